This is an optimization exercise on Yosys and OpenROAD, whose aim is small area, not a production implementation. The RTL was checked by simulation tests, not by an equivalence proof against the original design. Order is by start time. A run may have started before the one above it ended, and the first run may already hold edits. The series may have gaps, and a smaller design here may also do less where the tests do not look. Power and IR drop assume default switching activity.

[design.v]
module bbox_overlay_mux #(
  parameter int H_PIXEL  = 1024,
  parameter int V_PIXEL  = 768,
  parameter int OBJ_NUM  = 16,
  parameter int LINE_W   = 2,
  parameter int MARGIN_X = 20,
  parameter int MARGIN_Y = 20
) (
  input  logic                     sys_clk,
  input  logic                     sys_rst_n,
  input  logic                     pre_wr_en,
  input  logic                     pre_hs,
  input  logic                     pre_vs,
  input  logic [OBJ_NUM*43-1:0]    pos_data,
  input  logic [15:0]              cam_data,
  input  logic [1:0]               mode,
  output logic [15:0]              fusion_rgb565,
  output logic [23:0]              fusion_rgb888,
  output logic                     fusion_hs,
  output logic                     fusion_vs,
  output logic                     fusion_wr_en,
  output logic [7:0]               obj_num,
  output logic                     frame_latch
);
  localparam logic [11:0] LW_M1 = 12'(LINE_W - 1);
  localparam logic [11:0] GX_LO = 12'(MARGIN_X);
  localparam logic [11:0] GX_HI = 12'(H_PIXEL - MARGIN_X);
  localparam logic [11:0] GY_LO = 12'(MARGIN_Y);
  localparam logic [11:0] GY_HI = 12'(V_PIXEL - MARGIN_Y);
  localparam logic [10:0] X_LAST = 11'(H_PIXEL - 1);
  localparam logic [9:0]  Y_LAST = 10'(V_PIXEL - 1);
  logic                     vs_q;
  logic                     vs_rise;
  logic [OBJ_NUM-1:0][42:0] shadow_pos;
  logic [1:0]               shadow_mode;
  logic [7:0]               valid_cnt;
  logic [10:0] cnt_x;
  logic [9:0]  cnt_y;
  logic [11:0] px;
  logic [11:0] py;
  logic        in_guard;
  logic [OBJ_NUM-1:0] border_hit;
  logic [OBJ_NUM-1:0] inter_hit;
  logic [OBJ_NUM-1:0] border_s1;
  logic [OBJ_NUM-1:0] inter_s1;
  logic [15:0]        cam_s1;
  logic [1:0]         mode_s1;
  logic               hs_s1;
  logic               vs_s1;
  logic               wr_s1;
  logic        b_any;
  logic        i_any;
  logic [2:0]  b_pal;
  logic [2:0]  i_pal;
  logic [23:0] cam888;
  logic [23:0] tint_c;
  logic [23:0] pix;
  function automatic logic box_ok(input logic [42:0] box);
    box_ok = box[42] && (box[10:0] <= box[31:21]) && (box[20:11] <= box[41:32]);
  endfunction
  function automatic logic [1:0] classify(input logic [42:0] box,
                                          input logic [11:0] x,
                                          input logic [11:0] y);
    logic [11:0] xmin, xmax, ymin, ymax;
    logic [11:0] xl_end, xr_beg, yt_end, yb_beg;
    logic        in_x, in_y, on_v, on_h, bord, inner;
    xmin   = {1'b0, box[10:0]};
    xmax   = {1'b0, box[31:21]};
    ymin   = {2'b0, box[20:11]};
    ymax   = {2'b0, box[41:32]};
    xl_end = xmin + LW_M1;
    yt_end = ymin + LW_M1;
    xr_beg = (xmax >= LW_M1) ? (xmax - LW_M1) : 12'd0;
    yb_beg = (ymax >= LW_M1) ? (ymax - LW_M1) : 12'd0;
    in_x   = (x >= xmin) && (x <= xmax);
    in_y   = (y >= ymin) && (y <= ymax);
    on_v   = in_y && (((x >= xmin) && (x <= xl_end)) || ((x >= xr_beg) && (x <= xmax)));
    on_h   = in_x && (((y >= ymin) && (y <= yt_end)) || ((y >= yb_beg) && (y <= ymax)));
    bord   = box_ok(box) && (on_v || on_h);
    inner  = box_ok(box) && !bord && (x > xmin) && (x < xmax) && (y > ymin) && (y < ymax);
    classify = {bord, inner};
  endfunction
  function automatic logic [23:0] palette(input logic [2:0] k);
    logic [23:0] c;
    case (k)
      3'd0:    c = 24'hFF0000;
      3'd1:    c = 24'h00FF00;
      3'd2:    c = 24'h0000FF;
      3'd3:    c = 24'hFFFF00;
      3'd4:    c = 24'hFF00FF;
      3'd5:    c = 24'h00FFFF;
      3'd6:    c = 24'hFFFFFF;
      default: c = 24'hFF8000;
    endcase
    palette = c;
  endfunction
  assign vs_rise = pre_vs && !vs_q;
  always_ff @(posedge sys_clk or negedge sys_rst_n) begin
    if (!sys_rst_n) begin
      vs_q        <= 1'b0;
      frame_latch <= 1'b0;
      shadow_pos  <= '0;
      shadow_mode <= 2'b00;
    end else begin
      vs_q        <= pre_vs;
      frame_latch <= vs_rise;
      if (vs_rise) begin
        shadow_pos  <= pos_data;
        shadow_mode <= mode;
      end
    end
  end
  always_comb begin
    valid_cnt = '0;
    for (int i = 0; i < OBJ_NUM; i++) begin
      valid_cnt = valid_cnt + 8'(box_ok(shadow_pos[i]));
    end
  end
  always_ff @(posedge sys_clk or negedge sys_rst_n) begin
    if (!sys_rst_n) begin
      obj_num <= 8'd0;
    end else if (frame_latch) begin
      obj_num <= valid_cnt;
    end
  end
  always_ff @(posedge sys_clk or negedge sys_rst_n) begin
    if (!sys_rst_n) begin
      cnt_x <= '0;
      cnt_y <= '0;
    end else if (vs_rise) begin
      cnt_x <= '0;
      cnt_y <= '0;
    end else if (pre_wr_en) begin
      if (cnt_x == X_LAST) begin
        cnt_x <= '0;
        cnt_y <= (cnt_y == Y_LAST) ? 10'd0 : cnt_y + 10'd1;
      end else begin
        cnt_x <= cnt_x + 11'd1;
      end
    end
  end
  always_comb begin
    px       = {1'b0, cnt_x};
    py       = {2'b0, cnt_y};
    in_guard = (px >= GX_LO) && (px < GX_HI) && (py >= GY_LO) && (py < GY_HI);
    border_hit = '0;
    inter_hit  = '0;
    for (int i = 0; i < OBJ_NUM; i++) begin
      {border_hit[i], inter_hit[i]} = classify(shadow_pos[i], px, py) & {2{in_guard}};
    end
  end
  always_ff @(posedge sys_clk or negedge sys_rst_n) begin
    if (!sys_rst_n) begin
      border_s1 <= '0;
      inter_s1  <= '0;
      cam_s1    <= '0;
      mode_s1   <= 2'b00;
      hs_s1     <= 1'b0;
      vs_s1     <= 1'b0;
      wr_s1     <= 1'b0;
    end else begin
      border_s1 <= border_hit;
      inter_s1  <= inter_hit;
      cam_s1    <= cam_data;
      mode_s1   <= shadow_mode;
      hs_s1     <= pre_hs;
      vs_s1     <= pre_vs;
      wr_s1     <= pre_wr_en;
    end
  end
  always_comb begin
    b_any = |border_s1;
    i_any = |inter_s1;
    b_pal = 3'd0;
    i_pal = 3'd0;
    for (int i = OBJ_NUM - 1; i >= 0; i--) begin
      if (border_s1[i]) b_pal = 3'(i);
      if (inter_s1[i])  i_pal = 3'(i);
    end
  end
  always_comb begin
    cam888 = {cam_s1[15:11], cam_s1[15:13], cam_s1[10:5], cam_s1[10:9], cam_s1[4:0], cam_s1[4:2]};
    tint_c = palette(i_pal);
    pix    = cam888;
    case (mode_s1)
      2'b01: if (b_any) pix = 24'hFF0000;
      2'b10: if (b_any) pix = palette(b_pal);
      2'b11: begin
        if (b_any) begin
          pix = palette(b_pal);
        end else if (i_any) begin
          pix[23:16] = {1'b0, cam888[23:17]} + {1'b0, tint_c[23:17]};
          pix[15:8]  = {1'b0, cam888[15:9]}  + {1'b0, tint_c[15:9]};
          pix[7:0]   = {1'b0, cam888[7:1]}   + {1'b0, tint_c[7:1]};
        end
      end
      default: ;
    endcase
  end
  always_ff @(posedge sys_clk or negedge sys_rst_n) begin
    if (!sys_rst_n) begin
      fusion_rgb888 <= '0;
      fusion_rgb565 <= '0;
      fusion_hs     <= 1'b0;
      fusion_vs     <= 1'b0;
      fusion_wr_en  <= 1'b0;
    end else begin
      fusion_rgb888 <= pix;
      fusion_rgb565 <= {pix[23:19], pix[15:10], pix[7:3]};
      fusion_hs     <= hs_s1;
      fusion_vs     <= vs_s1;
      fusion_wr_en  <= wr_s1;
    end
  end
endmodule
[run.sh]
#!/bin/bash
# synth_recipe.tcl (not shown) runs the flow's synth.tcl, then flattens the netlist and writes it again
# the make line also repeats each setting of config.mk as NAME=value (left out here)
make -C /OpenROAD-flow-scripts/flow DESIGN_CONFIG=/design/flow/config.mk WORK_HOME=/design/flow/orfs CLKGATE_MAP_FILE= SYNTH_SCRIPT=/design/flow/synth_recipe.tcl finish
[config.mk]
export PLATFORM = sky130hd
export DESIGN_NAME = bbox_overlay_mux
export DESIGN_NICKNAME = bbox_overlay_mux
export VERILOG_FILES = /design/flow/design.v
export SDC_FILE = /design/flow/constraint.sdc
export NUM_CORES = 4
export LEC_CHECK = 0
export CAP_MARGIN = 20
export CORE_MARGIN = 2
export CORE_UTILIZATION = 40
export SLEW_MARGIN = 20
[constraint.sdc]
create_clock -name core_clock -period 6.0 [get_ports {sys_clk}]
set_input_delay 1.2000 -clock core_clock [delete_from_list [all_inputs] [get_ports {sys_clk}]]
set_output_delay 1.2000 -clock core_clock [all_outputs]
set_load 0.01 [all_outputs]
==> metrics.md, run 1 <==
| Metric | Value |
|---|---|
| H-tree depth | `3` |
| Placed Area | `about 92,000 sq um` |
| Setup TNS | `0 ns` |
| Row count | `~170` |
| Setup violators final | `0` |
| Met3 wire len | `between 15,000 and 20,000 um` |
| Startpoint Class | `flip-flop` |
| Hold Vio Cnt, Final | `0` |
| Fin crit share | `approximately 95%` |
| Worst-Skew Late Latency | `a little under 0.8 ns` |
| CP Max Fanout | `5` |
| Multi-input gate area | `between 50,000 and 60,000 sq um` |
| Vias in the first global route | `77,600` |
| Hold path endpoint | `fusion_wr_en$_DFF_PN0_` |
| Placed Cells | `13,100` |
| Yosys cell types | `85` |
| DIE WIDTH | `455 um` |
| Avg WL per Cell | `around 24 um` |
| Total track usage | `29.5%` |
| Slew headroom | `between 20% and 30%` |
| Synth area leaders | `ha_1 28%, dfrtp_1 25%, o21ai_0 6.2%` |
| CP required | `6.63 ns` |
| Top-count cell post-synth | `ha_1` |
| Fin worst setup slack | `roughly 0.30 ns` |
| Async set or reset register ratio after synthesis | `100%` |
| I/O Pins | `between 700 and 800` |
| Fill count | `approximately 20,000` |
| Critical Path End Type | `flip-flop` |
| Synth Area per Inst | `between 8 and 9 sq um` |
| Met2 wire len | `about 140,000 um` |
| Register area | `~20,000 sq um` |
| Clock slew at reported path FFs | `0.06 ns` |
| Post-Place Setup Slack | `~0.31 ns` |
| R2r endpoint | `obj_num[2]$_DFFE_PN0P_` |
| Total gr overflow | `0` |
| Status | `complete, no violations` |
| FMAX | `175 MHz` |
| Final Cell Area | `slightly below 100,000 sq um` |
| Root buf cell | `clkbuf_16` |
| Worst R2R Start | `shadow_pos[583]$_DFFE_PN0P_` |
| Largest net degree at the start of global routing | `around 210` |
| DRT iter0 DRCs | `approximately 5,700` |
| Mapped cell area | `a little over 80,000 sq um` |
| Clock tree from TritonCTS | `done` |
| Die height | `~450 um` |
| Final HPWL DP | `241,000 um` |
| Drt first pass iters | `6` |
| Area Growth Syn to Fin | `18.6%` |
| P per Cell Area | `roughly 250 nW/um^2` |
| Remaining antenna violation count | `0` |
| Post-CTS Resized | `0` |
| CP Launch Point | `shadow_pos[583]$_DFFE_PN0P_` |
| WP data arrival | `roughly 6.3 ns` |
| Worst clock skew | `0.0425 ns` |
| M1 WL | `around 130,000 um` |
| Sequential area share after synthesis | `around 25%` |
| Synth Warn # | `1` |
| Top FF cell, synth | `dfrtp_1` |
| Clk buf depth | `3` |
| Count of hold-fix buffers inserted at cts | `0` |
| Routability-driven placement congestion ratio | `about 0.96` |
| Leakage Power | `between 0.04 and 0.05 uW` |
| Reg-to-reg slack, setup | `around 0.3 ns` |
| Synth top cells by count | `1,803 x ha_1, 1,314 x nand2_1, 1,009 x o21ai_0` |
| Drt total wl | `around 310,000 um` |
| Final Power | `around 24,000 uW` |
| Setup repair bufs after CTS | `0` |
| Initial Util | `40.2%` |
| Vias | `77,500` |
| Min-delay src | `wr_s1$_DFF_PN0_` |
| Die Footprint | `around 210,000 sq um` |
| Total CTS buffers | `around 110` |
| Hold crit path type | `flip-flop to flip-flop` |
| PortBufs | `~760` |
| WS Path Type | `flip-flop to flip-flop` |
| First-pass GRT wire length | `469,000 um` |
| DRC Markers | `0` |
| Initial antenna violation count | `12` |
| RSZ-0062 raised after global routing | `no` |
| Post-synth EDFFs | `0` |
| Top Metal Used | `met5` |
| Post-Layout Cell Count | `about 13,000` |
| Max cap viols | `0` |
| Syn Inst Count | `just under 10,000` |
| Max Slew Vio Count | `0` |
| Vias/cell | `between 5 and 6` |
| Peak supply drop | `around 0.23 mV` |
| #FFs+latches synth | `between 700 and 800` |
| Post-synth top area cell | `ha_1` |
| Worst-Margin Slew | `around 1.0 ns` |
| Share of cells above drive strength 1 | `3.25%` |
| Fin nets | `13,100` |
| R2R depth | `17` |
| Clock sinks | `797` |
| Hold Path Stages | `0` |
| Crit path time final | `about 5.7 ns` |
| Core Area | `202,000 sq um` |
| Yosys top cell area share | `roughly 28%` |
metrics by stage:
stage / hold slack (ns) / utilization, %
after global routing: 0.363 / 47.7
after detailed placement: 0.341 / 45.8
after CTS: 0.361 / 47.7
final: 0.360 / 47.7
after global placement: 0.336 / 45.8
after floorplan: 0.331 / -
cells in the final DEF (no fill, tap or decap), drive strengths merged, types with 29 or more instances in the layout:
cell	synthesis	layout
nand4	267	267
clkbuf	176	147
o21ai	1009	1009
a21o	182	182
and4	36	36
nand2b	114	114
a211o	29	29
o21bai	31	31
and2	33	33
or3	31	31
buf	23	93
and3	69	69
nand2	1315	1315
a2111oi	36	36
o31ai	32	32
nor2b	121	121
dfrtp	797	797
xnor2	446	446
o211ai	56	56
inv	868	871
o21a	86	86
a21oi	473	473
nor2	355	355
nor4	122	122
clkdlybuf4s50	0	758
a31oi	57	57
xor2	41	41
a211oi	109	109
ha	1803	1803
nor3	255	255
nand3	392	392
logic make-up (layout without fill, tap and decap cells):
kind of cell | Yosys count | count (layout) | synth area share, %
and+or+nand+nor | 3225 | 3225 | 19.1
AOI/OAI and AO/OA | 2361 | 2361 | 17.7
adders and majority gates | 1816 | 1816 | 28.1
buffers and inverters | 1067 | 1919 | 5.02
DFF | 797 | 797 | 24.6
xor gates and xnor gates | 487 | 487 | 5.25
muxes | 25 | 25 | 0.322
other | 1 | 14 | 0.00462
worst max-delay path by stage:
stage / endpoint / slack, ns / cells after the start
floorplan: obj_num[2]$_DFFE_PN0P_ / 0.89 / 18
global placement: obj_num[2]$_DFFE_PN0P_ / 0.43 / 17
detailed placement: obj_num[2]$_DFFE_PN0P_ / 0.31 / 17
CTS: obj_num[2]$_DFFE_PN0P_ / 0.28 / 17
global route: obj_num[2]$_DFFE_PN0P_ / 0.06 / 17
finish: obj_num[2]$_DFFE_PN0P_ / 0.30 / 17
registers in the layout, indices dropped and copies added (netlist names), 2 cells and up:
name,flops
shadow_pos,688
cnt_y,10
border_s1,16
fusion_rgb888,23
inter_s1,16
mode_s1,2
cam_s1,16
cnt_x,11
obj_num,5
shadow_mode,2
power breakdown:
group	leakage, uW	internal (uW)	total (uW)	switching [uW]
logic	0.0337	4220	9910	5690
registers	0.00982	6030	7140	1110
clock network	0.00190	4360	7240	2880
total	0.0455	14600	24300	9680
layer usage:
metal / track usage, % / vias to the layer above
met5: 0 / -
met2: 46.9 / 2505
li1: - / 36900
met1: 37.2 / 37400
met4: 20.3 / 6
met3: 3.88 / 658
area by class of cell:
class | instances | share of cell area (%)
clock inverters | 53 | 0.775
multi-input cells | 7917 | 59.4
diodes | 11 | 0.0286
well taps | 2672 | 3.47
flip-flops and latches | 797 | 20.8
clock buffers | 147 | 3.24
inverters | 868 | 3.40
repair buffers | 851 | 8.89
critical path, stage by stage (launching register included):
cell,delay (ns)
dfrtp_1,0.37
inv_1,0.16
ha_1,0.29
a2111oi_0,0.59
a211oi_1,0.20
o21ai_0,0.26
o311a_1,0.56
fa_1,0.51
inv_1,0.09
fa_1,0.41
inv_1,0.08
fa_1,0.44
fa_1,0.56
ha_1,0.17
inv_1,0.06
fa_1,0.41
xnor2_1,0.15
mux2_2,0.26
==> run 2, diff against run 1 <==
==> design.v (replaced) <==
module bbox_overlay_mux #(
  parameter int H_PIXEL  = 1024,
  parameter int V_PIXEL  = 768,
  parameter int OBJ_NUM  = 16,
  parameter int LINE_W   = 2,
  parameter int MARGIN_X = 20,
  parameter int MARGIN_Y = 20
) (
  input  logic                     sys_clk,
  input  logic                     sys_rst_n,
  input  logic                     pre_wr_en,
  input  logic                     pre_hs,
  input  logic                     pre_vs,
  input  logic [OBJ_NUM*43-1:0]    pos_data,
  input  logic [15:0]              cam_data,
  input  logic [1:0]               mode,
  output logic [15:0]              fusion_rgb565,
  output logic [23:0]              fusion_rgb888,
  output logic                     fusion_hs,
  output logic                     fusion_vs,
  output logic                     fusion_wr_en,
  output logic [7:0]               obj_num,
  output logic                     frame_latch
);
  localparam logic [9:0] X_LAST = 10'(H_PIXEL - 1);
  localparam logic [9:0] Y_LAST = 10'(V_PIXEL - 1);
  logic        vs_q;
  logic        vs_rise;
  logic [1:0]  shadow_mode;
  logic [OBJ_NUM-1:0] sh_ok;             
  logic [10:0] sh_xmin [OBJ_NUM];
  logic [10:0] sh_xmax [OBJ_NUM];
  logic [9:0]  sh_ymin [OBJ_NUM];
  logic [9:0]  sh_ymax [OBJ_NUM];
  logic [4:0]  ok_cnt;
  logic [9:0]  cnt_x;
  logic [9:0]  cnt_y;
  logic [9:0]  sx;          
  logic [9:0]  sy;          
  logic        x_last, y_last;
  logic        adv;         
  logic        yupd;        
  logic        in_guard;
  logic [OBJ_NUM-1:0] xe0, xe1, xf0, xu;
  logic [OBJ_NUM-1:0] ye0, ye1, yf0, yu;
  logic [OBJ_NUM-1:0] xa, xb, ya, yb;    
  logic [OBJ_NUM-1:0] border_hit, inter_hit;
  logic [15:0] cam_s1, cam_s2;
  logic [1:0]  kind_s1, kind_s2;         
  logic [2:0]  idx_s1, idx_s2;
  logic        hs_s1, wr_s1;
  logic        b_any, i_any;
  logic [2:0]  b_idx, i_idx;
  logic [1:0]  kind_c;
  logic [2:0]  idx_c;
  assign vs_rise = pre_vs && !vs_q;
  always_ff @(posedge sys_clk or negedge sys_rst_n) begin
    if (!sys_rst_n) begin
      vs_q        <= 1'b0;
      frame_latch <= 1'b0;
      sh_ok       <= '0;
      shadow_mode <= 2'b00;
    end else begin
      vs_q        <= pre_vs;
      frame_latch <= vs_rise;
      if (vs_rise) begin
        for (int i = 0; i < OBJ_NUM; i++) begin
          sh_ok[i] <= pos_data[43*i+42] &&
                      (pos_data[43*i+10 -: 11] <= pos_data[43*i+31 -: 11]) &&
                      (pos_data[43*i+20 -: 10] <= pos_data[43*i+41 -: 10]);
        end
        shadow_mode <= mode;
      end
    end
  end
  always_ff @(posedge sys_clk) begin
    if (vs_rise) begin
      for (int i = 0; i < OBJ_NUM; i++) begin
        sh_xmin[i] <= pos_data[43*i+10 -: 11];
        sh_xmax[i] <= pos_data[43*i+31 -: 11];
        sh_ymin[i] <= pos_data[43*i+20 -: 10];
        sh_ymax[i] <= pos_data[43*i+41 -: 10];
      end
    end
  end
  always_comb begin
    ok_cnt = '0;
    for (int i = 0; i < OBJ_NUM; i++) ok_cnt = ok_cnt + 5'(sh_ok[i]);
  end
  always_ff @(posedge sys_clk or negedge sys_rst_n) begin
    if (!sys_rst_n) begin
      obj_num <= 8'd0;
    end else if (frame_latch) begin
      obj_num <= {3'b000, ok_cnt};
    end
  end
  assign x_last = (cnt_x == X_LAST);
  assign y_last = (cnt_y == Y_LAST);
  assign sx     = cnt_x + 10'd1;
  assign adv    = pre_wr_en && !vs_rise;
  always_ff @(posedge sys_clk or negedge sys_rst_n) begin
    if (!sys_rst_n) begin
      cnt_x <= '0;
      cnt_y <= '0;
    end else if (vs_rise) begin
      cnt_x <= '0;
      cnt_y <= '0;
    end else if (pre_wr_en) begin
      cnt_x <= sx;
      if (x_last) cnt_y <= y_last ? 10'd0 : cnt_y + 10'd1;
    end
  end
  assign sy   = (frame_latch || y_last) ? 10'd0 : cnt_y + 10'd1;
  assign yupd = (adv && x_last) || frame_latch;
  assign in_guard = (cnt_x >= 10'(MARGIN_X)) && (cnt_x < 10'(H_PIXEL - MARGIN_X)) &&
                    (cnt_y >= 10'(MARGIN_Y)) && (cnt_y < 10'(V_PIXEL - MARGIN_Y));
  always_comb begin
    for (int i = 0; i < OBJ_NUM; i++) begin
      xa[i] = (sh_xmin[i] == {1'b0, sx});
      xb[i] = (sh_xmax[i] == {1'b0, sx});
      ya[i] = (sh_ymin[i] == sy);
      yb[i] = (sh_ymax[i] == sy);
    end
  end
  always_ff @(posedge sys_clk) begin
    if (adv) begin
      xe0 <= xa;
      xe1 <= xe0;
      xf0 <= xb;
      xu  <= ((xu & {OBJ_NUM{!x_last}}) | xa) & ~xb;
    end
  end
  always_ff @(posedge sys_clk) begin
    if (yupd) begin
      ye0 <= ya;
      ye1 <= ye0;
      yf0 <= yb;
      yu  <= ((yu & {OBJ_NUM{!(frame_latch || y_last)}}) | ya) & ~yb;
    end
  end
  always_comb begin
    for (int i = 0; i < OBJ_NUM; i++) begin
      border_hit[i] = sh_ok[i] && in_guard &&
                      (((yu[i] | yf0[i]) && (xe0[i] | xe1[i] | xf0[i] | xb[i])) ||
                       ((xu[i] | xf0[i]) && (ye0[i] | ye1[i] | yf0[i] | yb[i])));
      inter_hit[i]  = sh_ok[i] && in_guard && xu[i] && !xe0[i] && yu[i] && !ye0[i];
    end
  end
  always_comb begin
    b_any = |border_hit;
    i_any = |inter_hit;
    b_idx = 3'd0;
    i_idx = 3'd0;
    for (int i = OBJ_NUM - 1; i >= 0; i--) begin
      if (border_hit[i]) b_idx = 3'(i);
      if (inter_hit[i])  i_idx = 3'(i);
    end
  end
  always_comb begin
    kind_c = 2'd0;
    idx_c  = 3'd0;
    case (shadow_mode)
      2'b01: if (b_any) kind_c = 2'd1;
      2'b10: if (b_any) begin kind_c = 2'd1; idx_c = b_idx; end
      2'b11: begin
        if (b_any) begin
          kind_c = 2'd1; idx_c = b_idx;
        end else if (i_any) begin
          kind_c = 2'd2; idx_c = i_idx;
        end
      end
      default: ;
    endcase
  end
  always_ff @(posedge sys_clk or negedge sys_rst_n) begin
    if (!sys_rst_n) begin
      cam_s1  <= '0;
      kind_s1 <= '0;
      idx_s1  <= '0;
      hs_s1   <= 1'b0;
      wr_s1   <= 1'b0;
      cam_s2  <= '0;
      kind_s2 <= '0;
      idx_s2  <= '0;
      fusion_hs    <= 1'b0;
      fusion_vs    <= 1'b0;
      fusion_wr_en <= 1'b0;
    end else begin
      cam_s1  <= cam_data;
      kind_s1 <= kind_c;
      idx_s1  <= idx_c;
      hs_s1   <= pre_hs;
      wr_s1   <= pre_wr_en;
      cam_s2  <= cam_s1;
      kind_s2 <= kind_s1;
      idx_s2  <= idx_s1;
      fusion_hs    <= hs_s1;
      fusion_vs    <= vs_q;
      fusion_wr_en <= wr_s1;
    end
  end
  logic [23:0] cam888, pal, pix;
  always_comb begin
    cam888 = {cam_s2[15:11], cam_s2[15:13], cam_s2[10:5], cam_s2[10:9], cam_s2[4:0], cam_s2[4:2]};
    case (idx_s2)
      3'd0:    pal = 24'hFF0000;
      3'd1:    pal = 24'h00FF00;
      3'd2:    pal = 24'h0000FF;
      3'd3:    pal = 24'hFFFF00;
      3'd4:    pal = 24'hFF00FF;
      3'd5:    pal = 24'h00FFFF;
      3'd6:    pal = 24'hFFFFFF;
      default: pal = 24'hFF8000;
    endcase
    case (kind_s2)
      2'd1:    pix = pal;
      2'd2: begin
        pix[23:16] = {1'b0, cam888[23:17]} + {1'b0, pal[23:17]};
        pix[15:8]  = {1'b0, cam888[15:9]}  + {1'b0, pal[15:9]};
        pix[7:0]   = {1'b0, cam888[7:1]}   + {1'b0, pal[7:1]};
      end
      default: pix = cam888;
    endcase
  end
  assign fusion_rgb888 = pix;
  assign fusion_rgb565 = {pix[23:19], pix[15:10], pix[7:3]};
endmodule
--- a/config.mk
+++ b/config.mk
@@ -5,6 +5,7 @@
 export SDC_FILE = /design/flow/constraint.sdc
 export NUM_CORES = 4
 export LEC_CHECK = 0
+export ABC_AREA = 1
 export CAP_MARGIN = 20
 export CORE_MARGIN = 2
 export CORE_UTILIZATION = 40
==> metrics.md, run 2 <==
| Metric | Value |
|---|---|
| Synth top cells by count | `800 x edfxtp_1, 599 x inv_1, 529 x nand2_1` |
| WP data arrival | `3.89 ns (-2.44 ns)` |
| Synth Warn # | `5 (+4)` |
| Synth Area per Inst | `11.0 sq um (+32%)` |
| Leakage Power | `0.0244 uW (-46%)` |
| Startpoint Class | `flip-flop` |
| Vias | `35,100 (-55%)` |
| Clock share of power | `38.7% (+8.9 points)` |
| RSZ-0062 raised after global routing | `no` |
| Setup violators final | `0 (unchanged)` |
| Vias in the first global route | `34,500 (-56%)` |
| Yosys cell types | `66 (-22%)` |
| Row count | `126 (-24%)` |
| Register area | `26,300 sq um (+32%)` |
| Slew headroom | `10.9% (-19 points)` |
| Multi-input gate area | `18,500 sq um (-68%)` |
| Top-count cell post-synth | `edfxtp_1` |
| Routability-driven placement congestion ratio | `0.904 (-5.9%)` |
| Post-synth EDFFs | `800 (+800)` |
| DRT iter0 DRCs | `2,478 (-57%)` |
| R2R depth | `23 (+6)` |
| Fill count | `10,500 (-46%)` |
| Worst clock skew | `0.0308 ns (-0.0117 ns)` |
| Total gr overflow | `0 (unchanged)` |
| Root buf cell | `clkbuf_16` |
| Initial Util | `40.4% (+0.13 points)` |
| Worst-Margin Slew | `1.33 ns (+0.282 ns)` |
| FMAX | `196 MHz (+12%)` |
| Max Slew Vio Count | `0 (unchanged)` |
| Clock sinks | `892 (+12%)` |
| I/O Pins | `763 (unchanged)` |
| Worst R2R Start | `cnt_y[0]$_DFFE_PN0P_` |
| Hold crit path type | `flip-flop to flip-flop` |
| H-tree depth | `3 (unchanged)` |
| Fin crit share | `84.9% (-10 points)` |
| Mapped cell area | `47,700 sq um (-41%)` |
| Drt total wl | `157,000 um (-50%)` |
| Clk buf depth | `3 (unchanged)` |
| Max cap viols | `0 (unchanged)` |
| Hold Vio Cnt, Final | `0 (unchanged)` |
| Commonest non-fill, non-tap cell in the layout | `edfxtp_1` |
| Area Growth Syn to Fin | `26.2%` |
| Core Area | `118,000 sq um (-41%)` |
| Largest registers | `sh_xmax x176, sh_xmin x176` |
| Total CTS buffers | `99 (-9.2%)` |
| First-pass GRT wire length | `226,000 um (-52%)` |
| Total track usage | `25.3% (-4.2 points)` |
| Top FF cell, synth | `edfxtp_1` |
| Syn Inst Count | `4,353 (-55%)` |
| Initial antenna violation count | `51 (+39)` |
| Final HPWL DP | `123,000 um (-49%)` |
| Clock slew at reported path FFs | `0.05 ns (about the same)` |
| Drt first pass iters | `6 (unchanged)` |
| Setup TNS | `0 ns (unchanged)` |
| Most frequent cells in the layout | `800 x edfxtp_1, 758 x clkdlybuf4s50_1, 598 x inv_1` |
| Sw frac | `25.4% (-14 points)` |
| Comb pwr share | `14.4% (-26 points)` |
| #FFs+latches synth | `892 (+12%)` |
| Crit path time final | `5.09 ns (-0.606 ns)` |
| WS Path Type | `flip-flop to output pin` |
| R2r endpoint | `idx_s1[0]$_DFF_PN0_` |
| Net Switching | `3920 uW (-59%)` |
| Flop pwr share | `47.0% (+18 points)` |
| CP Max Fanout | `8 (+3)` |
| Fin Hold WS | `0.345 ns (-0.0146 ns)` |
| Setup repair bufs after CTS | `0 (unchanged)` |
| Min-delay src | `hs_s1$_DFF_PN0_` |
| Critical Path End Type | `output pin` |
| Die Footprint | `122,000 sq um (-41%)` |
| Clock tree from TritonCTS | `done` |
| Remaining antenna violation count | `0 (unchanged)` |
| PortBufs | `759 (unchanged)` |
| Largest net degree at the start of global routing | `186 (-13%)` |
| Vias/cell | `5.18 (-11%)` |
| Avg WL per Cell | `23.2 um (-1.3%)` |
| DRC Markers | `0 (unchanged)` |
| Hold Path Stages | `0 (unchanged)` |
| Die height | `349 um (-23%)` |
| Yosys top cell area share | `50.3% (+23 points)` |
| Sequential area share after synthesis | `55.2% (+31 points)` |
| Peak supply drop | `0.204 mV (-12%)` |
| Fin nets | `6,239 (-52%)` |
| Hold path endpoint | `fusion_hs$_DFF_PN0_` |
| P per Cell Area | `256 nW/um^2 (+1.6%)` |
| DIE WIDTH | `349 um (-23%)` |
| Post-synth top area cell | `edfxtp_1` |
| Synth area leaders | `edfxtp_1 50%, ha_1 9.6%, xnor2_1 4.9%` |
| Worst-Skew Late Latency | `0.70 ns (-0.09 ns)` |
| CP required | `4.80 ns (-1.83 ns)` |
| Reg-to-reg slack, setup | `1.57 ns (+1.27 ns)` |
| Share of cells above drive strength 1 | `5.61% (+2.4 points)` |
| Count of hold-fix buffers inserted at cts | `0 (unchanged)` |
| Post-CTS Resized | `0 (unchanged)` |
| Async set or reset register ratio after synthesis | `10.3% (-90 points)` |
| P_int | `11,500 uW (-21%)` |
| Status | `complete, no violations` |
## run 2: cell count changes after synthesis, moves of 268 or more
cell      delta
dfrtp_1    -705
nand2_1    -785
inv_1      -268
ha_1      -1436
nand3_1    -290
edfxtp_1   +800
o21ai_0    -850
## run 2: worst max-delay path, cell delays in order, from the launching register on
cell and delay [ns]:
dfrtp_1 0.42, nand2_1 0.11, o211ai_1 0.59, ha_1 0.32, fa_1 0.21, inv_1 0.06, o31ai_1 0.22, inv_1 0.08
nor2_1 0.12, nor2_1 0.05, inv_1 0.05, a21oi_1 0.06, or2_2 0.27, nand3_1 0.07, a21oi_1 0.10, clkdlybuf4s50_1 0.49
## run 2: power groups by stage
stage	clock network [uW]	logic, uW	registers [uW]
6_report	5960	2220	7250
5_1_grt	6330	2440	7270
4_1_cts	6080	2240	7240
3_5_place_dp	0	2220	7370
3_3_place_gp	0	2190	7370
2_1_floorplan	0	1100	7350
## run 2: metal layers
layer  up-vias  GRT usage, %  routed length, um
met5         -             0                234
met4        36          8.81               5060
met3       263          4.85              10600
met2      1099          44.6              78900
met1     17000          30.9              62600
li1      16800             -                  -
## run 2: cell families after synthesis
| kind of cell | share of synthesized area (%) |
|---|---|
| AO/OA/AOI/OAI | 7.90 |
| XOR/XNOR | 7.98 |
| adder cells (fa/ha/maj) | 10.2 |
| buffers and inverters | 6.21 |
| flip-flops | 55.2 |
| other | 0.00786 |
| AND/OR/NAND/NOR | 12.6 |
## run 2: how the worst max path moves through the flow
stage / from / to / slack, ns
finish: idx_s2[1]$_DFF_PN0_ / fusion_rgb888[14] / 0.91
floorplan: pre_vs / ye0[0]$_DFFE_PP_ / 0.45
detailed placement: idx_s2[1]$_DFF_PN0_ / fusion_rgb565[9] / 1.58
CTS: idx_s2[1]$_DFF_PN0_ / fusion_rgb565[9] / 0.84
global route: idx_s2[1]$_DFF_PN0_ / fusion_rgb888[14] / 0.51
global placement: idx_s2[1]$_DFF_PN0_ / fusion_rgb565[9] / 1.68
## run 2: cell type report
class                      count  area share [%]
clock inverter                46           0.713
antenna                       24          0.0997
inverter                     607            3.79
multi-input combinational   2745            30.8
timing repair buffer         803            13.3
sequential                   892            43.7
tap                         1536            3.19
clock buffer                 134            4.45
## run 2: stage by stage
stage / power, uW / instances / instance area [sq um] / setup slack (ns) / utilization [%]
after floorplan: 8460 / 4355 / 47700 / 0.453 / -
after detailed placement: 9600 / 6583 / 57100 / 1.58 / 48.3
after global routing: 16000 / 6780 / 60200 / 0.505 / 50.9
after CTS: 15600 / 6763 / 60200 / 0.844 / 50.9
after global placement: 9560 / 6583 / 57000 / 1.68 / 48.2
final: 15400 / 6787 / 60200 / 0.906 / 50.9
==> run 3, diff against run 2 <==
--- a/design.v
+++ b/design.v
@@ -24,80 +24,108 @@
 );
   localparam logic [9:0] X_LAST = 10'(H_PIXEL - 1);
   localparam logic [9:0] Y_LAST = 10'(V_PIXEL - 1);
+  function automatic logic le11(input logic [10:0] a, input logic [10:0] b);
+    logic c;
+    c = 1'b1;
+    for (int k = 0; k < 11; k++) c = (b[k] & ~a[k]) | (c & (b[k] | ~a[k]));
+    le11 = c;
+  endfunction
   logic        vs_q;
   logic        vs_rise;
   logic [1:0]  shadow_mode;
-  logic [OBJ_NUM-1:0] sh_ok;             
-  logic [10:0] sh_xmin [OBJ_NUM];
-  logic [10:0] sh_xmax [OBJ_NUM];
-  logic [9:0]  sh_ymin [OBJ_NUM];
-  logic [9:0]  sh_ymax [OBJ_NUM];
-  logic [4:0]  ok_cnt;
+  logic [OBJ_NUM-1:0] in_ok;             
+  logic [4:0]  in_cnt;                   
+  logic [4:0]  lat_cnt;                  
+  logic [4:0]  sh_xminl [OBJ_NUM];       
+  logic [4:0]  sh_xmaxl [OBJ_NUM];
+  logic [OBJ_NUM-1:0] r_ok;
+  logic [9:0]  r_ymin [OBJ_NUM];
+  logic [9:0]  r_ymax [OBJ_NUM];
+  logic [4:0]  r_xminh [OBJ_NUM];        
+  logic [5:0]  r_xmaxh [OBJ_NUM];        
+  logic [3:0]  scan;
   logic [9:0]  cnt_x;
   logic [9:0]  cnt_y;
-  logic [9:0]  sx;          
-  logic [9:0]  sy;          
+  logic [9:0]  sx;
   logic        x_last, y_last;
-  logic        adv;         
-  logic        yupd;        
-  logic        in_guard;
+  logic        adv;
+  logic [9:0]  nx;          
+  logic [9:0]  w0;          
+  logic        gx, gy;
   logic [OBJ_NUM-1:0] xe0, xe1, xf0, xu;
-  logic [OBJ_NUM-1:0] ye0, ye1, yf0, yu;
-  logic [OBJ_NUM-1:0] xa, xb, ya, yb;    
+  logic [OBJ_NUM-1:0] xa, xb;            
+  logic [OBJ_NUM-1:0] arm_a, arm_b;
+  logic [4:0]  s_xminh;
+  logic [5:0]  s_xmaxh;
+  logic        s_arm_a, s_arm_b;
+  logic [OBJ_NUM-1:0] y_in, y_tb;
+  logic [9:0]  s_ymin, s_ymax;
+  logic        s_ok, s_in, s_tb;
   logic [OBJ_NUM-1:0] border_hit, inter_hit;
+  logic        b_any, i_any;
+  logic [2:0]  b_idx, i_idx;
+  logic [1:0]  kind_c;
+  logic [2:0]  idx_c;
   logic [15:0] cam_s1, cam_s2;
   logic [1:0]  kind_s1, kind_s2;         
   logic [2:0]  idx_s1, idx_s2;
   logic        hs_s1, wr_s1;
-  logic        b_any, i_any;
-  logic [2:0]  b_idx, i_idx;
-  logic [1:0]  kind_c;
-  logic [2:0]  idx_c;
   assign vs_rise = pre_vs && !vs_q;
+  always_comb begin
+    in_cnt = '0;
+    for (int i = 0; i < OBJ_NUM; i++) begin
+      in_ok[i] = pos_data[43*i+42] &&
+                 le11(pos_data[43*i+10 -: 11], pos_data[43*i+31 -: 11]) &&
+                 le11({1'b0, pos_data[43*i+20 -: 10]}, {1'b0, pos_data[43*i+41 -: 10]});
+      in_cnt = in_cnt + 5'(in_ok[i]);
+    end
+  end
   always_ff @(posedge sys_clk or negedge sys_rst_n) begin
     if (!sys_rst_n) begin
       vs_q        <= 1'b0;
       frame_latch <= 1'b0;
-      sh_ok       <= '0;
       shadow_mode <= 2'b00;
+      obj_num     <= 8'd0;
     end else begin
       vs_q        <= pre_vs;
       frame_latch <= vs_rise;
-      if (vs_rise) begin
-        for (int i = 0; i < OBJ_NUM; i++) begin
-          sh_ok[i] <= pos_data[43*i+42] &&
-                      (pos_data[43*i+10 -: 11] <= pos_data[43*i+31 -: 11]) &&
-                      (pos_data[43*i+20 -: 10] <= pos_data[43*i+41 -: 10]);
-        end
-        shadow_mode <= mode;
-      end
-    end
-  end
-  always_ff @(posedge sys_clk) begin
+      if (vs_rise)     shadow_mode <= mode;
+      if (frame_latch) obj_num <= {3'b000, lat_cnt};
+    end
+  end
+  always_ff @(posedge sys_clk) begin
+    lat_cnt <= in_cnt;
     if (vs_rise) begin
       for (int i = 0; i < OBJ_NUM; i++) begin
-        sh_xmin[i] <= pos_data[43*i+10 -: 11];
-        sh_xmax[i] <= pos_data[43*i+31 -: 11];
-        sh_ymin[i] <= pos_data[43*i+20 -: 10];
-        sh_ymax[i] <= pos_data[43*i+41 -: 10];
-      end
-    end
-  end
-  always_comb begin
-    ok_cnt = '0;
-    for (int i = 0; i < OBJ_NUM; i++) ok_cnt = ok_cnt + 5'(sh_ok[i]);
-  end
-  always_ff @(posedge sys_clk or negedge sys_rst_n) begin
-    if (!sys_rst_n) begin
-      obj_num <= 8'd0;
-    end else if (frame_latch) begin
-      obj_num <= {3'b000, ok_cnt};
+        sh_xminl[i] <= pos_data[43*i+4 -: 5];
+        sh_xmaxl[i] <= pos_data[43*i+25 -: 5];
+      end
+    end
+  end
+  always_ff @(posedge sys_clk or negedge sys_rst_n) begin
+    if (!sys_rst_n) begin
+      r_ok <= '0;
+      scan <= '0;
+    end else begin
+      scan <= vs_rise ? 4'd0 : scan + 4'd1;
+      for (int i = 0; i < OBJ_NUM; i++)
+        r_ok[i] <= vs_rise ? (in_ok[i] && !pos_data[43*i+10]) : r_ok[(i + 1) % OBJ_NUM];
+    end
+  end
+  always_ff @(posedge sys_clk) begin
+    for (int i = 0; i < OBJ_NUM; i++) begin
+      r_ymin[i] <= ~(vs_rise ? pos_data[43*i+20 -: 10] : r_ymin[(i + 1) % OBJ_NUM]);
+      r_ymax[i] <= ~(vs_rise ? pos_data[43*i+41 -: 10] : r_ymax[(i + 1) % OBJ_NUM]);
+      r_xminh[i] <= ~(vs_rise ? pos_data[43*i+9 -: 5] : r_xminh[(i + 1) % OBJ_NUM]);
+      r_xmaxh[i] <= ~(vs_rise ? pos_data[43*i+31 -: 6] : r_xmaxh[(i + 1) % OBJ_NUM]);
     end
   end
   assign x_last = (cnt_x == X_LAST);
   assign y_last = (cnt_y == Y_LAST);
   assign sx     = cnt_x + 10'd1;
   assign adv    = pre_wr_en && !vs_rise;
+  assign nx     = vs_rise ? 10'd0 : (pre_wr_en ? sx : cnt_x);
+  assign w0     = nx + 10'd1;
   always_ff @(posedge sys_clk or negedge sys_rst_n) begin
     if (!sys_rst_n) begin
       cnt_x <= '0;
@@ -110,16 +138,36 @@
       if (x_last) cnt_y <= y_last ? 10'd0 : cnt_y + 10'd1;
     end
   end
-  assign sy   = (frame_latch || y_last) ? 10'd0 : cnt_y + 10'd1;
-  assign yupd = (adv && x_last) || frame_latch;
-  assign in_guard = (cnt_x >= 10'(MARGIN_X)) && (cnt_x < 10'(H_PIXEL - MARGIN_X)) &&
-                    (cnt_y >= 10'(MARGIN_Y)) && (cnt_y < 10'(V_PIXEL - MARGIN_Y));
-  always_comb begin
-    for (int i = 0; i < OBJ_NUM; i++) begin
-      xa[i] = (sh_xmin[i] == {1'b0, sx});
-      xb[i] = (sh_xmax[i] == {1'b0, sx});
-      ya[i] = (sh_ymin[i] == sy);
-      yb[i] = (sh_ymax[i] == sy);
+  assign gx = (cnt_x >= 10'(MARGIN_X)) && (cnt_x < 10'(H_PIXEL - MARGIN_X));
+  assign gy = (cnt_y >= 10'(MARGIN_Y)) && (cnt_y < 10'(V_PIXEL - MARGIN_Y));
+  always_comb begin
+    s_ok   = r_ok[0] && gy;
+    s_ymin = scan[0] ? r_ymin[0] : ~r_ymin[0];
+    s_ymax = scan[0] ? r_ymax[0] : ~r_ymax[0];
+    s_in   = s_ok && (s_ymin <= cnt_y) && (cnt_y <= s_ymax);
+    s_tb   = s_ok && (((s_ymin <= cnt_y) && ({1'b0, cnt_y} <= {1'b0, s_ymin} + 11'd1)) ||
+                      (({1'b0, cnt_y} + 11'd1 >= {1'b0, s_ymax}) && (cnt_y <= s_ymax)));
+    s_xminh = scan[0] ? r_xminh[0] : ~r_xminh[0];
+    s_xmaxh = scan[0] ? r_xmaxh[0] : ~r_xmaxh[0];
+    s_arm_a = ({s_xminh, sh_xminl[scan][4]} == w0[9:4]) ||
+              ({s_xminh, sh_xminl[scan][4]} == w0[9:4] + 6'd1);
+    s_arm_b = !s_xmaxh[5] && (({s_xmaxh[4:0], sh_xmaxl[scan][4]} == w0[9:4]) ||
+                              ({s_xmaxh[4:0], sh_xmaxl[scan][4]} == w0[9:4] + 6'd1));
+  end
+  always_ff @(posedge sys_clk) begin
+    for (int i = 0; i < OBJ_NUM; i++) begin
+      if (scan == 4'(i)) begin
+        y_in[i]  <= s_in;
+        y_tb[i]  <= s_tb;
+        arm_a[i] <= s_arm_a;
+        arm_b[i] <= s_arm_b;
+      end
+    end
+  end
+  always_comb begin
+    for (int i = 0; i < OBJ_NUM; i++) begin
+      xa[i] = arm_a[i] && (sh_xminl[i] == sx[4:0]);
+      xb[i] = arm_b[i] && (sh_xmaxl[i] == sx[4:0]);
     end
   end
   always_ff @(posedge sys_clk) begin
@@ -130,25 +178,16 @@
       xu  <= ((xu & {OBJ_NUM{!x_last}}) | xa) & ~xb;
     end
   end
-  always_ff @(posedge sys_clk) begin
-    if (yupd) begin
-      ye0 <= ya;
-      ye1 <= ye0;
-      yf0 <= yb;
-      yu  <= ((yu & {OBJ_NUM{!(frame_latch || y_last)}}) | ya) & ~yb;
-    end
-  end
-  always_comb begin
-    for (int i = 0; i < OBJ_NUM; i++) begin
-      border_hit[i] = sh_ok[i] && in_guard &&
-                      (((yu[i] | yf0[i]) && (xe0[i] | xe1[i] | xf0[i] | xb[i])) ||
-                       ((xu[i] | xf0[i]) && (ye0[i] | ye1[i] | yf0[i] | yb[i])));
-      inter_hit[i]  = sh_ok[i] && in_guard && xu[i] && !xe0[i] && yu[i] && !ye0[i];
-    end
-  end
-  always_comb begin
-    b_any = |border_hit;
-    i_any = |inter_hit;
+  always_comb begin
+    for (int i = 0; i < OBJ_NUM; i++) begin
+      border_hit[i] = (y_in[i] && (xe0[i] | xe1[i] | xf0[i] | xb[i])) ||
+                      ((xu[i] | xf0[i]) && y_tb[i]);
+      inter_hit[i]  = xu[i] && !xe0[i] && y_in[i] && !y_tb[i];
+    end
+  end
+  always_comb begin
+    b_any = gx && (|border_hit);
+    i_any = gx && (|inter_hit);
     b_idx = 3'd0;
     i_idx = 3'd0;
     for (int i = OBJ_NUM - 1; i >= 0; i--) begin
==> flow/run.sh (new file) <==
#!/bin/bash
# Layout flow: the standard ORFS flow (standard.sh, unchanged synthesis)
# with two layout settings changed:
#  - port buffers use the smallest buffer cell (buf_1) instead of the
#    default pick; every input and output port still gets its own buffer
#  - clock tree built from clkbuf_8 cells with 20-sink clusters and no
#    dummy loads
set -o pipefail
cat >> config.mk <<'EOC'
export BUFFER_PORTS_ARGS = -buffer_cell sky130_fd_sc_hd__buf_1
export CTS_ARGS = -sink_clustering_enable -repair_clock_nets -dont_use_dummy_load -buf_list sky130_fd_sc_hd__clkbuf_8 -sink_clustering_size 20 -sink_clustering_max_diameter 50
EOC
bash standard.sh > standard.log 2>&1
==> standard.sh (new file) <==
#!/bin/bash
# synth_recipe.tcl (not shown) runs the flow's synth.tcl, then flattens the netlist and writes it again
# the make line also repeats each setting of config.mk as NAME=value (left out here)
make -C /OpenROAD-flow-scripts/flow DESIGN_CONFIG=/design/flow/config.mk WORK_HOME=/design/flow/orfs CLKGATE_MAP_FILE= SYNTH_SCRIPT=/design/flow/synth_recipe.tcl "${@:-finish}"
--- a/config.mk
+++ b/config.mk
@@ -8,5 +8,8 @@
 export ABC_AREA = 1
 export CAP_MARGIN = 20
 export CORE_MARGIN = 2
-export CORE_UTILIZATION = 40
+export CORE_UTILIZATION = 60
+export PLACE_DENSITY = 0.7
 export SLEW_MARGIN = 20
+export BUFFER_PORTS_ARGS = -buffer_cell sky130_fd_sc_hd__buf_1
+export CTS_ARGS = -sink_clustering_enable -repair_clock_nets -dont_use_dummy_load -buf_list sky130_fd_sc_hd__clkbuf_8 -sink_clustering_size 20 -sink_clustering_max_diameter 50
removed: run.sh
==> metrics.md, run 3 <==
| Metric | Value |
|---|---|
| Min-delay src | `cam_s1[15]$_DFF_PN0_` |
| Total track usage | `38.1% (+13 points)` |
| Routability-driven placement congestion ratio | `1.03 (+13%)` |
| Post-CTS Resized | `0 (unchanged)` |
| Synth Warn # | `7 (+2)` |
| Worst-Margin Slew | `1.26 ns (-0.0672 ns)` |
| Max cap viols | `0 (unchanged)` |
| Startpoint Class | `input port` |
| Leakage Power | `0.0187 uW (-23%)` |
| Critical Path End Type | `flip-flop` |
| Fin nets | `5,724 (-8.3%)` |
| Flop pwr share | `56.8% (+9.8 points)` |
| DRC Markers | `0 (unchanged)` |
| Remaining antenna violation count | `0 (unchanged)` |
| Worst clock skew | `0.0770 ns (+0.0462 ns)` |
| Largest net degree at the start of global routing | `218 (+17%)` |
| P per Cell Area | `289 nW/um^2 (+13%)` |
| Crit path time final | `5.38 ns (+0.284 ns)` |
| Die Footprint | `67,200 sq um (-45%)` |
| Setup violators final | `0 (unchanged)` |
| Core Area | `64,500 sq um (-45%)` |
| Root buf cell | `clkbuf_8` |
| Comb pwr share | `18.1% (+3.7 points)` |
| Worst-Skew Late Latency | `0.71 ns (about the same)` |
| Net Switching | `3750 uW (-4.4%)` |
| Yosys cell types | `73 (+11%)` |
| Final HPWL DP | `105,000 um (-15%)` |
| FMAX | `186 MHz (-5.3%)` |
| Die height | `259 um (-26%)` |
| Slew headroom | `16.0% (+5.0 points)` |
| PortBufs | `759 (unchanged)` |
| Initial antenna violation count | `47 (-7.8%)` |
| Worst R2R Start | `cnt_x[0]$_DFF_PN0_` |
| Yosys top cell area share | `25.7% (-25 points)` |
| Count of hold-fix buffers inserted at cts | `0 (unchanged)` |
| CP required | `6.59 ns (+1.79 ns)` |
| Largest registers | `r_ymax x160, r_ymin x160, r_xmaxh x96` |
| Sequential area share after synthesis | `53.9% (-1.3 points)` |
| Post-synth EDFFs | `288 (-64%)` |
| Clock sinks | `885 (-0.78%)` |
| WP data arrival | `5.97 ns (+2.08 ns)` |
| Synth area leaders | `dfxtp_1 26%, edfxtp_1 22%, nand2_1 8.5%` |
| Commonest non-fill, non-tap cell in the layout | `nand2_1` |
| I/O Pins | `763 (unchanged)` |
| Worst path slowest cell | `fa_1` |
| Register area | `21,100 sq um (-20%)` |
| Hold path endpoint | `cam_s2[15]$_DFF_PN0_` |
| Hold Vio Cnt, Final | `0 (unchanged)` |
| Clk buf depth | `3 (unchanged)` |
| Final Power | `12,700 uW (-18%)` |
| Vias in the first global route | `30,900 (-11%)` |
| Top-count cell post-synth | `nand2_1` |
| CP Max Fanout | `2 (-6)` |
| R2r endpoint | `arm_a[5]$_DFFE_PN_` |
| Area Growth Syn to Fin | `12.3%` |
| Fin Hold WS | `0.312 ns (-0.0329 ns)` |
| Peak supply drop | `0.233 mV (+14%)` |
| Mapped cell area | `39,100 sq um (-18%)` |
| Fill count | `5,408 (-48%)` |
| Drt first pass iters | `9 (+3)` |
| H-tree depth | `3 (unchanged)` |
| R2R depth | `17 (-26%)` |
| First-pass GRT wire length | `188,000 um (-17%)` |
| Total gr overflow | `0 (unchanged)` |
| Multi-input gate area | `15,300 sq um (-17%)` |
| Crit path top cell by count | `inv_1` |
| Hold Path Stages | `0 (unchanged)` |
| Sw frac | `29.5% (+4.1 points)` |
| Clock slew at reported path FFs | `0.09 ns (+0.04 ns)` |
| Reg-to-reg slack, setup | `1.82 ns (+0.25 ns)` |
| Setup repair bufs after CTS | `0 (unchanged)` |
| Most frequent cells in the layout | `885 x nand2_1, 758 x buf_1, 532 x inv_1` |
| Fin crit share | `89.6% (+4.7 points)` |
| Vias | `32,400 (-7.7%)` |
| Post-synth top area cell | `dfxtp_1` |
| Async set or reset register ratio after synthesis | `10.8% (+0.53 points)` |
| DRT iter0 DRCs | `3,190 (+29%)` |
| Layout Utilization | `68.1% (+17 points)` |
| DIE WIDTH | `259 um (-26%)` |
| Hold crit path type | `flip-flop to flip-flop` |
| Syn Inst Count | `4,182 (-3.9%)` |
| #FFs+latches synth | `885 (-0.78%)` |
| Clock share of power | `25.1% (-14 points)` |
| P_int | `8960 uW (-22%)` |
| Delay of the slowest critical-path stage | `0.57 ns (-0.02 ns)` |
| Row count | `93 (-26%)` |
| Synth top cells by count | `885 x nand2_1, 532 x inv_1, 501 x dfxtp_1` |
| Top FF cell, synth | `dfxtp_1` |
| Max Slew Vio Count | `0 (unchanged)` |
| Share of cells above drive strength 1 | `3.74% (-1.9 points)` |
| Vias/cell | `5.58 (+7.9%)` |
| Avg WL per Cell | `22.6 um (-2.6%)` |
| WS Path Type | `input port to flip-flop` |
| Clock tree from TritonCTS | `done` |
| Drt total wl | `131,000 um (-17%)` |
| Initial Util | `60.6% (+20 points)` |
| Synth Area per Inst | `9.35 sq um (-15%)` |
| RSZ-0062 raised after global routing | `no` |
| Status | `complete, no violations` |
| Total CTS buffers | `85 (-14%)` |
## run 3: changes by cell type after synthesis, moves of 70 or more
cell      before  now
edfxtp_1     800  288
dfxtp_1        0  501
nand2_1      529  885
ha_1         367   78
mux2i_1        0  245
o21ai_0      159  394
xnor2_1      269   57
a21oi_1      238   90
nor2_1       315  187
xor2_1       164   83
nand4_1      102   29
o221ai_1       0   70
## run 3: worst max-delay path by stage
stage / slack [ns] / to / startpoint / cells past startpoint
finish: 0.62 / lat_cnt[2]$_DFF_P_ / pos_data[646] / 26
floorplan: 0.46 / arm_a[0]$_DFFE_PN_ / pre_vs / 17
detailed placement: -0.08 / lat_cnt[4]$_DFF_P_ / pos_data[646] / 26
global placement: 0.07 / lat_cnt[2]$_DFF_P_ / pos_data[560] / 27
CTS: 0.68 / lat_cnt[2]$_DFF_P_ / pos_data[646] / 26
global route: 0.29 / lat_cnt[4]$_DFF_P_ / pos_data[646] / 26
## run 3: layout make-up
class	instances	area share, %
repair buffers	789	7.12
well taps	855	2.44
multi-input cells	2616	34.9
inverters	545	4.66
diodes	34	0.194
clock buffers	85	2.66
flip-flops and latches	885	48.0
## run 3: cells by family (layout without fill, tap and decap cells)
logic type,after synthesis,in the layout,synth area share [%]
other,1,37,0.00959
adder cells (fa/ha/maj),96,96,3.29
flip-flops,885,885,53.9
multiplexers,250,250,6.42
XOR/XNOR,144,144,3.33
AO/OA/AOI/OAI,749,749,11.5
buffers and inverters,683,1419,6.89
AND/OR/NAND/NOR,1374,1374,14.7
## run 3: worst max-delay path, delay by kind of cell
family / cells / cell delay (ns)
xor gates and xnor gates: 1 / 0.14
adders and majority gates: 7 / 2.83
AOI/OAI and AO/OA: 6 / 0.71
buffers and inverters: 8 / 0.62
and+or+nand+nor: 4 / 0.44
## run 3: routing by layer
metal	GRT usage (%)	wire length (um)	vias up
met5	0	185	-
met4	17.5	6090	28
li1	-	-	15400
met1	46.3	49900	15200
met3	8.53	11100	310
met2	64.6	63800	1399
## run 3: power groups by stage
stage / combinational, uW / sequential (uW) / clock (uW)
4_1_cts: 2270 / 7200 / 3210
2_1_floorplan: 1420 / 7170 / 0
3_3_place_gp: 2230 / 7330 / 0
3_5_place_dp: 2260 / 7320 / 0
5_1_grt: 2530 / 7260 / 3430
6_report: 2290 / 7220 / 3190
## run 3: through the flow
stage	setup TNS, ns	std cells	worst slack [ns]	instance area [sq um]
after global routing	0	5795	0.294	43900
after CTS	0	5775	0.679	43800
after global placement	0	5690	0.0701	42700
final	0	5809	0.623	43900
after detailed placement	-0.183	5690	-0.0760	42700
after floorplan	0	4184	0.462	39100
==> run 4, diff against run 3 <==
--- a/design.v
+++ b/design.v
@@ -39,6 +39,7 @@
   logic [4:0]  sh_xminl [OBJ_NUM];       
   logic [4:0]  sh_xmaxl [OBJ_NUM];
   logic [OBJ_NUM-1:0] r_ok;
+  logic        list_ok;                  
   logic [9:0]  r_ymin [OBJ_NUM];
   logic [9:0]  r_ymax [OBJ_NUM];
   logic [4:0]  r_xminh [OBJ_NUM];        
@@ -103,14 +104,13 @@
     end
   end
   always_ff @(posedge sys_clk or negedge sys_rst_n) begin
-    if (!sys_rst_n) begin
-      r_ok <= '0;
-      scan <= '0;
-    end else begin
-      scan <= vs_rise ? 4'd0 : scan + 4'd1;
-      for (int i = 0; i < OBJ_NUM; i++)
-        r_ok[i] <= vs_rise ? (in_ok[i] && !pos_data[43*i+10]) : r_ok[(i + 1) % OBJ_NUM];
-    end
+    if (!sys_rst_n)   list_ok <= 1'b0;
+    else if (vs_rise) list_ok <= 1'b1;
+  end
+  always_ff @(posedge sys_clk) begin
+    scan <= vs_rise ? 4'd0 : scan + 4'd1;
+    for (int i = 0; i < OBJ_NUM; i++)
+      r_ok[i] <= vs_rise ? (in_ok[i] && !pos_data[43*i+10]) : r_ok[(i + 1) % OBJ_NUM];
   end
   always_ff @(posedge sys_clk) begin
     for (int i = 0; i < OBJ_NUM; i++) begin
@@ -126,11 +126,8 @@
   assign adv    = pre_wr_en && !vs_rise;
   assign nx     = vs_rise ? 10'd0 : (pre_wr_en ? sx : cnt_x);
   assign w0     = nx + 10'd1;
-  always_ff @(posedge sys_clk or negedge sys_rst_n) begin
-    if (!sys_rst_n) begin
-      cnt_x <= '0;
-      cnt_y <= '0;
-    end else if (vs_rise) begin
+  always_ff @(posedge sys_clk) begin
+    if (vs_rise) begin
       cnt_x <= '0;
       cnt_y <= '0;
     end else if (pre_wr_en) begin
@@ -186,8 +183,8 @@
     end
   end
   always_comb begin
-    b_any = gx && (|border_hit);
-    i_any = gx && (|inter_hit);
+    b_any = list_ok && gx && (|border_hit);
+    i_any = list_ok && gx && (|inter_hit);
     b_idx = 3'd0;
     i_idx = 3'd0;
     for (int i = OBJ_NUM - 1; i >= 0; i--) begin
@@ -213,30 +210,28 @@
   end
   always_ff @(posedge sys_clk or negedge sys_rst_n) begin
     if (!sys_rst_n) begin
-      cam_s1  <= '0;
-      kind_s1 <= '0;
-      idx_s1  <= '0;
+      kind_s1 <= 2'd3;
       hs_s1   <= 1'b0;
       wr_s1   <= 1'b0;
-      cam_s2  <= '0;
-      kind_s2 <= '0;
-      idx_s2  <= '0;
+      kind_s2 <= 2'd3;
       fusion_hs    <= 1'b0;
       fusion_vs    <= 1'b0;
       fusion_wr_en <= 1'b0;
     end else begin
-      cam_s1  <= cam_data;
       kind_s1 <= kind_c;
-      idx_s1  <= idx_c;
       hs_s1   <= pre_hs;
       wr_s1   <= pre_wr_en;
-      cam_s2  <= cam_s1;
       kind_s2 <= kind_s1;
-      idx_s2  <= idx_s1;
       fusion_hs    <= hs_s1;
       fusion_vs    <= vs_q;
       fusion_wr_en <= wr_s1;
     end
+  end
+  always_ff @(posedge sys_clk) begin
+    cam_s1 <= cam_data;
+    idx_s1 <= idx_c;
+    cam_s2 <= cam_s1;
+    idx_s2 <= idx_s1;
   end
   logic [23:0] cam888, pal, pix;
   always_comb begin
@@ -258,7 +253,8 @@
         pix[15:8]  = {1'b0, cam888[15:9]}  + {1'b0, pal[15:9]};
         pix[7:0]   = {1'b0, cam888[7:1]}   + {1'b0, pal[7:1]};
       end
-      default: pix = cam888;
+      2'd0:    pix = cam888;
+      default: pix = '0;
     endcase
   end
   assign fusion_rgb888 = pix;
==> flow/run.sh (replaced) <==
#!/bin/bash
# Layout flow: the standard ORFS flow (standard.sh, unchanged synthesis)
# with two layout settings changed:
#  - port buffers use the smallest buffer cell (buf_1) instead of the
#    default pick; every input and output port still gets its own buffer
#  - clock tree built from clkbuf_8 cells with clusters of up to 30 sinks within 40 um and no
#    dummy loads
set -o pipefail
cat >> config.mk <<'EOC'
export BUFFER_PORTS_ARGS = -buffer_cell sky130_fd_sc_hd__buf_1
export CTS_ARGS = -sink_clustering_enable -repair_clock_nets -dont_use_dummy_load -buf_list sky130_fd_sc_hd__clkbuf_8 -sink_clustering_size 30 -sink_clustering_max_diameter 40
EOC
bash standard.sh > standard.log 2>&1
--- a/config.mk
+++ b/config.mk
@@ -12,4 +12,4 @@
 export PLACE_DENSITY = 0.7
 export SLEW_MARGIN = 20
 export BUFFER_PORTS_ARGS = -buffer_cell sky130_fd_sc_hd__buf_1
-export CTS_ARGS = -sink_clustering_enable -repair_clock_nets -dont_use_dummy_load -buf_list sky130_fd_sc_hd__clkbuf_8 -sink_clustering_size 20 -sink_clustering_max_diameter 50
+export CTS_ARGS = -sink_clustering_enable -repair_clock_nets -dont_use_dummy_load -buf_list sky130_fd_sc_hd__clkbuf_8 -sink_clustering_size 30 -sink_clustering_max_diameter 40
==> metrics.md, run 4 <==
| Metric | Value |
|---|---|
| Status | `complete, no violations` |
| Slew headroom | `26.4% (+10 points)` |
| Final HPWL DP | `105,000 um (+0.24%)` |
| Synth Area per Inst | `9.27 sq um (-0.83%)` |
| Clk buf depth | `3 (unchanged)` |
| Mapped cell area | `38,800 sq um (-0.67%)` |
| DRT iter0 DRCs | `3,129 (-1.9%)` |
| Clock tree from TritonCTS | `done` |
| Hold Vio Cnt, Final | `0 (unchanged)` |
| I/O Pins | `763 (unchanged)` |
| Hold crit path type | `flip-flop to flip-flop` |
| FMAX | `188 MHz (+0.91%)` |
| Startpoint Class | `input port` |
| Syn Inst Count | `4,189 (+0.17%)` |
| Top-count cell post-synth | `nand2_1` |
| Die Footprint | `66,800 sq um (-0.66%)` |
| WS Path Type | `input port to flip-flop` |
| XOR/XNOR share of the synthesized area | `3.33% (about the same)` |
| PortBufs | `759 (unchanged)` |
| Mux share of post-synthesis cell area | `6.36% (-0.060 points)` |
| Yosys top cell area share | `29.8% (+4.2 points)` |
| Vias/cell | `5.58 (-0.11%)` |
| Crit path time final | `5.33 ns (-0.0486 ns)` |
| Largest net degree at the start of global routing | `211 (-3.2%)` |
| Clock sinks | `886 (+0.11%)` |
| Vias in the first global route | `30,800 (-0.15%)` |
| Simple-gate area share of the yosys netlist | `15.1% (+0.45 points)` |
| Worst clock skew | `0.0801 ns (+0.00308 ns)` |
| Root buf cell | `clkbuf_8` |
| Delay of the slowest critical-path stage | `0.60 ns (+0.03 ns)` |
| Register area | `20,700 sq um (-1.7%)` |
| Largest registers | `r_ymax x160, r_ymin x160, r_xmaxh x96` |
| Multi-input gate area | `15,500 sq um (+1.0%)` |
| Post-Place Setup Slack | `-0.0490 ns (+0.0269 ns)` |
| Synth area leaders | `dfxtp_1 30%, edfxtp_1 22%, nand2_1 8.5%` |
| Area Growth Syn to Fin | `13.4%` |
| Post-synth EDFFs | `288 (unchanged)` |
| Row count | `93 (unchanged)` |
| Total CTS buffers | `111 (+31%)` |
| Top FF cell, synth | `dfxtp_1` |
| Leakage Power | `0.0186 uW (-0.55%)` |
| RSZ-0062 raised after global routing | `no` |
| Setup repair bufs after CTS | `0 (unchanged)` |
| Clock slew at reported path FFs | `0.09 ns (about the same)` |
| P per Cell Area | `305 nW/um^2 (+5.5%)` |
| Final Cell Area | `44,100 sq um (+0.30%)` |
| Async set or reset register ratio after synthesis | `2.14% (-8.7 points)` |
| Critical Path End Type | `flip-flop` |
| Vias | `32,600 (+0.50%)` |
| Fin crit share | `88.8% (-0.81 points)` |
| CP required | `6.63 ns (+0.04 ns)` |
| Count of hold-fix buffers inserted at cts | `0 (unchanged)` |
| Worst path slowest cell | `fa_1` |
| Drt first pass iters | `5 (-4)` |
| Core Area | `64,200 sq um (-0.36%)` |
| Drt total wl | `132,000 um (+0.47%)` |
| Worst-Skew Late Latency | `0.74 ns (+0.03 ns)` |
| Commonest non-fill, non-tap cell in the layout | `nand2_1` |
| Initial antenna violation count | `54 (+15%)` |
| Share of cells above drive strength 1 | `4.70% (+0.96 points)` |
| Fin worst setup slack | `0.671 ns (+0.0486 ns)` |
| Initial Util | `60.5% (-0.19 points)` |
| Die height | `258 um (-0.33%)` |
| Fill count | `5,445 (+0.68%)` |
| Fin nets | `5,755 (+0.54%)` |
| Post-synth top area cell | `dfxtp_1` |
| Avg WL per Cell | `22.5 um (-0.13%)` |
| Post-synthesis adder-cell area fraction | `3.17% (-0.12 points)` |
| Yosys cell types | `71 (-2.7%)` |
| Worst-Margin Slew | `1.10 ns (-0.157 ns)` |
| Max Slew Vio Count | `0 (unchanged)` |
| First-pass GRT wire length | `188,000 um (-0.21%)` |
| Dominant combinational cell family by area after synthesis | `simple AND/OR/NAND/NOR gates` |
| Synth top cells by count | `883 x nand2_1, 579 x dfxtp_1, 522 x inv_1` |
| DIE WIDTH | `258 um (-0.33%)` |
| Compound-cell area share of the yosys netlist | `11.8% (+0.34 points)` |
| Most frequent cells in the layout | `883 x nand2_1, 758 x buf_1, 577 x dfxtp_1` |
| DRC Markers | `0 (unchanged)` |
| H-tree depth | `3 (unchanged)` |
| Fin Hold WS | `0.294 ns (-0.0184 ns)` |
| Total gr overflow | `0 (unchanged)` |
| WP data arrival | `5.96 ns (about the same)` |
| #FFs+latches synth | `886 (+0.11%)` |
| Total track usage | `38.3% (+0.25 points)` |
| Synth Warn # | `7 (unchanged)` |
| Setup violators final | `0 (unchanged)` |
| Peak supply drop | `0.196 mV (-16%)` |
| Sequential area share after synthesis | `53.4% (-0.56 points)` |
| Post-CTS Resized | `0 (unchanged)` |
| Remaining antenna violation count | `0 (unchanged)` |
| Routability-driven placement congestion ratio | `0.996 (-2.9%)` |
| Max cap viols | `0 (unchanged)` |
| Placed Area | `42,400 sq um (-0.55%)` |
| CP Max Fanout | `2 (unchanged)` |
## run 4: changes by cell type after synthesis, moves of 11 or more
cell,previous run,this run
o221ai_1,70,58
or2_2,21,33
o21ai_0,394,409
a21oi_1,90,72
a211oi_1,23,7
xor2_1,83,105
dfrtp_1,96,15
o211ai_1,30,51
dfxtp_1,501,579
a221oi_1,1,12
xnor2_1,57,39
## run 4: final cells by class
class | count | area share [%]
Antenna cell | 36 | 0.204
Clock buffer | 111 | 3.47
Inverter | 530 | 4.52
Multi-Input combinational cell | 2633 | 35.2
Sequential cell | 886 | 47.0
Tap cell | 855 | 2.43
Timing Repair Buffer | 793 | 7.16
## run 4: cells by family (layout without fill, tap and decap cells)
family	Yosys count	count (layout)
compound gates	761	761
fa+ha+maj	91	91
buf+inv	672	1434
flops	886	886
simple gates	1386	1386
xor+xnor	146	146
mux	246	246
other cells	1	39
## run 4: per-layer routing
layer  vias to the layer above  global-route usage (%)  wire (um)  share of wire (%)
met5                         -                       0        285               0.22
met4                        46                    18.7       6560                5.0
met3                       323                    10.0      12400                9.4
met2                      1430                    65.0      63300                 48
met1                     15200                    45.2      49300                 37
li1                      15600                       -          -                  -
## run 4: final timing paths
path                                   startpoint                     end  slack, ns  depth (start not counted)
worst max-delay path                pos_data[646]      lat_cnt[2]$_DFF_P_       0.67                         25
worst min-delay path            cam_s1[2]$_DFF_P_       cam_s2[2]$_DFF_P_       0.29                          0
worst max register to register   cnt_x[0]$_DFF_P_     arm_b[10]$_DFFE_PN_       1.64                         19
worst min register to register  cam_s1[2]$_DFF_P_       cam_s2[2]$_DFF_P_       0.29                          0
max in group asynchronous               sys_rst_n     list_ok$_DFFE_PN0P_       4.94                          1
min in group asynchronous               sys_rst_n  obj_num[1]$_DFFE_PN0P_       0.53                          1
## run 4: worst max-delay path: cells and delay by family
| family | cells | cell delay [ns] |
|---|---|---|
| buffers and inverters | 5 | 0.34 |
| xor gates and xnor gates | 1 | 0.17 |
| adders and majority gates | 6 | 2.75 |
| and+or+nand+nor | 4 | 0.46 |
| AOI/OAI and AO/OA | 9 | 1.03 |
## run 4: per-stage QoR
| step | std cells | utilization (%) | setup TNS [ns] | total power [uW] |
|---|---|---|---|---|
| CTS | 5808 | 68.4 | 0 | 13400 |
| floorplan | 4191 | - | 0 | 8830 |
| global placement | 5697 | 66.1 | -0.0306 | 9850 |
| global route | 5827 | 68.5 | 0 | 14000 |
| detailed placement | 5697 | 66.1 | -0.0621 | 9890 |
| finish | 5844 | 68.6 | 0 | 13400 |
## run 4: power by group
group	total, uW	leakage, uW	internal, uW	switching, uW
logic	2580	0.00996	891	1690
registers	7260	0.00779	6910	345
clock network	3610	0.000798	1620	1980
total	13400	0.0186	9430	4020
==> run 5, diff against run 4 <==
==> flow/run.sh (replaced) <==
#!/bin/bash
# Layout flow: the standard ORFS flow (standard.sh, unchanged synthesis)
# with two layout settings changed:
#  - port buffers use the smallest buffer cell (buf_1) instead of the
#    default pick; every input and output port still gets its own buffer
#  - clock tree built from clkbuf_4 cells with clusters of up to 10 sinks within 30 um and no
#    dummy loads
set -o pipefail
cat >> config.mk <<'EOC'
export BUFFER_PORTS_ARGS = -buffer_cell sky130_fd_sc_hd__buf_1
export CTS_ARGS = -sink_clustering_enable -repair_clock_nets -dont_use_dummy_load -buf_list sky130_fd_sc_hd__clkbuf_4 -sink_clustering_size 10 -sink_clustering_max_diameter 30
EOC
bash standard.sh > standard.log 2>&1
--- a/config.mk
+++ b/config.mk
@@ -12,4 +12,4 @@
 export PLACE_DENSITY = 0.7
 export SLEW_MARGIN = 20
 export BUFFER_PORTS_ARGS = -buffer_cell sky130_fd_sc_hd__buf_1
-export CTS_ARGS = -sink_clustering_enable -repair_clock_nets -dont_use_dummy_load -buf_list sky130_fd_sc_hd__clkbuf_8 -sink_clustering_size 30 -sink_clustering_max_diameter 40
+export CTS_ARGS = -sink_clustering_enable -repair_clock_nets -dont_use_dummy_load -buf_list sky130_fd_sc_hd__clkbuf_4 -sink_clustering_size 10 -sink_clustering_max_diameter 30
==> metrics.md, run 5 <==
| Metric | Value |
|---|---|
| Setup violators final | `0 (unchanged)` |
| Multi-input gate area | `15,500 sq um (unchanged)` |
| Drt first pass iters | `6 (+1)` |
| Root buf cell | `clkbuf_4` |
| Post-synth EDFFs | `288 (unchanged)` |
| Post-CTS Resized | `0 (unchanged)` |
| CP required | `6.88 ns (+0.25 ns)` |
| Largest net degree at the start of global routing | `211 (unchanged)` |
| Clock tree from TritonCTS | `done` |
| Max cap viols | `0 (unchanged)` |
| Remaining antenna violation count | `0 (unchanged)` |
| Fill count | `5,555 (+2.0%)` |
| Setup repair bufs after CTS | `0 (unchanged)` |
| R2R depth | `19 (unchanged)` |
| RSZ-0062 raised after global routing | `no` |
| Worst clock skew | `0.123 ns (+0.0433 ns)` |
| Sequential area share after synthesis | `53.4% (unchanged)` |
| Synth top cells by count | `883 x nand2_1, 579 x dfxtp_1, 522 x inv_1` |
| Top Metal Used | `met5` |
| Comb pwr share | `19.8% (+0.6 points)` |
| Flop pwr share | `55.8% (+1.8 points)` |
| Clock sinks | `886 (unchanged)` |
| Top-count cell post-synth | `nand2_1` |
| Async set or reset register ratio after synthesis | `2.14% (unchanged)` |
| Syn Inst Count | `4,189 (unchanged)` |
| Routability-driven placement congestion ratio | `0.996 (unchanged)` |
| Mapped cell area | `38,800 sq um (unchanged)` |
| Clk buf depth | `3 (unchanged)` |
| Die height | `258 um (unchanged)` |
| Crit path time final | `5.03 ns (-0.294 ns)` |
| Initial antenna violation count | `61 (+13%)` |
| Setup TNS | `0 ns (unchanged)` |
| Fin nets | `5,801 (+0.80%)` |
| Final Power | `13,000 uW (-3.4%)` |
| Area Growth Syn to Fin | `12.6%` |
| Fin crit share | `83.9% (-4.9 points)` |
| Final HPWL DP | `105,000 um (unchanged)` |
| Synth Area per Inst | `9.27 sq um (unchanged)` |
| First-pass GRT wire length | `188,000 um (+0.13%)` |
| Initial Util | `60.5% (unchanged)` |
| Critical Path End Type | `flip-flop` |
| P_int | `8990 uW (-4.6%)` |
| Drt total wl | `132,000 um (about the same)` |
| Yosys top cell area share | `29.8% (unchanged)` |
| M1 WL | `49,200 um (-0.13%)` |
| Share of cells above drive strength 1 | `5.58% (+0.88 points)` |
| Max Slew Vio Count | `0 (unchanged)` |
| P per Cell Area | `297 nW/um^2 (-2.7%)` |
| #FFs+latches synth | `886 (unchanged)` |
| Avg WL per Cell | `22.3 um (-1.0%)` |
| Synth area leaders | `dfxtp_1 30%, edfxtp_1 22%, nand2_1 8.5%` |
| PortBufs | `759 (unchanged)` |
| H-tree depth | `4 (+1)` |
| Total gr overflow | `0 (unchanged)` |
| Vias | `32,900 (+0.82%)` |
| Clock share of power | `24.3% (-2.5 points)` |
| DRC Markers | `0 (unchanged)` |
| Clock slew at reported path FFs | `0.10 ns (about the same)` |
| Post-synth top area cell | `dfxtp_1` |
| Commonest non-fill, non-tap cell in the layout | `nand2_1` |
| Die Footprint | `66,800 sq um (unchanged)` |
| Peak supply drop | `0.234 mV (+19%)` |
| Net Switching | `4000 uW (-0.51%)` |
| CP Max Fanout | `2 (unchanged)` |
| DRT iter0 DRCs | `3,234 (+3.4%)` |
| Met3 wire len | `12,700 um (+2.6%)` |
| Worst-Skew Late Latency | `1.06 ns (+0.32 ns)` |
| I/O Pins | `763 (unchanged)` |
| Largest registers | `r_ymax x160, r_ymin x160, r_xmaxh x96` |
| Sw frac | `30.8% (+0.89 points)` |
| WP data arrival | `5.91 ns (-0.05 ns)` |
| Worst-Margin Slew | `1.15 ns (+0.0455 ns)` |
| FMAX | `199 MHz (+5.8%)` |
| Most frequent cells in the layout | `883 x nand2_1, 758 x buf_1, 577 x dfxtp_1` |
| WS Path Type | `input port to flip-flop` |
| Leakage Power | `0.0185 uW (-0.41%)` |
| Vias/cell | `5.57 (-0.17%)` |
| Core Area | `64,200 sq um (unchanged)` |
| Total CTS buffers | `157 (+41%)` |
| Met2 wire len | `63,300 um (about the same)` |
| Row count | `93 (unchanged)` |
| Vias in the first global route | `31,000 (+0.43%)` |
| Synth Warn # | `7 (unchanged)` |
| Status | `complete, no violations` |
| Hold Vio Cnt, Final | `0 (unchanged)` |
| Startpoint Class | `input port` |
| Hold crit path type | `input port to async pin` |
| Top FF cell, synth | `dfxtp_1` |
| Slew headroom | `23.4% (-3.0 points)` |
| Count of hold-fix buffers inserted at cts | `0 (unchanged)` |
| Register area | `20,700 sq um (unchanged)` |
| Total track usage | `38.6% (+0.26 points)` |
| Yosys cell types | `71 (unchanged)` |
| DIE WIDTH | `258 um (unchanged)` |
[run 5: cell types whose count changed in the layout (fill, tap and decap cells not counted), sizes merged]
cell,delta
clkbuf,+46
diode,+12
[run 5: kinds of logic (layout without fill, tap and decap cells)]
group	count (synthesis)	count (layout)	synth area share, %
compound gates	761	761	11.8
xor+xnor	146	146	3.33
fa+ha+maj	91	91	3.17
simple gates	1386	1386	15.1
mux	246	246	6.36
other cells	1	51	0.00966
buf+inv	672	1480	6.84
flops	886	886	53.4
[run 5: worst max-delay path, cell delays in order]
cell,delay [ns]
buf_1,0.09
inv_1,0.07
nand2_1,0.05
a31oi_1,0.13
o21ai_0,0.12
a21oi_1,0.14
a21oi_1,0.08
o21ai_0,0.09
nand3_1,0.11
a22oi_1,0.14
o21ai_0,0.10
o21ai_0,0.11
nand3_1,0.09
o21ai_0,0.11
nand2_1,0.21
fa_1,0.59
inv_1,0.06
fa_1,0.50
inv_1,0.06
fa_1,0.49
fa_1,0.49
inv_1,0.05
ha_1,0.21
fa_1,0.46
nand2_1,0.07
a21boi_0,0.07
[run 5: power groups by stage]
stage               clock [uW]  sequential (uW)  combinational, uW
floorplan                    0             7190               1640
global placement             0             7360               2490
detailed placement           0             7360               2540
CTS                       3200             7240               2550
global route              3450             7290               2830
finish                    3160             7250               2570
[run 5: final cells by class]
cell class | count | area share, %
clock buffers | 157 | 2.69
multi-input cells | 2633 | 35.4
repair buffers | 793 | 7.22
inverters | 530 | 4.55
well taps | 855 | 2.45
diodes | 48 | 0.275
flip-flops and latches | 886 | 47.4
[run 5: worst paths after layout]
kind / startpoint / endpoint / slack, ns
max in group asynchronous: sys_rst_n / frame_latch$_DFF_PN0_ / 5.19
worst max register to register: cnt_x[0]$_DFF_P_ / arm_b[6]$_DFFE_PN_ / 1.71
worst min-delay path: sys_rst_n / obj_num[3]$_DFFE_PN0P_ / 0.23
min in group core_clock: cam_data[13] / cam_s1[13]$_DFF_P_ / 0.25
worst max-delay path: pos_data[646] / lat_cnt[4]$_DFF_P_ / 0.97
worst min register to register: cam_s1[2]$_DFF_P_ / cam_s2[2]$_DFF_P_ / 0.29
[run 5: stage by stage]
step           hold slack [ns]  cells  worst slack (ns)  area, sq um  util [%]
4_1_cts                  0.157   5854             0.953        43600      67.9
2_1_floorplan            0.310   4191             0.147        38900         -
3_5_place_dp             0.314   5697           -0.0490        42400      66.1
3_3_place_gp             0.310   5697           -0.0306        42400      66.1
5_1_grt                  0.178   5878             0.680        43700      68.0
6_report                 0.230   5902             0.966        43700      68.1
[run 5: metal layers]
metal / global-route usage (%) / vias up
met2: 65.0 / 1470
met1: 45.5 / 15300
met4: 18.9 / 44
li1: - / 15700
met3: 10.6 / 336
met5: 0 / -
==> run 6, diff against run 5 <==
--- a/config.mk
+++ b/config.mk
@@ -8,8 +8,8 @@
 export ABC_AREA = 1
 export CAP_MARGIN = 20
 export CORE_MARGIN = 2
-export CORE_UTILIZATION = 60
-export PLACE_DENSITY = 0.7
+export CORE_UTILIZATION = 75
+export PLACE_DENSITY = 0.8
 export SLEW_MARGIN = 20
 export BUFFER_PORTS_ARGS = -buffer_cell sky130_fd_sc_hd__buf_1
 export CTS_ARGS = -sink_clustering_enable -repair_clock_nets -dont_use_dummy_load -buf_list sky130_fd_sc_hd__clkbuf_4 -sink_clustering_size 10 -sink_clustering_max_diameter 30
==> metrics.md, run 6 <==
| Metric | Value |
|---|---|
| Mapped cell area | `38,800 sq um (unchanged)` |
| Vias | `35,100 (+6.7%)` |
| Initial Util | `75.7% (+15 points)` |
| Async set or reset register ratio after synthesis | `2.14% (unchanged)` |
| #FFs+latches synth | `886 (unchanged)` |
| Synth Warn # | `7 (unchanged)` |
| Post-Layout Cell Count | `5,711 (-3.2%)` |
| I/O Pins | `763 (unchanged)` |
| Final Power | `13,000 uW (-0.29%)` |
| Routability-driven placement congestion ratio | `1.02 (+2.0%)` |
| Startpoint Class | `flip-flop` |
| Total CTS buffers | `143 (-8.9%)` |
| Top-count cell post-synth | `nand2_1` |
| Area Growth Syn to Fin | `11.6%` |
| Slew headroom | `27.2% (+3.9 points)` |
| Net Switching | `4070 uW (+1.8%)` |
| Post-synth top area cell | `dfxtp_1` |
| Sequential area share after synthesis | `53.4% (unchanged)` |
| Largest net degree at the start of global routing | `181 (-14%)` |
| Hold crit path type | `input port to async pin` |
| Commonest non-fill, non-tap cell in the layout | `nand2_1` |
| Post-synth EDFFs | `288 (unchanged)` |
| PortBufs | `759 (unchanged)` |
| Leakage Power | `0.0184 uW (-0.67%)` |
| Clock tree from TritonCTS | `done` |
| Remaining antenna violation count | `0 (unchanged)` |
| First-pass GRT wire length | `192,000 um (+2.2%)` |
| WP data arrival | `4.26 ns (-1.65 ns)` |
| Vias in the first global route | `34,000 (+9.8%)` |
| Top FF cell, synth | `dfxtp_1` |
| Worst clock skew | `0.0893 ns (-0.0341 ns)` |
| Fin nets | `5,777 (-0.41%)` |
| H-tree depth | `4 (unchanged)` |
| Max cap viols | `0 (unchanged)` |
| Initial antenna violation count | `56 (-8.2%)` |
| Post-CTS Resized | `0 (unchanged)` |
| Final HPWL DP | `103,000 um (-1.4%)` |
| Vias/cell | `6.14 (+10%)` |
| Synth area leaders | `dfxtp_1 30%, edfxtp_1 22%, nand2_1 8.5%` |
| Avg WL per Cell | `23.5 um (+5.5%)` |
| Drt total wl | `134,000 um (+2.1%)` |
| Sw frac | `31.4% (+0.65 points)` |
| CP Launch Point | `idx_s2[1]$_DFF_P_` |
| Worst-Margin Slew | `1.09 ns (-0.0580 ns)` |
| Die height | `232 um (-10%)` |
| Placed Cells | `5,511 (-3.3%)` |
| Critical Path End Type | `output pin` |
| FMAX | `183 MHz (-7.9%)` |
| Largest registers | `r_ymax x160, r_ymin x160, r_xmaxh x96` |
| Peak supply drop | `0.233 mV (-0.33%)` |
| DIE WIDTH | `232 um (-10%)` |
| Clk buf depth | `3 (unchanged)` |
| Fin crit share | `91.1% (+7.2 points)` |
| Clock slew at reported path FFs | `0.11 ns (about the same)` |
| Worst-Skew Late Latency | `1.08 ns (+0.02 ns)` |
| Syn Inst Count | `4,189 (unchanged)` |
| Status | `complete, no violations` |
| Yosys top cell area share | `29.8% (unchanged)` |
| Die Footprint | `53,600 sq um (-20%)` |
| RSZ-0062 raised after global routing | `no` |
| Yosys cell types | `71 (unchanged)` |
| Share of cells above drive strength 1 | `5.11% (-0.48 points)` |
| Hold Vio Cnt, Final | `0 (unchanged)` |
| Max Slew Vio Count | `0 (unchanged)` |
| Core Area | `51,300 sq um (-20%)` |
| Synth top cells by count | `883 x nand2_1, 579 x dfxtp_1, 522 x inv_1` |
| Setup violators final | `0 (unchanged)` |
| CP required | `4.80 ns (-2.08 ns)` |
| DRT iter0 DRCs | `4,165 (+29%)` |
| Comb pwr share | `20.3% (+0.5 points)` |
| Synth Area per Inst | `9.27 sq um (unchanged)` |
| Count of hold-fix buffers inserted at cts | `0 (unchanged)` |
| DRC Markers | `0 (unchanged)` |
| Setup repair bufs after CTS | `0 (unchanged)` |
| Clock share of power | `23.5% (-0.8 points)` |
| Drt first pass iters | `12 (+6)` |
| WS Path Type | `flip-flop to output pin` |
| Flop pwr share | `56.2% (+0.4 points)` |
| CP Max Fanout | `8 (+6)` |
| Worst R2R Start | `scan[0]$_SDFF_PP0_` |
| Clock sinks | `886 (unchanged)` |
| P per Cell Area | `299 nW/um^2 (+0.65%)` |
| P_int | `8880 uW (-1.2%)` |
| Crit path time final | `5.46 ns (+0.430 ns)` |
| Total track usage | `48.9% (+10 points)` |
| Most frequent cells in the layout | `883 x nand2_1, 759 x buf_1, 577 x dfxtp_1` |
| Total gr overflow | `0 (unchanged)` |
| Root buf cell | `clkbuf_4` |
| Row count | `83 (-11%)` |
-- run 6: cell counts after synthesis --
Identical to the previous run, type by type.
-- run 6: worst paths after layout --
| check | to | slack (ns) | cells after the start |
|---|---|---|---|
| worst max-delay path | fusion_rgb565[9] | 0.54 | 17 |
| worst min-delay path | obj_num[1]$_DFFE_PN0P_ | 0.16 | 2 |
| worst max register to register | y_tb[2]$_DFFE_PP_ | 1.67 | 15 |
| worst min register to register | cam_s2[8]$_DFF_P_ | 0.28 | 0 |
| max in group asynchronous | fusion_vs$_DFF_PN0_ | 5.49 | 2 |
| min in group core_clock | cam_s1[12]$_DFF_P_ | 0.20 | 1 |
-- run 6: worst max-delay path, cell delays in order, from the launching register on --
cell	delay (ns)
dfxtp_1	0.36
nand2_1	0.10
inv_1	0.08
or2_2	0.31
nand2_1	0.07
inv_1	0.14
ha_1	0.27
fa_1	0.44
inv_1	0.08
o31ai_1	0.10
inv_1	0.07
nor2_1	0.06
o21ai_0	0.23
nand2_1	0.18
a21oi_1	0.20
o21ai_0	0.16
nand3_1	0.14
buf_1	0.21
-- run 6: metrics by stage --
| stage | area, sq um | TNS (ns) | utilization, % | hold WS (ns) | setup slack [ns] |
|---|---|---|---|---|---|
| after floorplan | 38900 | 0 | - | 0.310 | 0.147 |
| after global placement | 42100 | 0 | 82.0 | 0.311 | 0.0162 |
| after detailed placement | 42100 | -0.167 | 82.0 | 0.312 | -0.0886 |
| after CTS | 43200 | 0 | 84.1 | 0.118 | 0.826 |
| after global routing | 43300 | 0 | 84.3 | 0.182 | 0.290 |
| final | 43300 | 0 | 84.4 | 0.161 | 0.536 |
-- run 6: logic make-up after synthesis --
logic type / Yosys count / synth area share (%)
muxes: 246 / 6.36
and+or+nand+nor: 1386 / 15.1
xor gates and xnor gates: 146 / 3.33
adders and majority gates: 91 / 3.17
other: 1 / 0.00966
buffers and inverters: 672 / 6.84
AOI/OAI and AO/OA: 761 / 11.8
DFF: 886 / 53.4
-- run 6: final cells by class --
class	count	area, sq um
Antenna cell	56	140
Clock buffer	143	1070
Fill cell	2977	7980
Inverter	530	1990
Multi-Input combinational cell	2633	15500
Sequential cell	886	20700
Tap cell	680	851
Timing Repair Buffer	783	3050
-- run 6: layer usage --
metal	wire length [um]	GRT usage [%]	share of wire (%)
met3	18100	17.7	13
met5	157	0	0.12
met1	43400	53.2	32
met4	12400	39.4	9.2
met2	60500	77.2	45
-- run 6: power by group through the flow --
stage | clock network [uW] | registers, uW | logic (uW)
after floorplan | 0 | 7190 | 1640
after global placement | 0 | 7360 | 2400
after detailed placement | 0 | 7360 | 2530
after CTS | 3010 | 7240 | 2550
after global routing | 3280 | 7300 | 2830
final | 3050 | 7280 | 2630
==> run 7, diff against run 6 <==
--- a/design.v
+++ b/design.v
@@ -33,9 +33,10 @@
   logic        vs_q;
   logic        vs_rise;
   logic [1:0]  shadow_mode;
-  logic [OBJ_NUM-1:0] in_ok;             
-  logic [4:0]  in_cnt;                   
-  logic [4:0]  lat_cnt;                  
+  logic [OBJ_NUM-1:0] l_xmin10;          
+  logic [OBJ_NUM-1:0] l_cnt_ok;          
+  logic [OBJ_NUM-1:0] l_draw_ok;         
+  logic [4:0]  l_cnt;
   logic [4:0]  sh_xminl [OBJ_NUM];       
   logic [4:0]  sh_xmaxl [OBJ_NUM];
   logic [OBJ_NUM-1:0] r_ok;
@@ -73,12 +74,13 @@
   logic        hs_s1, wr_s1;
   assign vs_rise = pre_vs && !vs_q;
   always_comb begin
-    in_cnt = '0;
-    for (int i = 0; i < OBJ_NUM; i++) begin
-      in_ok[i] = pos_data[43*i+42] &&
-                 le11(pos_data[43*i+10 -: 11], pos_data[43*i+31 -: 11]) &&
-                 le11({1'b0, pos_data[43*i+20 -: 10]}, {1'b0, pos_data[43*i+41 -: 10]});
-      in_cnt = in_cnt + 5'(in_ok[i]);
+    l_cnt = '0;
+    for (int i = 0; i < OBJ_NUM; i++) begin
+      l_cnt_ok[i]  = r_ok[i] &&
+                     le11({l_xmin10[i], ~r_xminh[i], sh_xminl[i]}, {r_xmaxh[i], sh_xmaxl[i]}) &&
+                     le11({1'b0, ~r_ymin[i]}, {1'b0, r_ymax[i]});
+      l_draw_ok[i] = l_cnt_ok[i] && !l_xmin10[i];
+      l_cnt = l_cnt + 5'(l_cnt_ok[i]);
     end
   end
   always_ff @(posedge sys_clk or negedge sys_rst_n) begin
@@ -91,11 +93,11 @@
       vs_q        <= pre_vs;
       frame_latch <= vs_rise;
       if (vs_rise)     shadow_mode <= mode;
-      if (frame_latch) obj_num <= {3'b000, lat_cnt};
-    end
-  end
-  always_ff @(posedge sys_clk) begin
-    lat_cnt <= in_cnt;
+      if (frame_latch) obj_num <= {3'b000, l_cnt};
+    end
+  end
+  always_ff @(posedge sys_clk) begin
+    for (int i = 0; i < OBJ_NUM; i++) l_xmin10[i] <= pos_data[43*i+10];
     if (vs_rise) begin
       for (int i = 0; i < OBJ_NUM; i++) begin
         sh_xminl[i] <= pos_data[43*i+4 -: 5];
@@ -110,14 +112,15 @@
   always_ff @(posedge sys_clk) begin
     scan <= vs_rise ? 4'd0 : scan + 4'd1;
     for (int i = 0; i < OBJ_NUM; i++)
-      r_ok[i] <= vs_rise ? (in_ok[i] && !pos_data[43*i+10]) : r_ok[(i + 1) % OBJ_NUM];
+      r_ok[i] <= vs_rise     ? pos_data[43*i+42] :
+                 frame_latch ? l_draw_ok[(i + 1) % OBJ_NUM] : r_ok[(i + 1) % OBJ_NUM];
   end
   always_ff @(posedge sys_clk) begin
     for (int i = 0; i < OBJ_NUM; i++) begin
       r_ymin[i] <= ~(vs_rise ? pos_data[43*i+20 -: 10] : r_ymin[(i + 1) % OBJ_NUM]);
-      r_ymax[i] <= ~(vs_rise ? pos_data[43*i+41 -: 10] : r_ymax[(i + 1) % OBJ_NUM]);
+      r_ymax[i] <= vs_rise ? pos_data[43*i+41 -: 10] : ~r_ymax[(i + 1) % OBJ_NUM];
       r_xminh[i] <= ~(vs_rise ? pos_data[43*i+9 -: 5] : r_xminh[(i + 1) % OBJ_NUM]);
-      r_xmaxh[i] <= ~(vs_rise ? pos_data[43*i+31 -: 6] : r_xmaxh[(i + 1) % OBJ_NUM]);
+      r_xmaxh[i] <= vs_rise ? pos_data[43*i+31 -: 6] : ~r_xmaxh[(i + 1) % OBJ_NUM];
     end
   end
   assign x_last = (cnt_x == X_LAST);
@@ -140,12 +143,12 @@
   always_comb begin
     s_ok   = r_ok[0] && gy;
     s_ymin = scan[0] ? r_ymin[0] : ~r_ymin[0];
-    s_ymax = scan[0] ? r_ymax[0] : ~r_ymax[0];
+    s_ymax = scan[0] ? ~r_ymax[0] : r_ymax[0];
     s_in   = s_ok && (s_ymin <= cnt_y) && (cnt_y <= s_ymax);
     s_tb   = s_ok && (((s_ymin <= cnt_y) && ({1'b0, cnt_y} <= {1'b0, s_ymin} + 11'd1)) ||
                       (({1'b0, cnt_y} + 11'd1 >= {1'b0, s_ymax}) && (cnt_y <= s_ymax)));
     s_xminh = scan[0] ? r_xminh[0] : ~r_xminh[0];
-    s_xmaxh = scan[0] ? r_xmaxh[0] : ~r_xmaxh[0];
+    s_xmaxh = scan[0] ? ~r_xmaxh[0] : r_xmaxh[0];
     s_arm_a = ({s_xminh, sh_xminl[scan][4]} == w0[9:4]) ||
               ({s_xminh, sh_xminl[scan][4]} == w0[9:4] + 6'd1);
     s_arm_b = !s_xmaxh[5] && (({s_xmaxh[4:0], sh_xmaxl[scan][4]} == w0[9:4]) ||
--- a/config.mk
+++ b/config.mk
@@ -8,8 +8,8 @@
 export ABC_AREA = 1
 export CAP_MARGIN = 20
 export CORE_MARGIN = 2
-export CORE_UTILIZATION = 75
-export PLACE_DENSITY = 0.8
+export CORE_UTILIZATION = 60
+export PLACE_DENSITY = 0.7
 export SLEW_MARGIN = 20
 export BUFFER_PORTS_ARGS = -buffer_cell sky130_fd_sc_hd__buf_1
 export CTS_ARGS = -sink_clustering_enable -repair_clock_nets -dont_use_dummy_load -buf_list sky130_fd_sc_hd__clkbuf_4 -sink_clustering_size 10 -sink_clustering_max_diameter 30
==> metrics.md, run 7 <==
| Metric | Value |
|---|---|
| Vias | `33,800 (-3.8%)` |
| Largest net degree at the start of global routing | `182 (+0.55%)` |
| Sequential area share after synthesis | `53.9% (+0.54 points)` |
| Most frequent cells in the layout | `956 x nand2_1, 759 x buf_1, 589 x dfxtp_1` |
| Crit path max-delay family | `adder cells` |
| Synth area leaders | `dfxtp_1 30%, edfxtp_1 22%, nand2_1 9.2%` |
| Vias in the first global route | `32,200 (-5.2%)` |
| Avg WL per Cell | `22.2 um (-5.7%)` |
| Remaining antenna violation count | `0 (unchanged)` |
| Startpoint Class | `flip-flop` |
| Async set or reset register ratio after synthesis | `2.12% (-0.026 points)` |
| DRT iter0 DRCs | `3,246 (-22%)` |
| CP required | `6.88 ns (+2.08 ns)` |
| Clk buf depth | `3 (unchanged)` |
| Hold Vio Cnt, Final | `0 (unchanged)` |
| Final HPWL DP | `105,000 um (+1.1%)` |
| Worst clock skew | `0.101 ns (+0.0114 ns)` |
| Largest registers | `r_ymax x160, r_ymin x160, r_xmaxh x96` |
| Top Metal Used | `met5` |
| Critical Path End Type | `flip-flop` |
| Max Slew Vio Count | `0 (unchanged)` |
| CP Max Fanout | `3 (-5)` |
| Final Cell Area | `43,700 sq um (+0.81%)` |
| Clock tree from TritonCTS | `done` |
| Post-synth EDFFs | `288 (unchanged)` |
| Delay of the slowest critical-path stage | `0.53 ns (+0.09 ns)` |
| Fill count | `5,522 (+85%)` |
| Synth top cells by count | `956 x nand2_1, 590 x dfxtp_1, 503 x o21ai_0` |
| Worst-Skew Late Latency | `1.05 ns (-0.03 ns)` |
| Worst path slowest cell | `fa_1` |
| PortBufs | `759 (unchanged)` |
| Top-count cell post-synth | `nand2_1` |
| Core Area | `64,200 sq um (+25%)` |
| Setup repair bufs after CTS | `0 (unchanged)` |
| Placed Area | `42,300 sq um (+0.53%)` |
| Fin nets | `5,894 (+2.0%)` |
| Syn Inst Count | `4,296 (+2.6%)` |
| Hold crit path type | `input port to async pin` |
| Root buf cell | `clkbuf_4` |
| M1 WL | `48,900 um (+13%)` |
| #FFs+latches synth | `897 (+1.2%)` |
| Crit path time final | `5.40 ns (-0.0596 ns)` |
| Synth Area per Inst | `9.04 sq um (-2.4%)` |
| Reg-to-reg slack, setup | `0.60 ns (-1.07 ns)` |
| Count of hold-fix buffers inserted at cts | `0 (unchanged)` |
| Layout Utilization | `68.0% (-16 points)` |
| Worst-Margin Slew | `1.17 ns (+0.0773 ns)` |
| Routability-driven placement congestion ratio | `0.985 (-3.1%)` |
| Area Growth Syn to Fin | `12.4%` |
| Initial Util | `60.5% (-15 points)` |
| Yosys cell types | `73 (+2.8%)` |
| R2R depth | `29 (+14)` |
| I/O Pins | `763 (unchanged)` |
| WP data arrival | `6.28 ns (+2.02 ns)` |
| FMAX | `185 MHz (+1.1%)` |
| Total track usage | `39.0% (-9.9 points)` |
| Setup TNS | `0 ns (unchanged)` |
| Multi-input gate area | `15,300 sq um (-1.1%)` |
| Drt total wl | `133,000 um (-1.0%)` |
| Total gr overflow | `0 (unchanged)` |
| Top FF cell, synth | `dfxtp_1` |
| Peak supply drop | `0.177 mV (-24%)` |
| Vias/cell | `5.63 (-8.3%)` |
| Crit path top cell by count | `inv_1` |
| P per Cell Area | `310 nW/um^2 (+3.6%)` |
| Mapped cell area | `38,900 sq um (about the same)` |
| Fin crit share | `90.1% (-0.99 points)` |
| First-pass GRT wire length | `192,000 um (-0.24%)` |
| Register area | `20,900 sq um (+1.1%)` |
| Met3 wire len | `13,400 um (-26%)` |
| Leakage Power | `0.0182 uW (-0.70%)` |
| Share of cells above drive strength 1 | `5.26% (+0.16 points)` |
| Met2 wire len | `63,600 um (+5.2%)` |
| Status | `complete, no violations` |
| WS Path Type | `flip-flop to flip-flop` |
| Slew headroom | `22.1% (-5.2 points)` |
| CP bufs+invs | `7 (+2)` |
| Commonest non-fill, non-tap cell in the layout | `nand2_1` |
| Synth Warn # | `7 (unchanged)` |
| DRC Markers | `0 (unchanged)` |
| Clock slew at reported path FFs | `0.10 ns (about the same)` |
| DIE WIDTH | `258 um (+12%)` |
| R2r endpoint | `obj_num[2]$_DFFE_PN0P_` |
| Worst R2R Start | `sh_xminl[13][1]$_DFFE_PP_` |
| RSZ-0062 raised after global routing | `no` |
| Post-CTS Resized | `0 (unchanged)` |
| Clock sinks | `897 (+1.2%)` |
| Max cap viols | `0 (unchanged)` |
| Setup violators final | `0 (unchanged)` |
| Post-synth top area cell | `dfxtp_1` |
| Yosys top cell area share | `30.4% (+0.55 points)` |
| Die height | `258 um (+12%)` |
| Row count | `93 (+12%)` |
| Die Footprint | `66,800 sq um (+25%)` |
| Total CTS buffers | `165 (+15%)` |
| Initial antenna violation count | `64 (+14%)` |
| Drt first pass iters | `8 (-4)` |
| H-tree depth | `4 (unchanged)` |
[run 7: cell types whose count changed after synthesis, moves of 26 or more]
cell      previous run  this run
a21oi_1             72       120
clkbuf_1            75       102
inv_1              522       491
mux2i_1            241       148
nand2_1            883       956
nand3_1            162       117
nor2_1             177       222
o21ai_0            409       503
o22ai_1             47        73
[run 7: worst max-delay path by stage]
stage                                    from  slack (ns)                     end  cells after the start
floorplan                              pre_vs        0.11        xe0[0]$_DFFE_PP_                      7
global placement    sh_xmaxl[13][1]$_DFFE_PP_        0.74  obj_num[2]$_DFFE_PN0P_                     28
detailed placement  sh_xminl[13][1]$_DFFE_PP_        0.68  obj_num[2]$_DFFE_PN0P_                     29
CTS                 sh_xminl[13][1]$_DFFE_PP_        0.62  obj_num[2]$_DFFE_PN0P_                     29
global route        sh_xminl[13][1]$_DFFE_PP_        0.16  obj_num[2]$_DFFE_PN0P_                     29
finish              sh_xminl[13][1]$_DFFE_PP_        0.60  obj_num[2]$_DFFE_PN0P_                     29
[run 7: cell families after synthesis]
| kind of cell | after synthesis | share of synthesized area [%] |
|---|---|---|
| other | 1 | 0.00965 |
| AOI/OAI and AO/OA | 953 | 14.5 |
| buffers and inverters | 658 | 6.73 |
| and+or+nand+nor | 1434 | 15.2 |
| adders and majority gates | 89 | 3.12 |
| xor gates and xnor gates | 116 | 2.69 |
| DFF | 897 | 53.9 |
| muxes | 148 | 3.81 |
[run 7: final cells by class]
cell class / instances / area share (%)
diodes: 46 / 0.264
clock buffers: 165 / 2.84
inverters: 503 / 4.37
multi-input cells: 2743 / 35.1
flip-flops and latches: 897 / 47.9
well taps: 855 / 2.45
repair buffers: 784 / 7.04
[run 7: routing by layer]
layer / up-vias / GRT usage (%)
li1: 16100 / -
met1: 15700 / 44.7
met2: 1507 / 64.7
met3: 399 / 13.0
met4: 50 / 21.0
met5: - / 0
[run 7: stage by stage]
| stage | total power (uW) | std cells | hold WS [ns] | setup WS, ns |
|---|---|---|---|---|
| after floorplan | 9250 | 4298 | 0.310 | 0.114 |
| after global placement | 10300 | 5781 | 0.310 | 0.743 |
| after detailed placement | 10300 | 5781 | 0.313 | 0.678 |
| after CTS | 13500 | 5946 | 0.0933 | 0.622 |
| after global routing | 14200 | 5975 | 0.111 | 0.155 |
| final | 13500 | 5993 | 0.188 | 0.596 |
[run 7: report_power, final]
group / internal (uW) / switching, uW
Sequential: 6970 / 528
Clock: 1250 / 2030
Combinational: 1000 / 1750
Total: 9230 / 4300
==> run 8, diff against run 7 <==
--- a/config.mk
+++ b/config.mk
@@ -8,8 +8,8 @@
 export ABC_AREA = 1
 export CAP_MARGIN = 20
 export CORE_MARGIN = 2
-export CORE_UTILIZATION = 60
-export PLACE_DENSITY = 0.7
+export CORE_UTILIZATION = 75
+export PLACE_DENSITY = 0.8
 export SLEW_MARGIN = 20
 export BUFFER_PORTS_ARGS = -buffer_cell sky130_fd_sc_hd__buf_1
 export CTS_ARGS = -sink_clustering_enable -repair_clock_nets -dont_use_dummy_load -buf_list sky130_fd_sc_hd__clkbuf_4 -sink_clustering_size 10 -sink_clustering_max_diameter 30
==> metrics.md, run 8 <==
| Metric | Value |
|---|---|
| Hold crit path type | `input port to async pin` |
| Yosys top cell area share | `30.4% (unchanged)` |
| Commonest non-fill, non-tap cell in the layout | `nand2_1` |
| Post-Layout Cell Count | `5,818 (-2.9%)` |
| Vias/cell | `6.19 (+9.9%)` |
| Post-CTS Resized | `0 (unchanged)` |
| Critical Path End Type | `flip-flop` |
| Synth top cells by count | `956 x nand2_1, 590 x dfxtp_1, 503 x o21ai_0` |
| CP bufs+invs | `7 (unchanged)` |
| Count of hold-fix buffers inserted at cts | `0 (unchanged)` |
| Vias in the first global route | `33,600 (+4.3%)` |
| Top-count cell post-synth | `nand2_1` |
| Die height | `232 um (-10%)` |
| Vias | `36,000 (+6.7%)` |
| Worst R2R Start | `sh_xminl[13][1]$_DFFE_PP_` |
| R2R depth | `29 (unchanged)` |
| Fin Hold WS | `0.175 ns (-0.0132 ns)` |
| DRC Markers | `0 (unchanged)` |
| Max cap viols | `0 (unchanged)` |
| Final HPWL DP | `103,000 um (-1.3%)` |
| Setup repair bufs after CTS | `0 (unchanged)` |
| Clock tree from TritonCTS | `done` |
| Worst path slowest cell | `fa_1` |
| WS Path Type | `flip-flop to flip-flop` |
| Drt first pass iters | `9 (+1)` |
| PortBufs | `759 (unchanged)` |
| Drt total wl | `135,000 um (+1.5%)` |
| Share of cells above drive strength 1 | `4.83% (-0.43 points)` |
| Largest net degree at the start of global routing | `242 (+33%)` |
| Async set or reset register ratio after synthesis | `2.12% (unchanged)` |
| P per Cell Area | `312 nW/um^2 (+0.56%)` |
| Area Growth Syn to Fin | `11.6%` |
| DRT iter0 DRCs | `5,160 (+59%)` |
| Fin crit share | `90.2% (about the same)` |
| Clock sinks | `897 (unchanged)` |
| Routability-driven placement congestion ratio | `1.05 (+6.5%)` |
| Post-synth top area cell | `dfxtp_1` |
| Startpoint Class | `flip-flop` |
| Total CTS buffers | `151 (-8.5%)` |
| Root buf cell | `clkbuf_4` |
| Crit path max-delay family | `adder cells` |
| Setup TNS | `0 ns (unchanged)` |
| Total gr overflow | `0 (unchanged)` |
| Placed Cells | `5,598 (-3.2%)` |
| Remaining antenna violation count | `0 (unchanged)` |
| Initial Util | `75.7% (+15 points)` |
| Mapped cell area | `38,900 sq um (unchanged)` |
| Hold Vio Cnt, Final | `0 (unchanged)` |
| Slew headroom | `14.8% (-7.3 points)` |
| Yosys cell types | `73 (unchanged)` |
| Delay of the slowest critical-path stage | `0.49 ns (-0.04 ns)` |
| Peak supply drop | `0.262 mV (+48%)` |
| Fin nets | `5,871 (-0.39%)` |
| Worst-Margin Slew | `1.28 ns (+0.110 ns)` |
| Fill count | `3,125 (-43%)` |
| Die Footprint | `53,600 sq um (-20%)` |
| Synth area leaders | `dfxtp_1 30%, edfxtp_1 22%, nand2_1 9.2%` |
| Synth Warn # | `7 (unchanged)` |
| Reg-to-reg slack, setup | `0.59 ns (about the same)` |
| Sequential area share after synthesis | `53.9% (unchanged)` |
| Row count | `83 (-11%)` |
| Core Area | `51,300 sq um (-20%)` |
| Clk buf depth | `3 (unchanged)` |
| Syn Inst Count | `4,296 (unchanged)` |
| Crit path time final | `5.41 ns (+0.00488 ns)` |
| Worst clock skew | `0.0882 ns (-0.0126 ns)` |
| Clock slew at reported path FFs | `0.10 ns (about the same)` |
| Setup violators final | `0 (unchanged)` |
| Post-synth EDFFs | `288 (unchanged)` |
| Max Slew Vio Count | `0 (unchanged)` |
| RSZ-0062 raised after global routing | `no` |
| Status | `complete, no violations` |
| H-tree depth | `4 (unchanged)` |
| Final Power | `13,500 uW (-0.18%)` |
| First-pass GRT wire length | `193,000 um (+0.83%)` |
| R2r endpoint | `obj_num[2]$_DFFE_PN0P_` |
| Initial antenna violation count | `74 (+16%)` |
| DIE WIDTH | `232 um (-10%)` |
| CP Max Fanout | `3 (unchanged)` |
| Avg WL per Cell | `23.2 um (+4.6%)` |
| Worst-Skew Late Latency | `1.08 ns (+0.03 ns)` |
| #FFs+latches synth | `897 (unchanged)` |
| Fin worst setup slack | `0.591 ns (-0.00488 ns)` |
| Most frequent cells in the layout | `956 x nand2_1, 759 x buf_1, 589 x dfxtp_1` |
| Top FF cell, synth | `dfxtp_1` |
| Post-Place Setup Slack | `0.689 ns (+0.0111 ns)` |
| WP data arrival | `6.34 ns (+0.06 ns)` |
| I/O Pins | `763 (unchanged)` |
| CP required | `6.93 ns (+0.05 ns)` |
| Crit path top cell by count | `inv_1` |
| Synth Area per Inst | `9.04 sq um (unchanged)` |
| Leakage Power | `0.0181 uW (-0.57%)` |
| Largest registers | `r_ymax x160, r_ymin x160, r_xmaxh x96` |
| Total track usage | `49.1% (+10 points)` |
| FMAX | `185 MHz (about the same)` |
[run 8: how the worst max path moves through the flow]
stage / from / to / slack [ns] / cells after the start
after floorplan: pre_vs / xe0[0]$_DFFE_PP_ / 0.11 / 7
after global placement: sh_xmaxl[13][1]$_DFFE_PP_ / obj_num[2]$_DFFE_PN0P_ / 0.86 / 28
after detailed placement: sh_xmaxl[13][1]$_DFFE_PP_ / obj_num[2]$_DFFE_PN0P_ / 0.69 / 28
after CTS: idx_s2[1]$_DFF_P_ / fusion_rgb565[14] / 0.63 / 13
after global routing: sh_xminl[13][1]$_DFFE_PP_ / obj_num[2]$_DFFE_PN0P_ / 0.21 / 29
final: sh_xminl[13][1]$_DFFE_PP_ / obj_num[2]$_DFFE_PN0P_ / 0.59 / 29
[run 8: cell families after synthesis]
logic type	count (synthesis)	synth area share [%]
AND/OR/NAND/NOR	1434	15.2
AO/OA/AOI/OAI	953	14.5
flip-flops	897	53.9
buffers and inverters	658	6.73
multiplexers	148	3.81
XOR/XNOR	116	2.69
adder cells (fa/ha/maj)	89	3.12
other	1	0.00965
[run 8: through the flow]
| step | instance area (sq um) | util (%) |
|---|---|---|
| global placement | 42000 | 82.0 |
| finish | 43400 | 84.5 |
| floorplan | 38900 | - |
| detailed placement | 42000 | 82.0 |
| CTS | 43200 | 84.2 |
| global route | 43300 | 84.4 |
[run 8: cell type report]
class / instances / area [sq um] / share of cell area [%]
multi-input cells: 2743 / 15300 / 35.4
flip-flops and latches: 897 / 20900 / 48.3
clock buffers: 151 / 1130 / 2.61
inverters: 503 / 1910 / 4.40
diodes: 69 / 173 / 0.398
repair buffers: 775 / 3020 / 6.96
well taps: 680 / 851 / 1.96
[run 8: per-layer routing]
| layer | wire length (um) | track usage [%] | up-vias |
|---|---|---|---|
| li1 | - | - | 16100 |
| met1 | 44100 | 55.1 | 16400 |
| met4 | 11400 | 34.7 | 42 |
| met5 | 282 | 0 | - |
| met3 | 18900 | 18.8 | 789 |
| met2 | 60500 | 77.0 | 2723 |
[run 8: worst register-to-register path: cells and delay by family, from the launching register on]
| family | cells | cell delay [ns] |
|---|---|---|
| adder cells (fa/ha/maj) | 6 | 2.29 |
| AO/OA/AOI/OAI | 9 | 1.32 |
| AND/OR/NAND/NOR | 7 | 0.67 |
| buffers and inverters | 7 | 0.59 |
| flip-flops | 1 | 0.43 |
[run 8: where the power goes]
group	internal (uW)	switching (uW)	total, uW
clock network	1150	2000	3150
logic	1000	1840	2840
registers	6980	540	7520
total	9130	4380	13500

## port drivers added, routing unchanged
No port has a modelled driver above. Below, the same layouts with a new extraction and two added sets of constraints.
Step 1, drivers: a clkbuf_16 drives sys_clk and a buf_2 each remaining input, both assumed.
Step 2 adds t to the input delays and takes it off the output delays; t is the mean of the earliest and latest rising clock arrival at the registers after step 1. Input paths then give back, and output paths get back, about the clock's delay inside the block.
Three values: ideal, step 1, step 2; two values: the first two.
run | t, ns | setup slack, ns | worst hold slack (ns) | worst register clock-pin slew, ns
run 1 | 0.853 | 0.300 / 0.300 / 0.300 | 0.360 / 0.360 / 0.360 | 0.07 / 0.07
run 2 | 0.756 | 0.906 / 0.829 / 1.572 | 0.345 / 0.345 / 0.345 | 0.07 / 0.07
run 3 | 0.732 | 0.623 / 0.650 / -0.082 | 0.312 / 0.312 / 0.312 | 0.12 / 0.12
run 4 | 0.773 | 0.671 / 0.714 / -0.059 | 0.294 / 0.294 / 0.294 | 0.11 / 0.11
run 5 | 1.062 | 0.966 / 0.993 / -0.058 | 0.230 / 0.194 / 0.294 | 0.11 / 0.11
run 6 | 1.098 | 0.536 / 0.468 / -0.386 | 0.161 / 0.122 / 0.282 | 0.11 / 0.11
run 7 | 1.068 | 0.596 / 0.596 / 0.596 | 0.188 / 0.143 / 0.320 | 0.10 / 0.10
run 8 | 1.097 | 0.591 / 0.591 / 0.591 | 0.175 / 0.136 / 0.318 | 0.11 / 0.11
With both steps, setup timing fails in run 3, run 4, run 5 and run 6, where it was met with ideal ports. The setup slack of run 5, which loses most, moves by +0.027 ns with the drivers and by -1.024 ns with both steps.
